From an optimization exercise on the open Yosys and OpenROAD flow, aimed at small area, a short achievable clock period and few clock cycles per item; shortcuts taken in it are not production practice.
Function was checked by simulation only, so behaviour that the tests miss may differ from the original.
Order is by start time. A run may have started before the one above it ended, and the first run may already hold edits.
Not every run is shown, and edits may drop behaviour that the tests do not exercise.
Power figures rest on the tool's default switching activity, not on a simulated workload.

==> design.v <==
package spq_pkg;
  localparam int unsigned ValW    = 32;
  localparam int unsigned CmdW    = 2;
  localparam int unsigned StatusW = 3;
  localparam logic [CmdW-1:0] CmdInsert = 2'd0;
  localparam logic [CmdW-1:0] CmdDelete = 2'd1;
  localparam logic [CmdW-1:0] CmdList   = 2'd2;
  localparam logic [StatusW-1:0] StDone     = 3'd0;
  localparam logic [StatusW-1:0] StOverflow = 3'd1;
  localparam logic [StatusW-1:0] StEmpty    = 3'd2;
  localparam logic [StatusW-1:0] StNotFound = 3'd3;
  localparam logic [StatusW-1:0] StListed   = 3'd4;
  typedef struct packed {
    logic                   ins;
    logic                   del;
    logic                   rot;
    logic signed [ValW-1:0] val;
  } cell_ctrl_t;
endpackage
module spq_cell (
  input  logic                                clk_i,
  input  spq_pkg::cell_ctrl_t                 ctrl_i,
  input  logic                                occ_i,
  input  logic                                occ_next_i,
  input  logic                                left_t_i,
  input  logic                                left_found_i,
  input  logic signed [spq_pkg::ValW-1:0]     left_val_i,
  input  logic signed [spq_pkg::ValW-1:0]     right_val_i,
  input  logic signed [spq_pkg::ValW-1:0]     head_val_i,
  output logic                                t_o,
  output logic                                found_o,
  output logic signed [spq_pkg::ValW-1:0]     val_o
);
  logic signed [spq_pkg::ValW-1:0] val_q, val_d;
  logic                            eq;
  assign t_o     = !occ_i || (ctrl_i.val >= val_q);
  assign eq      = occ_i && (val_q == ctrl_i.val);
  assign found_o = left_found_i || eq;
  assign val_o   = val_q;
  always_comb begin
    val_d = val_q;
    if (ctrl_i.ins) begin
      if (left_t_i) begin
        val_d = left_val_i;
      end else if (t_o) begin
        val_d = ctrl_i.val;
      end
    end else if (ctrl_i.del) begin
      if (found_o) begin
        val_d = right_val_i;
      end
    end else if (ctrl_i.rot) begin
      if (occ_i && !occ_next_i) begin
        val_d = head_val_i;
      end else if (occ_i) begin
        val_d = right_val_i;
      end
    end
  end
  always_ff @(posedge clk_i) begin
    val_q <= val_d;
  end
endmodule
module sorted_priority_queue #(
  parameter int unsigned DEPTH = 32
) (
  input  logic                                   clk_i,
  input  logic                                   rst_ni,
  input  logic                                   in_valid_i,
  output logic                                   in_stall_o,
  input  logic [spq_pkg::CmdW-1:0]               cmd_i,
  input  logic signed [spq_pkg::ValW-1:0]        value_i,
  output logic                                   out_valid_o,
  input  logic                                   out_stall_i,
  output logic [spq_pkg::StatusW-1:0]            status_o,
  output logic signed [spq_pkg::ValW-1:0]        entry_o,
  output logic                                   last_o
);
  localparam int unsigned CntW = $clog2(DEPTH + 1);
  typedef enum logic [1:0] {
    StIdle = 2'b01,
    StList = 2'b10
  } state_e;
  state_e                            state_q, state_d;
  logic [CntW-1:0]                   count_q, count_d;
  logic [CntW-1:0]                   rem_q, rem_d;
  logic                              out_valid_q, out_valid_d;
  logic [spq_pkg::StatusW-1:0]       status_q, status_d;
  logic signed [spq_pkg::ValW-1:0]   entry_q, entry_d;
  logic                              last_q, last_d;
  spq_pkg::cell_ctrl_t               ctrl;
  logic [DEPTH-1:0]                  occ, t, found;
  logic signed [spq_pkg::ValW-1:0]   vals [DEPTH];
  logic out_free, accept, full, is_ins, is_del, is_list;
  assign out_free   = !out_valid_q || !out_stall_i;
  assign in_stall_o = (state_q != StIdle) || !out_free;
  assign accept     = in_valid_i && !in_stall_o;
  assign full       = (count_q == CntW'(DEPTH));
  assign is_ins     = accept && (cmd_i == spq_pkg::CmdInsert);
  assign is_del     = accept && (cmd_i == spq_pkg::CmdDelete);
  assign is_list    = accept && (cmd_i == spq_pkg::CmdList);
  assign ctrl.ins = is_ins && !full;
  assign ctrl.del = is_del && found[DEPTH-1];
  assign ctrl.rot = (state_q == StList) && out_free;
  assign ctrl.val = value_i;
  always_comb begin
    for (int i = 0; i < DEPTH; i++) begin
      occ[i] = (CntW'(i) < count_q);
    end
  end
  for (genvar g = 0; g < DEPTH; g++) begin : g_cell
    logic                            left_t, left_found, occ_next;
    logic signed [spq_pkg::ValW-1:0] left_val, right_val;
    if (g == 0) begin : g_first
      assign left_t     = 1'b0;
      assign left_found = 1'b0;
      assign left_val   = value_i;
    end else begin : g_mid
      assign left_t     = t[g-1];
      assign left_found = found[g-1];
      assign left_val   = vals[g-1];
    end
    if (g == DEPTH - 1) begin : g_last
      assign right_val = vals[g];
      assign occ_next  = 1'b0;
    end else begin : g_inner
      assign right_val = vals[g+1];
      assign occ_next  = occ[g+1];
    end
    spq_cell u_cell (
      .clk_i        (clk_i),
      .ctrl_i       (ctrl),
      .occ_i        (occ[g]),
      .occ_next_i   (occ_next),
      .left_t_i     (left_t),
      .left_found_i (left_found),
      .left_val_i   (left_val),
      .right_val_i  (right_val),
      .head_val_i   (vals[0]),
      .t_o          (t[g]),
      .found_o      (found[g]),
      .val_o        (vals[g])
    );
  end
  always_comb begin
    state_d     = state_q;
    count_d     = count_q;
    rem_d       = rem_q;
    out_valid_d = out_valid_q && out_stall_i;
    status_d    = status_q;
    entry_d     = entry_q;
    last_d      = last_q;
    case (state_q)
      StIdle: begin
        if (is_ins) begin
          out_valid_d = 1'b1;
          status_d    = full ? spq_pkg::StOverflow : spq_pkg::StDone;
          entry_d     = '0;
          last_d      = 1'b1;
          if (!full) begin
            count_d = count_q + 1'b1;
          end
        end else if (is_del) begin
          out_valid_d = 1'b1;
          entry_d     = '0;
          last_d      = 1'b1;
          if (count_q == '0) begin
            status_d = spq_pkg::StEmpty;
          end else if (!found[DEPTH-1]) begin
            status_d = spq_pkg::StNotFound;
          end else begin
            status_d = spq_pkg::StDone;
            count_d  = count_q - 1'b1;
          end
        end else if (is_list) begin
          if (count_q == '0) begin
            out_valid_d = 1'b1;
            status_d    = spq_pkg::StEmpty;
            entry_d     = '0;
            last_d      = 1'b1;
          end else begin
            rem_d   = count_q;
            state_d = StList;
          end
        end
      end
      StList: begin
        if (out_free) begin
          out_valid_d = 1'b1;
          status_d    = spq_pkg::StListed;
          entry_d     = vals[0];
          last_d      = (rem_q == CntW'(1));
          rem_d       = rem_q - 1'b1;
          if (rem_q == CntW'(1)) begin
            state_d = StIdle;
          end
        end
      end
      default: begin
        state_d = StIdle;
      end
    endcase
  end
  always_ff @(posedge clk_i or negedge rst_ni) begin
    if (!rst_ni) begin
      state_q     <= StIdle;
      count_q     <= '0;
      rem_q       <= '0;
      out_valid_q <= 1'b0;
    end else begin
      state_q     <= state_d;
      count_q     <= count_d;
      rem_q       <= rem_d;
      out_valid_q <= out_valid_d;
    end
  end
  always_ff @(posedge clk_i) begin
    status_q <= status_d;
    entry_q  <= entry_d;
    last_q   <= last_d;
  end
  assign out_valid_o = out_valid_q;
  assign status_o    = status_q;
  assign entry_o     = entry_q;
  assign last_o      = last_q;
endmodule
==> run.sh <==
#!/bin/bash
# synth_recipe.tcl (not shown) runs the flow's synth.tcl, then flattens the netlist and writes it again
# the make line also repeats each setting of config.mk as NAME=value (left out here)
make -C /OpenROAD-flow-scripts/flow DESIGN_CONFIG=/design/flow/config.mk WORK_HOME=/design/flow/orfs CLKGATE_MAP_FILE= SYNTH_SCRIPT=/design/flow/synth_recipe.tcl finish
==> config.mk <==
export PLATFORM = sky130hd
export DESIGN_NAME = sorted_priority_queue
export DESIGN_NICKNAME = sorted_priority_queue
export VERILOG_FILES = /design/flow/design.v
export SDC_FILE = /design/flow/constraint.sdc
export NUM_CORES = 4
export LEC_CHECK = 0
export CAP_MARGIN = 20
export CORE_MARGIN = 2
export CORE_UTILIZATION = 40
export SLEW_MARGIN = 20
==> constraint.sdc <==
create_clock -name core_clock -period 10.0 [get_ports {clk_i}]
set_input_delay 2.0000 -clock core_clock [delete_from_list [all_inputs] [get_ports {clk_i}]]
set_output_delay 2.0000 -clock core_clock [all_outputs]
set_load 0.01 [all_outputs]
==> impl_results.md, run 1 <==
- GPL Wtd Cong: ~1.0
- Hold Path End: count_q[5]
- Post-synthesis simple-gate area fraction: 14.4%
- Maximum vdd drop: ~0.17 mV
- Initial antenna violation count: 27
- Most frequent cells in the layout: edfxtp_1, inv_1, ha_1
- Mapped Nets: 10,600
- Largest net degree at the start of global routing: 165
- Cell Pwr Density: 195 nW/µm²
- CP Max Fanout: 20
- Dominant synthesized flop cell: edfxtp_1
- Finished Layout Cells: ~12,000
- Startpoint Class: primary input
- Post-Syn Instances: about 9,600
- Worst clock skew: 0.0332 ns
- Seq/Total Area, Yosys: 35.7%
- Final Util: 44.4%
- Final Critical Period: 7.46 ns
- WL final: 438,000 µm
- Compound-Gate Fraction of Synth Area: 18.8%
- Number of vias per cell: 6.86
- Fillers: 21,400
- EDFF count, synth: around 1,100
- Critical Path AT: 7.96 ns
- Starting Density: roughly two fifths
- Synth Warn #: 3
- Layout area overhead: 10.6%
- Fin crit share: 74.6%
- MaxCap Viol Count: 0
- Die Area: around 230,000 µm²
- Routed Antenna Nets: 0
- Worst Path Required: 10.51 ns
- Hold Crit Class: reg2reg
- Drt drc: 0
- Num ports: 76
- Synthesized area: 90,100 µm²
- Slew Limit Fails: 0
- Reg-to-reg slack, setup: between 3 and 4 ns
- Ranking of synthesized cells by area: edfxtp_1, ha_1, mux2i_1
- Hold-fix buffers, CTS: 0
- Clock Pin Slew Worst Setup and Hold Paths: 0.06 ns
- DRT iter0 DRCs: 11,800
- Crit-path max cell delay: ~0.85 ns
- Worst slew pin tran: ~1.2 ns
- H-tree levels: 4
- Element type at the critical path end: flop
- Post-CTS sizing: 0
- First-pass GRT wire length: 609,000 µm
- Adder-cell share of the synthesized area: between 10 and 15%
- Number of cells on the worst reg-to-reg path: 12
- Fmax: roughly 130 MHz
- Total Negative Setup Slacks: 0 ns
- Row cnt: between 150 and 200
- Crit path max-delay cell type: nor4_2
- Post-synthesis register bit count: 1,075
- Setup Crit Path Kind: in2reg
- # clock sinks: roughly 1,100
- RSZ-0062 raised after global routing: false
- Share of cells above drive strength 1: roughly a tenth
- Fin. Hold Viols: 0
- Number of global-route vias before repair: 81,300
- XOR/XNOR share of the synthesized area: 0.0583%
- Post-DP HPWL: 320,000 µm
- Critical path buffers and inverters: 6
- Leak Pwr: 42.1 nW
- Critical Path, Cell by Cell: buf_2 > buf_4 > ha_1 > nand4_1 > nor4_2 > nand4_1 > o22ai_1 > nor4_2 > buf_4 > nand4_2 > buf_4 > a21oi_1 > buf_4 > o21ai_0 > o311a_1 > buf_4
- Chip height: 479 µm
- Drt first pass iters: 7
- Most used cell, CP: buf_4
- Critical path depth in cells: 16
- Final setup viols: 0
- Root Driver: clkbuf_16
- Ys async rst share: approximately 1.4%
- Total gr overflow: 0
- Commonest non-fill, non-tap cell in the layout: edfxtp_1
- Clk latency of the worst-skew pair: 0.85 ns
- Crit path from: value_i[21]
- Post-CTS Setup Inserts: 0
- Yosys top cell by area: edfxtp_1
- Status: complete, no violations
- Largest family of logic cells by synthesized area: compound AO/OA/AOI/OAI gates
- Yosys cell types: 100
- GRT Total Usage: 36.8%
- I/O Buffers: between 70 and 80
- Via Count: 85,500
- Die W: between 400 and 500 µm
- Number of buffers created by CTS: 140
- Crit Reg-Reg Endpoint: g_cell[9].u_cell.val_q[1]
- Max-slew headroom: 17.2%
- Min-delay src: count_q[5]
- Core ar.: roughly 220,000 µm²
- Crit path max-delay family: buffers and inverters
- Clock Tree Buf Depth: 3
- Hold Crit Depth: 1
- Post-synthesis mux area share: roughly 8.9%
- Placed Instances: 12,200
- WL/cell: ~35 µm
- Syn_area_per_cell: 9.43 µm²
- RR Startpoint: g_cell[0].u_cell.val_q[22]
- CTS tree: done
- Synth top area share: roughly a third
- Final #Nets: 10,400
kinds of logic (layout without fill, tap and decap cells):
family | after synthesis | after routing
AND/OR/NAND/NOR | 2623 | 2623
buffers and inverters | 1804 | 1702
adder cells (fa/ha/maj) | 1031 | 1031
flip-flops | 1075 | 1075
other | 0 | 18
multiplexers | 789 | 789
XOR/XNOR | 6 | 6
AO/OA/AOI/OAI | 2231 | 2231
how the worst max path moves through the flow:
stage,end
2_1_floorplan,g_cell[21].u_cell.val_q[0]
3_3_place_gp,g_cell[9].u_cell.val_q[2]
3_5_place_dp,g_cell[18].u_cell.val_q[4]
4_1_cts,g_cell[9].u_cell.val_q[6]
5_1_grt,g_cell[18].u_cell.val_q[14]
6_report,g_cell[18].u_cell.val_q[14]
layout make-up:
class | instances | area (µm²) | share of cell area, %
Antenna cell | 18 | 45.0 | 0.0452
Clock buffer | 182 | 3780 | 3.80
Clock inverter | 70 | 673 | 0.675
Inverter | 1035 | 3880 | 3.90
Multi-Input combinational cell | 6680 | 51800 | 52.0
Sequential cell | 1075 | 32200 | 32.3
Tap cell | 2992 | 3740 | 3.76
Timing Repair Buffer | 415 | 3480 | 3.50
metrics by stage:
| stage | hold slack [ns] | worst slack [ns] | cell area, µm² | total power [mW] |
|---|---|---|---|---|
| floorplan | 0.474 | 2.20 | 90100 | 10.9 |
| global placement | 0.457 | 1.55 | 94900 | 13.9 |
| detailed placement | 0.468 | 2.06 | 95000 | 14.0 |
| CTS | 0.479 | 2.91 | 99500 | 19.2 |
| global route | 0.496 | 2.54 | 99600 | 20.0 |
| finish | 0.483 | 2.54 | 99700 | 19.5 |
per-layer routing:
layer | vias to the layer above | GRT usage (%) | routed length, µm | part of all wire, %
met1 | 42400 | 47.3 | 170000 | 39
met2 | 5530 | 55.1 | 188000 | 43
met4 | 16 | 23.3 | 32100 | 7.3
met3 | 1269 | 9.18 | 48500 | 11
li1 | 36300 | - | - | -
met5 | - | 0 | 104 | 0.024
state kept, by name, indices dropped and copies added (netlist names):
name,flops
entry_q,32
out_valid_q,1
rem_q,6
state_q,2
status_q,3
count_q,6
last_q,1
g_cell.u_cell.val_q,1024
synthesized netlist by cell type, drive strengths merged (108+ instances only):
cell	instances
o21ai	205
inv	1035
clkbuf	582
nand2	429
o221ai	456
a21o	166
o31ai	108
a21oi	417
nor2	485
nand3	651
a211oi	198
nand4	306
ha	1031
edfxtp	1060
buf	187
mux2i	657
nor3	454
mux2	132
o211ai	133
report_power, final:
| part | total [mW] | internal [mW] | switching, mW |
|---|---|---|---|
| Combinational | 7.82 | 2.52 | 5.31 |
| Sequential | 6.44 | 5.91 | 0.527 |
| Clock | 5.19 | 2.91 | 2.28 |
Testbench counts, summed over its fixed seeds: cycles 45,862, items 24,000.
==> run 2, diff against run 1 <==
==> design.v (replaced) <==
package spq_pkg;
  localparam int unsigned ValW    = 32;
  localparam int unsigned CmdW    = 2;
  localparam int unsigned StatusW = 3;
  localparam logic [CmdW-1:0] CmdInsert = 2'd0;
  localparam logic [CmdW-1:0] CmdDelete = 2'd1;
  localparam logic [CmdW-1:0] CmdList   = 2'd2;
  localparam logic [StatusW-1:0] StDone     = 3'd0;
  localparam logic [StatusW-1:0] StOverflow = 3'd1;
  localparam logic [StatusW-1:0] StEmpty    = 3'd2;
  localparam logic [StatusW-1:0] StNotFound = 3'd3;
  localparam logic [StatusW-1:0] StListed   = 3'd4;
  typedef struct packed {
    logic                   ins;
    logic                   del;
    logic                   rot;
    logic signed [ValW-1:0] val;
  } cell_ctrl_t;
endpackage
module spq_cell (
  input  logic                            clk_i,
  input  logic                            sel_left_i,
  input  logic                            sel_right_i,
  input  logic                            sel_new_i,
  input  logic [spq_pkg::ValW-1:0]        left_i,
  input  logic [spq_pkg::ValW-1:0]        right_i,
  input  logic [spq_pkg::ValW-1:0]        new_i,
  output logic [spq_pkg::ValW-1:0]        val_o
);
  logic [spq_pkg::ValW-1:0] val_q;
  logic                     hold;
  assign hold = !(sel_left_i || sel_right_i || sel_new_i);
  always_ff @(posedge clk_i) begin
    val_q <= ({spq_pkg::ValW{hold}}        & val_q)
           | ({spq_pkg::ValW{sel_left_i}}  & left_i)
           | ({spq_pkg::ValW{sel_right_i}} & right_i)
           | ({spq_pkg::ValW{sel_new_i}}   & new_i);
  end
  assign val_o = val_q;
endmodule
module sorted_priority_queue #(
  parameter int unsigned DEPTH = 32
) (
  input  logic                                   clk_i,
  input  logic                                   rst_ni,
  input  logic                                   in_valid_i,
  output logic                                   in_stall_o,
  input  logic [spq_pkg::CmdW-1:0]               cmd_i,
  input  logic signed [spq_pkg::ValW-1:0]        value_i,
  output logic                                   out_valid_o,
  input  logic                                   out_stall_i,
  output logic [spq_pkg::StatusW-1:0]            status_o,
  output logic signed [spq_pkg::ValW-1:0]        entry_o,
  output logic                                   last_o
);
  localparam int unsigned W    = spq_pkg::ValW;
  localparam int unsigned CntW = $clog2(DEPTH + 1);
  localparam int unsigned RcW  = $clog2(DEPTH);
  function automatic logic go2_f(input logic s2v, input logic [spq_pkg::CmdW-1:0] cmd,
                                 input logic [RcW-1:0] rc, input logic [CntW-1:0] cnt,
                                 input logic outfull);
    logic lbusy, lword, lrot;
    lbusy = s2v && (cmd == spq_pkg::CmdList) && (cnt != '0);
    lword = lbusy && (CntW'(rc) < cnt);
    lrot  = lbusy && (!lword || !outfull);
    if (lbusy) go2_f = lrot && (rc == RcW'(DEPTH - 1));
    else       go2_f = s2v && !outfull;
  endfunction
  logic [W-1:0]       vals [DEPTH];
  logic [DEPTH-1:0]   sel_l, sel_r, sel_n;
  logic                        s1_v_q;
  logic [spq_pkg::CmdW-1:0]    s1_cmd_q;
  logic [W-1:0]                s1_val_q;
  logic                        s2_v_q;
  logic [spq_pkg::CmdW-1:0]    s2_cmd_q;
  logic [W-1:0]                s2_val_q;
  logic [DEPTH-1:0]            le_q, eq_q;
  logic [RcW-1:0]              rc_q;
  logic [CntW-1:0]             cnt_q;
  logic                        hd_v_q, sk_v_q;
  logic [spq_pkg::StatusW-1:0] hd_st_q, sk_st_q;
  logic [W-1:0]                hd_e_q, sk_e_q;
  logic                        hd_l_q, sk_l_q;
  logic                        in_stall_q;
  logic [DEPTH-1:0] occ, t;
  logic any, full, empty, out_full;
  logic s2_ins, s2_del, lbusy, lword, rot, do_ins, do_del, go2;
  logic push;
  logic [spq_pkg::StatusW-1:0] p_st;
  logic [W-1:0] p_e;
  logic p_l;
  always_comb begin
    for (int i = 0; i < DEPTH; i++) begin
      occ[i] = (CntW'(i) < cnt_q);
    end
  end
  assign t        = le_q | ~occ;
  assign any      = |(eq_q & occ);
  assign full     = (cnt_q == CntW'(DEPTH));
  assign empty    = (cnt_q == '0);
  assign out_full = sk_v_q;
  assign s2_ins = s2_v_q && (s2_cmd_q == spq_pkg::CmdInsert);
  assign s2_del = s2_v_q && (s2_cmd_q == spq_pkg::CmdDelete);
  assign lbusy  = s2_v_q && (s2_cmd_q == spq_pkg::CmdList) && !empty;
  assign lword  = lbusy && (CntW'(rc_q) < cnt_q);
  assign rot    = lbusy && (!lword || !out_full);
  assign do_ins = s2_ins && !full && !out_full;
  assign do_del = s2_del && any && !out_full;
  assign go2    = go2_f(s2_v_q, s2_cmd_q, rc_q, cnt_q, out_full);
  always_comb begin
    push = 1'b0;
    p_st = spq_pkg::StDone;
    p_e  = '0;
    p_l  = 1'b1;
    if (lbusy) begin
      push = lword && !out_full;
      p_st = spq_pkg::StListed;
      p_e  = vals[0];
      p_l  = (CntW'(rc_q) == cnt_q - 1'b1);
    end else begin
      push = s2_v_q && !out_full;
      if (s2_ins) begin
        p_st = full ? spq_pkg::StOverflow : spq_pkg::StDone;
      end else if (s2_del) begin
        p_st = empty ? spq_pkg::StEmpty : (any ? spq_pkg::StDone : spq_pkg::StNotFound);
      end else begin
        p_st = spq_pkg::StEmpty;
      end
    end
  end
  for (genvar g = 0; g < DEPTH; g++) begin : g_sel
    logic tl;
    if (g == 0) begin : g_first
      assign tl = 1'b0;
    end else begin : g_rest
      assign tl = t[g-1];
    end
    assign sel_l[g] = do_ins && tl;
    assign sel_n[g] = do_ins && t[g] && !tl;
    assign sel_r[g] = (do_del && t[g]) || rot;
  end
  for (genvar g = 0; g < DEPTH; g++) begin : g_cell
    logic [W-1:0] lv, rv;
    if (g == 0) begin : g_first
      assign lv = s2_val_q;
    end else begin : g_mid
      assign lv = vals[g-1];
    end
    if (g == DEPTH - 1) begin : g_last
      assign rv = vals[0];
    end else begin : g_inner
      assign rv = vals[g+1];
    end
    spq_cell u_cell (
      .clk_i       (clk_i),
      .sel_left_i  (sel_l[g]),
      .sel_right_i (sel_r[g]),
      .sel_new_i   (sel_n[g]),
      .left_i      (lv),
      .right_i     (rv),
      .new_i       (s2_val_q),
      .val_o       (vals[g])
    );
  end
  logic s1_go, acc;
  logic [DEPTH-1:0] le_c, eq_c, le_n, eq_n;
  logic vv_le, vv_eq;
  assign s1_go = s1_v_q && (!s2_v_q || go2);
  assign acc   = in_valid_i && !in_stall_q;
  always_comb begin
    for (int i = 0; i < DEPTH; i++) begin
      le_c[i] = ({!vals[i][W-1], vals[i][W-2:0]} <= {!s1_val_q[W-1], s1_val_q[W-2:0]});
      eq_c[i] = (vals[i] == s1_val_q);
    end
  end
  assign vv_le = ({!s2_val_q[W-1], s2_val_q[W-2:0]} <= {!s1_val_q[W-1], s1_val_q[W-2:0]});
  assign vv_eq = (s2_val_q == s1_val_q);
  always_comb begin
    for (int i = 0; i < DEPTH; i++) begin
      le_n[i] = le_c[i];
      eq_n[i] = eq_c[i];
      if (sel_l[i]) begin
        le_n[i] = le_c[(i + DEPTH - 1) % DEPTH];
        eq_n[i] = eq_c[(i + DEPTH - 1) % DEPTH];
      end else if (sel_r[i]) begin
        le_n[i] = le_c[(i + 1) % DEPTH];
        eq_n[i] = eq_c[(i + 1) % DEPTH];
      end else if (sel_n[i]) begin
        le_n[i] = vv_le;
        eq_n[i] = vv_eq;
      end
    end
  end
  logic                     s1_v_d, s2_v_d, hd_v_d, sk_v_d, pop;
  logic [CntW-1:0]          cnt_d;
  logic [RcW-1:0]           rc_d;
  logic [spq_pkg::CmdW-1:0] s2_cmd_d;
  assign pop      = hd_v_q && !out_stall_i;
  assign s1_v_d   = (acc && (cmd_i != 2'd3)) || (s1_v_q && !s1_go);
  assign s2_v_d   = s1_go || (s2_v_q && !go2);
  assign s2_cmd_d = s1_go ? s1_cmd_q : s2_cmd_q;
  assign cnt_d    = do_ins ? cnt_q + 1'b1 : (do_del ? cnt_q - 1'b1 : cnt_q);
  assign rc_d     = rot ? rc_q + 1'b1 : rc_q;
  assign sk_v_d   = sk_v_q ? !pop : (hd_v_q && !pop && push);
  assign hd_v_d   = (hd_v_q && !pop) || sk_v_q || push;
  always_ff @(posedge clk_i or negedge rst_ni) begin
    if (!rst_ni) begin
      s1_v_q     <= 1'b0;
      s2_v_q     <= 1'b0;
      cnt_q      <= '0;
      rc_q       <= '0;
      hd_v_q     <= 1'b0;
      sk_v_q     <= 1'b0;
      in_stall_q <= 1'b0;
    end else begin
      s1_v_q     <= s1_v_d;
      s2_v_q     <= s2_v_d;
      cnt_q      <= cnt_d;
      rc_q       <= rc_d;
      hd_v_q     <= hd_v_d;
      sk_v_q     <= sk_v_d;
      in_stall_q <= s1_v_d && s2_v_d && !go2_f(s2_v_d, s2_cmd_d, rc_d, cnt_d, sk_v_d);
    end
  end
  always_ff @(posedge clk_i) begin
    if (acc) begin
      s1_cmd_q <= cmd_i;
      s1_val_q <= value_i;
    end
    if (s1_go) begin
      s2_cmd_q <= s1_cmd_q;
      s2_val_q <= s1_val_q;
      le_q     <= le_n;
      eq_q     <= eq_n;
    end
    if (!hd_v_q || pop) begin
      if (sk_v_q) begin
        hd_st_q <= sk_st_q;
        hd_e_q  <= sk_e_q;
        hd_l_q  <= sk_l_q;
      end else begin
        hd_st_q <= p_st;
        hd_e_q  <= p_e;
        hd_l_q  <= p_l;
      end
    end
    if (!sk_v_q) begin
      sk_st_q <= p_st;
      sk_e_q  <= p_e;
      sk_l_q  <= p_l;
    end
  end
  assign in_stall_o  = in_stall_q;
  assign out_valid_o = hd_v_q;
  assign status_o    = hd_st_q;
  assign entry_o     = hd_e_q;
  assign last_o      = hd_l_q;
endmodule
==> run 2 against run 1 <==
Against the previous run:
- synthesized area fell by 17%
- clock power increased by 8.3%
- first-iteration DRC count increased by 35%
- routed wire length shrank 27%
- setup slack gained 2.2 ns
- clock skew up 0.0026 ns
- flip-flop and latch count grew 169
- critical endpoint is now g_cell[3].u_cell.val_q[24]
- via count fell by 13%
- cell count fell by 12%
- maximum frequency up 42%
- sequential share of layout area is 0.36 points lower
- highest routed layer unchanged
- count of clock-buffer cells in the layout grew 39
==> impl_results.md, run 2 <==
- Root Driver: clkbuf_16 (unchanged)
- Final setup viols: 0 (unchanged)
- Drt first pass iters: 17 (was 7)
- WHS: 0.461 ns (was 0.483 ns)
- Chip height: 436 µm (was 479 µm)
- EDFF count, synth: 166 (was 1,060)
- Post-CTS sizing: 0 (unchanged)
- Critical Path, Cell by Cell: inv_1 > ha_1 > or3b_1 > a21oi_1 > o2111ai_1 > or4_4 > o31ai_4 > buf_4 > o21ai_2 > buf_4 > nor3_2 > buf_4 > nand2_1 > nand2_1 (was buf_2 > buf_4 > ha_1 > nand4_1 > nor4_2 > nand4_1 > o22ai_1 > nor4_2 > buf_4 > nand4_2 > buf_4 > a21oi_1 > buf_4 > o21ai_0 > o311a_1 > buf_4)
- Final Critical Period: 5.24 ns (was 7.46 ns)
- Synthesized area: 74,800 µm² (was 90,100 µm²)
- First-pass GRT wire length: 468,000 µm (was 609,000 µm)
- Leak Pwr: 39.0 nW (was 42.1 nW)
- WL/cell: 29.2 µm (was 35.1 µm)
- CTS tree: done (unchanged)
- Final total power: 27.8 mW (was 19.5 mW)
- Core ar.: 186,000 µm² (was 224,000 µm²)
- Starting Density: 40.3% (was 40.1%)
- Crit path max-delay cell type: nor3_2 (was nor4_2)
- DRT iter0 DRCs: 15,900 (was 11,800)
- Number of buffers created by CTS: 147 (was 140)
- Synth top area share: 28.4% (was 35.3%)
- Total Negative Setup Slacks: 0 ns (unchanged)
- Post-synthesis simple-gate area fraction: 17.9% (was 14.4%)
- Layout area overhead: 11.5% (was 10.6%)
- CP Max Fanout: 36 (was 20)
- Critical Path AT: 6.00 ns (was 7.96 ns)
- MaxCap Viol Count: 0 (unchanged)
- XOR/XNOR share of the synthesized area: 0.129% (was 0.0583%)
- Post-Syn Instances: 8,462 (was 9,559)
- H-tree levels: 4 (unchanged)
- Row cnt: 158 (was 174)
- Post-DP HPWL: 219,000 µm (was 320,000 µm)
- Die W: 436 µm (was 479 µm)
- Maximum vdd drop: 0.218 mV (was 0.172 mV)
- Routed Antenna Nets: 0 (unchanged)
- Slew Limit Fails: 0 (unchanged)
- Fin. Hold Viols: 0 (unchanged)
- Clk latency of the worst-skew pair: 0.85 ns (about the same)
- Share of cells above drive strength 1: 7.34% (was 10.1%)
- Post-CTS Setup Inserts: 0 (unchanged)
- Fmax: 191 MHz (was 134 MHz)
- Post-synthesis mux area share: 0.716% (was 8.95%)
- Most frequent cells in the layout: nand2_1, ha_1, dfxtp_1 (was edfxtp_1, inv_1, ha_1)
- Largest net degree at the start of global routing: 76 (was 165)
- Crit-path max cell delay: 0.76 ns (was 0.85 ns)
- Setup Crit Path Kind: reg2reg (was in2reg)
- WL final: 321,000 µm (was 438,000 µm)
- Mapped Nets: 9,571 (was 10,600)
- Clock Tree Buf Depth: 3 (unchanged)
- Number of global-route vias before repair: 68,800 (was 81,300)
- Dpl cell area: 78,400 µm² (was 95,000 µm²)
- Worst slew pin tran: 1.03 ns (was 1.23 ns)
- Dominant synthesized flop cell: dfxtp_1 (was edfxtp_1)
- Cell with the most instances after synthesis: nand2_1 (was edfxtp_1)
- GRT Total Usage: 32.4% (was 36.8%)
- Num ports: 76 (unchanged)
- GPL Wtd Cong: 0.948 (was 1.04)
- Die Area: 190,000 µm² (was 229,000 µm²)
- I/O Buffers: 75 (unchanged)
- Drt drc: 0 (unchanged)
- Ranking of synthesized cells by area: dfxtp_1, ha_1, a222oi_1 (was edfxtp_1, ha_1, mux2i_1)
- Worst clock skew: 0.0359 ns (was 0.0332 ns)
- Crit path max-delay family: simple AND/OR/NAND/NOR gates (was buffers and inverters)
- Commonest non-fill, non-tap cell in the layout: nand2_1 (was edfxtp_1)
- Seq/Total Area, Yosys: 35.6% (was 35.7%)
- Via Count: 74,100 (was 85,500)
- Fin crit share: 52.4% (was 74.6%)
- Ys async rst share: 1.29% (was 1.40%)
- Hold Crit Class: reg2reg (unchanged)
- Post-synthesis register bit count: 1,244 (was 1,075)
- Critical path buffers and inverters: 4 (was 6)
- Finished Layout Cells: 11,000 (was 12,500)
- Startpoint Class: flop (was primary input)
- Synth top cells by count: nand2_1, ha_1, dfxtp_1 (was edfxtp_1, inv_1, ha_1)
- Initial antenna violation count: 6 (was 27)
- Compound-Gate Fraction of Synth Area: 24.0% (was 18.8%)
- Clock Pin Slew Worst Setup and Hold Paths: 0.06 ns (about the same)
- Placed Instances: 10,700 (was 12,200)
- Element type at the critical path end: flop (unchanged)
- Number of vias per cell: 6.75 (was 6.86)
- Final #Nets: 9,476 (was 10,400)
- Yosys top cell by area: dfxtp_1 (was edfxtp_1)
- Register with the most flip-flops: g_cell.u_cell.val_q (unchanged)
- Cell Pwr Density: 334 nW/µm² (was 195 nW/µm²)
- Largest family of logic cells by synthesized area: compound AO/OA/AOI/OAI gates (unchanged)
- Largest register FFs: 1,024 (unchanged)
- # clock sinks: 1,244 (was 1,075)
- Synth Warn #: 3 (unchanged)
- Status: complete, no violations (unchanged)
- Final Cell Area: 83,400 µm² (was 99,700 µm²)
- Most used cell, CP: buf_4 (unchanged)
- Hold-fix buffers, CTS: 0 (unchanged)
- Total gr overflow: 0 (unchanged)
- RSZ-0062 raised after global routing: false (unchanged)
- Yosys cell types: 79 (was 100)
- Max-slew headroom: 30.5% (was 17.2%)
- Worst Path Required: 10.76 ns (was 10.51 ns)
- Adder-cell share of the synthesized area: 17.9% (was 14.3%)
- Syn_area_per_cell: 8.84 µm² (was 9.43 µm²)
[run 2: cell types whose count changed after synthesis, moves of 388 or more]
cell      previous run  this run
nand2_1            429      2292
dfxtp_1              0      1062
a222oi_1             0       992
inv_1             1035       135
edfxtp_1          1060       166
mux2i_1            657        40
nand3_1            651        78
o221ai_1           455         0
nor3_1             451        63
[run 2: logic make-up after synthesis]
family | after synthesis
fa+ha+maj | 1072
compound gates | 2245
flops | 1244
simple gates | 3158
mux | 52
buf+inv | 680
xor+xnor | 11
[run 2: path summary, 6_finish.rpt]
| path | from | to | slack, ns | cells past startpoint |
|---|---|---|---|---|
| min reg2reg | sk_l_q | sk_l_q | 0.46 | 2 |
| max in group asynchronous | rst_ni | sk_v_q | 7.70 | 1 |
| min in group asynchronous | rst_ni | rc_q[1] | 1.69 | 1 |
| max | cnt_q[1] | g_cell[3].u_cell.val_q[24] | 4.76 | 14 |
| max reg2reg | cnt_q[1] | g_cell[3].u_cell.val_q[24] | 4.76 | 14 |
| min | sk_l_q | sk_l_q | 0.46 | 2 |
[run 2: final cells by class]
type	instances	area, µm²
Fill cell	17600	102000
Multi-Input combinational cell	6538	45700
Sequential cell	1244	26600
Clock buffer	221	4300
Tap cell	2480	3100
Timing Repair Buffer	297	2440
Clock inverter	46	624
Inverter	139	522
Antenna cell	4	10.0
[run 2: per-layer routing]
metal	global-route usage, %	vias to the layer above	wire (µm)
met4	19.8	4	22500
met5	0	-	61
met3	6.49	1042	39000
li1	-	32700	-
met2	49.1	5131	137000
met1	42.4	35300	123000
[run 2: stage by stage]
stage	setup WS [ns]	utilization (%)
2_1_floorplan	2.81	-
3_3_place_gp	5.01	42.2
3_5_place_dp	4.92	42.2
4_1_cts	4.89	44.9
5_1_grt	4.45	44.9
6_report	4.76	44.9
[run 2: worst reg2reg max path, cell delays in order, from the launching register on]
cell	delay (ns)
dfrtp_1	0.57
inv_1	0.23
ha_1	0.52
or3b_1	0.43
a21oi_1	0.37
o2111ai_1	0.18
or4_4	0.47
o31ai_4	0.27
buf_4	0.42
o21ai_2	0.13
buf_4	0.27
nor3_2	0.79
buf_4	0.38
nand2_1	0.10
nand2_1	0.06
[run 2: power by group]
group | internal, mW | switching (mW)
sequential | 7.04 | 2.89
combinational | 4.10 | 8.18
clock | 3.23 | 2.39
total | 14.4 | 13.4
Testbench counts for the RTL of run 2, summed over its fixed seeds: cycles 45,569, items 24,000.
==> run 3, diff against run 2 <==
--- a/design.v
+++ b/design.v
@@ -58,11 +58,11 @@
   localparam int unsigned RcW  = $clog2(DEPTH);
-  function automatic logic go2_f(input logic s2v, input logic [spq_pkg::CmdW-1:0] cmd,
-                                 input logic [RcW-1:0] rc, input logic [CntW-1:0] cnt,
-                                 input logic outfull);
+  function automatic logic go_f(input logic xv, input logic [spq_pkg::CmdW-1:0] cmd,
+                                input logic [RcW-1:0] rc, input logic [CntW-1:0] cnt,
+                                input logic outfull);
     logic lbusy, lword, lrot;
-    lbusy = s2v && (cmd == spq_pkg::CmdList) && (cnt != '0);
+    lbusy = xv && (cmd == spq_pkg::CmdList) && (cnt != '0);
     lword = lbusy && (CntW'(rc) < cnt);
     lrot  = lbusy && (!lword || !outfull);
-    if (lbusy) go2_f = lrot && (rc == RcW'(DEPTH - 1));
-    else       go2_f = s2v && !outfull;
+    if (lbusy) go_f = lrot && (rc == RcW'(DEPTH - 1));
+    else       go_f = xv && !outfull;
   endfunction
@@ -70,9 +70,5 @@
   logic [DEPTH-1:0]   sel_l, sel_r, sel_n;
-  logic                        s1_v_q;
-  logic [spq_pkg::CmdW-1:0]    s1_cmd_q;
-  logic [W-1:0]                s1_val_q;
-  logic                        s2_v_q;
-  logic [spq_pkg::CmdW-1:0]    s2_cmd_q;
-  logic [W-1:0]                s2_val_q;
-  logic [DEPTH-1:0]            le_q, eq_q;
+  logic                        x_v_q;
+  logic [spq_pkg::CmdW-1:0]    x_cmd_q;
+  logic [W-1:0]                x_val_q;
   logic [RcW-1:0]              rc_q;
@@ -84,5 +80,12 @@
   logic                        in_stall_q;
+  logic [DEPTH-1:0] le, eq;
+  always_comb begin
+    for (int i = 0; i < DEPTH; i++) begin
+      le[i] = ({!vals[i][W-1], vals[i][W-2:0]} <= {!x_val_q[W-1], x_val_q[W-2:0]});
+      eq[i] = (vals[i] == x_val_q);
+    end
+  end
   logic [DEPTH-1:0] occ, t;
   logic any, full, empty, out_full;
-  logic s2_ins, s2_del, lbusy, lword, rot, do_ins, do_del, go2;
+  logic x_ins, x_del, lbusy, lword, rot, do_ins, do_del, go;
   logic push;
@@ -96,4 +99,4 @@
   end
-  assign t        = le_q | ~occ;
-  assign any      = |(eq_q & occ);
+  assign t        = le | ~occ;
+  assign any      = |(eq & occ);
   assign full     = (cnt_q == CntW'(DEPTH));
@@ -101,10 +104,10 @@
   assign out_full = sk_v_q;
-  assign s2_ins = s2_v_q && (s2_cmd_q == spq_pkg::CmdInsert);
-  assign s2_del = s2_v_q && (s2_cmd_q == spq_pkg::CmdDelete);
-  assign lbusy  = s2_v_q && (s2_cmd_q == spq_pkg::CmdList) && !empty;
+  assign x_ins  = x_v_q && (x_cmd_q == spq_pkg::CmdInsert);
+  assign x_del  = x_v_q && (x_cmd_q == spq_pkg::CmdDelete);
+  assign lbusy  = x_v_q && (x_cmd_q == spq_pkg::CmdList) && !empty;
   assign lword  = lbusy && (CntW'(rc_q) < cnt_q);
   assign rot    = lbusy && (!lword || !out_full);
-  assign do_ins = s2_ins && !full && !out_full;
-  assign do_del = s2_del && any && !out_full;
-  assign go2    = go2_f(s2_v_q, s2_cmd_q, rc_q, cnt_q, out_full);
+  assign do_ins = x_ins && !full && !out_full;
+  assign do_del = x_del && any && !out_full;
+  assign go     = go_f(x_v_q, x_cmd_q, rc_q, cnt_q, out_full);
   always_comb begin
@@ -120,6 +123,6 @@
     end else begin
-      push = s2_v_q && !out_full;
-      if (s2_ins) begin
+      push = x_v_q && !out_full;
+      if (x_ins) begin
         p_st = full ? spq_pkg::StOverflow : spq_pkg::StDone;
-      end else if (s2_del) begin
+      end else if (x_del) begin
         p_st = empty ? spq_pkg::StEmpty : (any ? spq_pkg::StDone : spq_pkg::StNotFound);
@@ -144,3 +147,3 @@
     if (g == 0) begin : g_first
-      assign lv = s2_val_q;
+      assign lv = x_val_q;
     end else begin : g_mid
@@ -160,3 +163,3 @@
       .right_i     (rv),
-      .new_i       (s2_val_q),
+      .new_i       (x_val_q),
       .val_o       (vals[g])
@@ -164,47 +167,17 @@
   end
-  logic s1_go, acc;
-  logic [DEPTH-1:0] le_c, eq_c, le_n, eq_n;
-  logic vv_le, vv_eq;
-  assign s1_go = s1_v_q && (!s2_v_q || go2);
-  assign acc   = in_valid_i && !in_stall_q;
-  always_comb begin
-    for (int i = 0; i < DEPTH; i++) begin
-      le_c[i] = ({!vals[i][W-1], vals[i][W-2:0]} <= {!s1_val_q[W-1], s1_val_q[W-2:0]});
-      eq_c[i] = (vals[i] == s1_val_q);
-    end
-  end
-  assign vv_le = ({!s2_val_q[W-1], s2_val_q[W-2:0]} <= {!s1_val_q[W-1], s1_val_q[W-2:0]});
-  assign vv_eq = (s2_val_q == s1_val_q);
-  always_comb begin
-    for (int i = 0; i < DEPTH; i++) begin
-      le_n[i] = le_c[i];
-      eq_n[i] = eq_c[i];
-      if (sel_l[i]) begin
-        le_n[i] = le_c[(i + DEPTH - 1) % DEPTH];
-        eq_n[i] = eq_c[(i + DEPTH - 1) % DEPTH];
-      end else if (sel_r[i]) begin
-        le_n[i] = le_c[(i + 1) % DEPTH];
-        eq_n[i] = eq_c[(i + 1) % DEPTH];
-      end else if (sel_n[i]) begin
-        le_n[i] = vv_le;
-        eq_n[i] = vv_eq;
-      end
-    end
-  end
-  logic                     s1_v_d, s2_v_d, hd_v_d, sk_v_d, pop;
+  logic                     acc, x_v_d, hd_v_d, sk_v_d, pop;
   logic [CntW-1:0]          cnt_d;
   logic [RcW-1:0]           rc_d;
-  logic [spq_pkg::CmdW-1:0] s2_cmd_d;
-  assign pop      = hd_v_q && !out_stall_i;
-  assign s1_v_d   = (acc && (cmd_i != 2'd3)) || (s1_v_q && !s1_go);
-  assign s2_v_d   = s1_go || (s2_v_q && !go2);
-  assign s2_cmd_d = s1_go ? s1_cmd_q : s2_cmd_q;
-  assign cnt_d    = do_ins ? cnt_q + 1'b1 : (do_del ? cnt_q - 1'b1 : cnt_q);
-  assign rc_d     = rot ? rc_q + 1'b1 : rc_q;
-  assign sk_v_d   = sk_v_q ? !pop : (hd_v_q && !pop && push);
-  assign hd_v_d   = (hd_v_q && !pop) || sk_v_q || push;
+  logic [spq_pkg::CmdW-1:0] x_cmd_d;
+  assign acc     = in_valid_i && !in_stall_q;
+  assign pop     = hd_v_q && !out_stall_i;
+  assign x_v_d   = (acc && (cmd_i != 2'd3)) || (x_v_q && !go);
+  assign x_cmd_d = acc ? cmd_i : x_cmd_q;
+  assign cnt_d   = do_ins ? cnt_q + 1'b1 : (do_del ? cnt_q - 1'b1 : cnt_q);
+  assign rc_d    = rot ? rc_q + 1'b1 : rc_q;
+  assign sk_v_d  = sk_v_q ? !pop : (hd_v_q && !pop && push);
+  assign hd_v_d  = (hd_v_q && !pop) || sk_v_q || push;
   always_ff @(posedge clk_i or negedge rst_ni) begin
     if (!rst_ni) begin
-      s1_v_q     <= 1'b0;
-      s2_v_q     <= 1'b0;
+      x_v_q      <= 1'b0;
       cnt_q      <= '0;
@@ -215,4 +188,3 @@
     end else begin
-      s1_v_q     <= s1_v_d;
-      s2_v_q     <= s2_v_d;
+      x_v_q      <= x_v_d;
       cnt_q      <= cnt_d;
@@ -221,3 +193,3 @@
       sk_v_q     <= sk_v_d;
-      in_stall_q <= s1_v_d && s2_v_d && !go2_f(s2_v_d, s2_cmd_d, rc_d, cnt_d, sk_v_d);
+      in_stall_q <= x_v_d && !go_f(x_v_d, x_cmd_d, rc_d, cnt_d, sk_v_d);
     end
@@ -226,10 +198,4 @@
     if (acc) begin
-      s1_cmd_q <= cmd_i;
-      s1_val_q <= value_i;
-    end
-    if (s1_go) begin
-      s2_cmd_q <= s1_cmd_q;
-      s2_val_q <= s1_val_q;
-      le_q     <= le_n;
-      eq_q     <= eq_n;
+      x_cmd_q <= cmd_i;
+      x_val_q <= value_i;
     end
==> run 3 against run 2 <==
Against the previous run:
- register-to-register slack worse by 2.1 ns
- sequential share of layout area is 1.7 points lower
- final area fell by 6.1%
- critical endpoint is now g_cell[27].u_cell.val_q[19]
==> impl_results.md, run 3 <==
- Switch Pwr: 12.4 mW (was 13.4 mW)
- Post-CTS sizing: 0 (unchanged)
- Clock Tree Buf Depth: 3 (unchanged)
- Register with the most flip-flops: g_cell.u_cell.val_q (unchanged)
- Met1 usage: 42.9% (was 42.4%)
- Combinational power share: 43.4% (was 44.1%)
- Syn_area_per_cell: 9.51 µm² (was 8.84 µm²)
- Grt met2 use: 48.6% (was 49.1%)
- DRT iter0 DRCs: 11,100 (was 15,900)
- Core ar.: 174,000 µm² (was 186,000 µm²)
- # clock sinks: 1,145 (was 1,244)
- Number of buffers created by CTS: 136 (was 147)
- CP Max Fanout: 32 (was 36)
- Total gr overflow: 0 (unchanged)
- Chip height: 423 µm (was 436 µm)
- WHS: 0.449 ns (was 0.461 ns)
- Cell Pwr Density: 333 nW/µm² (was 334 nW/µm²)
- Slew Limit Fails: 0 (unchanged)
- Drt first pass iters: 12 (was 17)
- Sequential power share: 36.5% (was 35.7%)
- Number of global-route vias before repair: 63,700 (was 68,800)
- Max-slew headroom: 14.6% (was 30.5%)
- Synth top area share: 30.2% (was 28.4%)
- Total Negative Setup Slacks: 0 ns (unchanged)
- Startpoint Class: flop (unchanged)
- Yosys cell types: 76 (was 79)
- Fin. Hold Viols: 0 (unchanged)
- Final setup viols: 0 (unchanged)
- Die Area: 179,000 µm² (was 190,000 µm²)
- Ys async rst share: 1.31% (was 1.29%)
- Critical Path AT: 7.97 ns (was 6.00 ns)
- WL final: 303,000 µm (was 321,000 µm)
- Leak Pwr: 34.8 nW (was 39.0 nW)
- Met3 GRT Util: 7.61% (was 6.49%)
- Initial antenna violation count: 3 (was 6)
- EDFF count, synth: 68 (was 166)
- Element type at the critical path end: flop (unchanged)
- CTS tree: done (unchanged)
- Worst slew pin tran: 1.27 ns (was 1.03 ns)
- Largest register FFs: 1,024 (unchanged)
- Hold-fix buffers, CTS: 0 (unchanged)
- Power Internal: 13.7 mW (was 14.4 mW)
- Commonest non-fill, non-tap cell in the layout: dfxtp_1 (was nand2_1)
- Ranking of synthesized cells by area: dfxtp_1, ha_1, a222oi_1 (unchanged)
- GPL Wtd Cong: 0.989 (was 0.948)
- Seq/Total Area, Yosys: 33.7% (was 35.6%)
- Synth top cells by count: dfxtp_1, ha_1, inv_1 (was nand2_1, ha_1, dfxtp_1)
- GRT Total Usage: 32.5% (was 32.4%)
- WL/cell: 31.2 µm (was 29.2 µm)
- Layout area overhead: 11.5% (about the same)
- Post-CTS Setup Inserts: 0 (unchanged)
- Fin crit share: 72.9% (was 52.4%)
- Most frequent cells in the layout: dfxtp_1, ha_1, inv_1 (was nand2_1, ha_1, dfxtp_1)
- Cell with the most instances after synthesis: dfxtp_1 (was nand2_1)
- Setup Crit Path Kind: reg2reg (unchanged)
- Post-DP HPWL: 211,000 µm (was 219,000 µm)
- Row cnt: 153 (was 158)
- Via Count: 67,400 (was 74,100)
- Synth Warn #: 3 (unchanged)
- Drt drc: 0 (unchanged)
- Starting Density: 40.4% (was 40.3%)
- MaxCap Viol Count: 0 (unchanged)
- Dominant synthesized flop cell: dfxtp_1 (unchanged)
- First-pass GRT wire length: 443,000 µm (was 468,000 µm)
- Worst Path Required: 10.68 ns (was 10.76 ns)
- Num ports: 76 (unchanged)
- Share of cells above drive strength 1: 7.63% (was 7.34%)
- Hold Crit Class: reg2reg (unchanged)
- Clk network pwr share: 20.1% (was 20.2%)
- Mapped Nets: 8,465 (was 9,571)
- Status: complete, no violations (unchanged)
- RSZ-0062 raised after global routing: false (unchanged)
- GR peak layer: met2 (unchanged)
- Worst slack, placed: 3.17 ns (was 4.92 ns)
- Fmax: 137 MHz (was 191 MHz)
- Post-Syn Instances: 7,388 (was 8,462)
- Worst setup margin: 2.71 ns (was 4.76 ns)
- Final #Nets: 8,349 (was 9,476)
- Root Driver: clkbuf_16 (unchanged)
- Final Critical Period: 7.29 ns (was 5.24 ns)
- Routed Antenna Nets: 0 (unchanged)
- Largest net degree at the start of global routing: 66 (was 76)
- Final Util: 45.0% (was 44.9%)
- Post-synthesis register bit count: 1,145 (was 1,244)
- I/O Buffers: 75 (unchanged)
- Synthesized area: 70,300 µm² (was 74,800 µm²)
- Sw frac: 47.5% (was 48.3%)
- Clk latency of the worst-skew pair: 0.81 ns (was 0.85 ns)
- Yosys top cell by area: dfxtp_1 (unchanged)
- Maximum vdd drop: 0.225 mV (was 0.218 mV)
- Worst clock skew: 0.0421 ns (was 0.0359 ns)
- Clock Pin Slew Worst Setup and Hold Paths: 0.06 ns (about the same)
- Die W: 423 µm (was 436 µm)
- Final total power: 26.1 mW (was 27.8 mW)
- H-tree levels: 4 (unchanged)
- Number of vias per cell: 6.94 (was 6.75)
run 3: through the flow:
stage / instance area (µm²) / instances
2_1_floorplan: 70300 / 7388
3_3_place_gp: 73700 / 9456
3_5_place_dp: 73700 / 9458
4_1_cts: 78300 / 9703
5_1_grt: 78300 / 9705
6_report: 78300 / 9708
run 3: worst max-delay path, cell delays in order (launching register included):
cell and delay (ns):
edfxtp_1 0.32, buf_4 0.57, inv_2 0.51, buf_4 0.42, ha_1 0.37, nand4_1 0.15
nor4_1 0.82, nand4b_1 0.61, o2111ai_1 0.46, nor4_2 0.12, a41oi_2 0.35, and2_2 0.61
a21o_1 0.77, buf_4 0.36, nor3_2 0.06, buf_4 0.27, a221o_1 0.34
run 3: area by class of cell:
type                       instances  area, µm²
fill                           16600      95900
multi-input combinational       5151      42700
sequential                      1145      23700
clock buffer                     193       3980
tap                             2325       2910
timing repair buffer             289       2410
inverter                         549       2060
clock inverter                    52        608
antenna                            4       10.0
run 3: logic make-up (layout without fill, tap and decap cells):
logic type               Yosys count  count (layout)  share of synthesized area [%]
flip-flops                      1145            1145                           33.7
multiplexers                       4               4                         0.0605
AND/OR/NAND/NOR                 1188            1188                           8.44
buffers and inverters           1092            1083                           6.22
AO/OA/AOI/OAI                   2908            2908                           33.0
XOR/XNOR                          12              12                          0.150
other                              0               4                              0
adder cells (fa/ha/maj)         1039            1039                           18.5
run 3: path summary, 6_finish.rpt:
| kind | from | end | slack, ns | depth (start not counted) |
|---|---|---|---|---|
| setup / recovery | x_val_q[28] | g_cell[27].u_cell.val_q[19] | 2.71 | 16 |
| hold reg to reg | sk_st_q[2] | sk_st_q[2] | 0.45 | 1 |
| min in group asynchronous | rst_ni | sk_v_q | 1.66 | 1 |
| hold / removal | sk_st_q[2] | sk_st_q[2] | 0.45 | 1 |
| max in group asynchronous | rst_ni | rc_q[2] | 7.84 | 1 |
| setup reg to reg | x_val_q[28] | g_cell[27].u_cell.val_q[19] | 2.71 | 16 |
run 3: layer usage:
layer  wire length, µm  up-vias
met1            121000    32800
met5                 0        -
li1                  -    29400
met4             19100        0
met2            128000     4256
met3             34100      946
run 3: power groups by stage:
| stage | clock (mW) | combinational [mW] | sequential, mW |
|---|---|---|---|
| floorplan | 0 | 7.75 | 7.98 |
| global placement | 0 | 10.6 | 9.44 |
| detailed placement | 0 | 10.9 | 9.44 |
| CTS | 5.25 | 11.0 | 9.35 |
| global route | 5.45 | 12.3 | 9.61 |
| finish | 5.23 | 11.3 | 9.52 |
Testbench counts for the RTL of run 3, summed over its fixed seeds: cycles 45,561, items 24,000.
==> run 4, diff against run 3 <==
--- a/design.v
+++ b/design.v
@@ -58,11 +58,10 @@
   localparam int unsigned RcW  = $clog2(DEPTH);
-  function automatic logic go_f(input logic xv, input logic [spq_pkg::CmdW-1:0] cmd,
-                                input logic [RcW-1:0] rc, input logic [CntW-1:0] cnt,
-                                input logic outfull);
-    logic lbusy, lword, lrot;
-    lbusy = xv && (cmd == spq_pkg::CmdList) && (cnt != '0);
-    lword = lbusy && (CntW'(rc) < cnt);
-    lrot  = lbusy && (!lword || !outfull);
-    if (lbusy) go_f = lrot && (rc == RcW'(DEPTH - 1));
-    else       go_f = xv && !outfull;
+  function automatic logic go2_f(input logic s2v, input logic lst,
+                                 input logic [RcW-1:0] rc, input logic [CntW-1:0] cnt,
+                                 input logic outfull);
+    logic lword, lrot;
+    lword = lst && (CntW'(rc) < cnt);
+    lrot  = lst && (!lword || !outfull);
+    if (lst) go2_f = lrot && (rc == RcW'(DEPTH - 1));
+    else     go2_f = s2v && !outfull;
   endfunction
@@ -70,5 +69,9 @@
   logic [DEPTH-1:0]   sel_l, sel_r, sel_n;
-  logic                        x_v_q;
-  logic [spq_pkg::CmdW-1:0]    x_cmd_q;
-  logic [W-1:0]                x_val_q;
+  logic                        s1_v_q;
+  logic [spq_pkg::CmdW-1:0]    s1_cmd_q;
+  logic [W-1:0]                s1_val_q;
+  logic                        s2_v_q, ins_q, del_q, lst_q;
+  logic [spq_pkg::StatusW-1:0] st_q;
+  logic [W-1:0]                s2_val_q;
+  logic [DEPTH-1:0]            t_q;
   logic [RcW-1:0]              rc_q;
@@ -80,13 +83,3 @@
   logic                        in_stall_q;
-  logic [DEPTH-1:0] le, eq;
-  always_comb begin
-    for (int i = 0; i < DEPTH; i++) begin
-      le[i] = ({!vals[i][W-1], vals[i][W-2:0]} <= {!x_val_q[W-1], x_val_q[W-2:0]});
-      eq[i] = (vals[i] == x_val_q);
-    end
-  end
-  logic [DEPTH-1:0] occ, t;
-  logic any, full, empty, out_full;
-  logic x_ins, x_del, lbusy, lword, rot, do_ins, do_del, go;
-  logic push;
+  logic out_full, ins_go, del_go, lword, rot, go2, push;
   logic [spq_pkg::StatusW-1:0] p_st;
@@ -94,26 +87,10 @@
   logic p_l;
-  always_comb begin
-    for (int i = 0; i < DEPTH; i++) begin
-      occ[i] = (CntW'(i) < cnt_q);
-    end
-  end
-  assign t        = le | ~occ;
-  assign any      = |(eq & occ);
-  assign full     = (cnt_q == CntW'(DEPTH));
-  assign empty    = (cnt_q == '0);
   assign out_full = sk_v_q;
-  assign x_ins  = x_v_q && (x_cmd_q == spq_pkg::CmdInsert);
-  assign x_del  = x_v_q && (x_cmd_q == spq_pkg::CmdDelete);
-  assign lbusy  = x_v_q && (x_cmd_q == spq_pkg::CmdList) && !empty;
-  assign lword  = lbusy && (CntW'(rc_q) < cnt_q);
-  assign rot    = lbusy && (!lword || !out_full);
-  assign do_ins = x_ins && !full && !out_full;
-  assign do_del = x_del && any && !out_full;
-  assign go     = go_f(x_v_q, x_cmd_q, rc_q, cnt_q, out_full);
-  always_comb begin
-    push = 1'b0;
-    p_st = spq_pkg::StDone;
-    p_e  = '0;
-    p_l  = 1'b1;
-    if (lbusy) begin
+  assign ins_go   = ins_q && !out_full;
+  assign del_go   = del_q && !out_full;
+  assign lword    = lst_q && (CntW'(rc_q) < cnt_q);
+  assign rot      = lst_q && (!lword || !out_full);
+  assign go2      = go2_f(s2_v_q, lst_q, rc_q, cnt_q, out_full);
+  always_comb begin
+    if (lst_q) begin
       push = lword && !out_full;
@@ -123,10 +100,6 @@
     end else begin
-      push = x_v_q && !out_full;
-      if (x_ins) begin
-        p_st = full ? spq_pkg::StOverflow : spq_pkg::StDone;
-      end else if (x_del) begin
-        p_st = empty ? spq_pkg::StEmpty : (any ? spq_pkg::StDone : spq_pkg::StNotFound);
-      end else begin
-        p_st = spq_pkg::StEmpty;
-      end
+      push = s2_v_q && !out_full;
+      p_st = st_q;
+      p_e  = '0;
+      p_l  = 1'b1;
     end
@@ -138,7 +111,7 @@
     end else begin : g_rest
-      assign tl = t[g-1];
-    end
-    assign sel_l[g] = do_ins && tl;
-    assign sel_n[g] = do_ins && t[g] && !tl;
-    assign sel_r[g] = (do_del && t[g]) || rot;
+      assign tl = t_q[g-1];
+    end
+    assign sel_l[g] = ins_go && tl;
+    assign sel_n[g] = ins_go && t_q[g] && !tl;
+    assign sel_r[g] = (del_go && t_q[g]) || rot;
   end
@@ -147,3 +120,3 @@
     if (g == 0) begin : g_first
-      assign lv = x_val_q;
+      assign lv = s2_val_q;
     end else begin : g_mid
@@ -163,3 +136,3 @@
       .right_i     (rv),
-      .new_i       (x_val_q),
+      .new_i       (s2_val_q),
       .val_o       (vals[g])
@@ -167,17 +140,83 @@
   end
-  logic                     acc, x_v_d, hd_v_d, sk_v_d, pop;
-  logic [CntW-1:0]          cnt_d;
-  logic [RcW-1:0]           rc_d;
-  logic [spq_pkg::CmdW-1:0] x_cmd_d;
-  assign acc     = in_valid_i && !in_stall_q;
-  assign pop     = hd_v_q && !out_stall_i;
-  assign x_v_d   = (acc && (cmd_i != 2'd3)) || (x_v_q && !go);
-  assign x_cmd_d = acc ? cmd_i : x_cmd_q;
-  assign cnt_d   = do_ins ? cnt_q + 1'b1 : (do_del ? cnt_q - 1'b1 : cnt_q);
-  assign rc_d    = rot ? rc_q + 1'b1 : rc_q;
-  assign sk_v_d  = sk_v_q ? !pop : (hd_v_q && !pop && push);
-  assign hd_v_d  = (hd_v_q && !pop) || sk_v_q || push;
+  logic s1_go, acc;
+  logic [CntW-1:0] cnt_d;
+  logic [DEPTH-1:0] le_c, eq_c, le_n, occ_c, occ_d, mask, t_n;
+  logic vv_le, vv_eq, any_n, full_d, empty_d;
+  logic ins_n, del_n, lst_n;
+  logic [spq_pkg::StatusW-1:0] st_n;
+  assign s1_go = s1_v_q && (!s2_v_q || go2);
+  assign acc   = in_valid_i && !in_stall_q;
+  assign cnt_d = ins_go ? cnt_q + 1'b1 : (del_go ? cnt_q - 1'b1 : cnt_q);
+  always_comb begin
+    for (int i = 0; i < DEPTH; i++) begin
+      le_c[i]  = ({!vals[i][W-1], vals[i][W-2:0]} <= {!s1_val_q[W-1], s1_val_q[W-2:0]});
+      eq_c[i]  = (vals[i] == s1_val_q);
+      occ_c[i] = (CntW'(i) < cnt_q);
+      occ_d[i] = (CntW'(i) < cnt_d);
+    end
+  end
+  assign vv_le = ({!s2_val_q[W-1], s2_val_q[W-2:0]} <= {!s1_val_q[W-1], s1_val_q[W-2:0]});
+  assign vv_eq = (s2_val_q == s1_val_q);
+  always_comb begin
+    for (int i = 0; i < DEPTH; i++) begin
+      le_n[i] = le_c[i];
+      if (sel_l[i]) begin
+        le_n[i] = le_c[(i + DEPTH - 1) % DEPTH];
+      end else if (sel_r[i]) begin
+        le_n[i] = le_c[(i + 1) % DEPTH];
+      end else if (sel_n[i]) begin
+        le_n[i] = vv_le;
+      end
+    end
+  end
+  assign t_n = le_n | ~occ_d;
+  always_comb begin
+    for (int i = 0; i < DEPTH; i++) begin
+      if (rot) begin
+        mask[i] = occ_c[(i + DEPTH - 1) % DEPTH];
+      end else if (i == 0) begin
+        mask[i] = occ_c[i] && !(del_go && t_q[i]);
+      end else begin
+        mask[i] = occ_c[i] && !(del_go && t_q[i] && !t_q[i-1]);
+      end
+    end
+  end
+  assign any_n   = |(eq_c & mask) || (ins_go && vv_eq);
+  assign full_d  = (cnt_d == CntW'(DEPTH));
+  assign empty_d = (cnt_d == '0);
+  always_comb begin
+    ins_n = 1'b0;
+    del_n = 1'b0;
+    lst_n = 1'b0;
+    st_n  = spq_pkg::StEmpty;
+    case (s1_cmd_q)
+      spq_pkg::CmdInsert: begin
+        ins_n = !full_d;
+        st_n  = full_d ? spq_pkg::StOverflow : spq_pkg::StDone;
+      end
+      spq_pkg::CmdDelete: begin
+        del_n = any_n;
+        st_n  = empty_d ? spq_pkg::StEmpty : (any_n ? spq_pkg::StDone : spq_pkg::StNotFound);
+      end
+      default: begin
+        lst_n = !empty_d;
+      end
+    endcase
+  end
+  logic        s1_v_d, s2_v_d, lst_d, hd_v_d, sk_v_d, pop;
+  logic [RcW-1:0] rc_d;
+  assign pop    = hd_v_q && !out_stall_i;
+  assign s1_v_d = (acc && (cmd_i != 2'd3)) || (s1_v_q && !s1_go);
+  assign s2_v_d = s1_go || (s2_v_q && !go2);
+  assign lst_d  = s1_go ? lst_n : (lst_q && !go2);
+  assign rc_d   = rot ? rc_q + 1'b1 : rc_q;
+  assign sk_v_d = sk_v_q ? !pop : (hd_v_q && !pop && push);
+  assign hd_v_d = (hd_v_q && !pop) || sk_v_q || push;
   always_ff @(posedge clk_i or negedge rst_ni) begin
     if (!rst_ni) begin
-      x_v_q      <= 1'b0;
+      s1_v_q     <= 1'b0;
+      s2_v_q     <= 1'b0;
+      ins_q      <= 1'b0;
+      del_q      <= 1'b0;
+      lst_q      <= 1'b0;
       cnt_q      <= '0;
@@ -188,3 +227,7 @@
     end else begin
-      x_v_q      <= x_v_d;
+      s1_v_q     <= s1_v_d;
+      s2_v_q     <= s2_v_d;
+      ins_q      <= s1_go ? ins_n : (ins_q && !go2);
+      del_q      <= s1_go ? del_n : (del_q && !go2);
+      lst_q      <= lst_d;
       cnt_q      <= cnt_d;
@@ -193,3 +236,3 @@
       sk_v_q     <= sk_v_d;
-      in_stall_q <= x_v_d && !go_f(x_v_d, x_cmd_d, rc_d, cnt_d, sk_v_d);
+      in_stall_q <= s1_v_d && s2_v_d && !go2_f(s2_v_d, lst_d, rc_d, cnt_d, sk_v_d);
     end
@@ -198,4 +241,9 @@
     if (acc) begin
-      x_cmd_q <= cmd_i;
-      x_val_q <= value_i;
+      s1_cmd_q <= cmd_i;
+      s1_val_q <= value_i;
+    end
+    if (s1_go) begin
+      s2_val_q <= s1_val_q;
+      st_q     <= st_n;
+      t_q      <= t_n;
     end
==> flow/run.sh (new file) <==
#!/bin/bash
set -euo pipefail
bash standard.sh SETUP_SLACK_MARGIN=6.8 finish > standard_flow.log 2>&1
==> standard.sh (new file) <==
#!/bin/bash
# synth_recipe.tcl (not shown) runs the flow's synth.tcl, then flattens the netlist and writes it again
# the make line also repeats each setting of config.mk as NAME=value (left out here)
make -C /OpenROAD-flow-scripts/flow DESIGN_CONFIG=/design/flow/config.mk WORK_HOME=/design/flow/orfs CLKGATE_MAP_FILE= SYNTH_SCRIPT=/design/flow/synth_recipe.tcl "${@:-finish}"
removed: run.sh
==> run 4 against run 3 <==
Against the previous run:
- cell count up 14%
- clock power up 5.7%
- hold slack better by 0.019 ns
- count of clock-buffer cells in the layout up 10
- still clean on timing, DRC and antenna
- sequential power up 4.0%
- flip-flop and latch count up 70
- critical path type is now reg2out
- largest cell class unchanged
- clock skew down 0.0062 ns
- register-to-register slack better by 3.8 ns
==> impl_results.md, run 4 <==
- CP Max Fanout: 2 (was 32)
- Total gr overflow: 0 (unchanged)
- H-tree levels: 4 (unchanged)
- Number of buffers created by CTS: 142 (was 136)
- Worst clock skew: 0.0359 ns (was 0.0421 ns)
- Yosys cell types: 92 (was 76)
- Final Critical Period: 3.49 ns (was 7.29 ns)
- Yosys top cell by area: dfxtp_1 (unchanged)
- CTS tree: done (unchanged)
- Worst slew pin tran: 1.03 ns (was 1.27 ns)
- Clock Pin Slew Worst Setup and Hold Paths: 0.06 ns (about the same)
- Max-slew headroom: 31.0% (was 14.6%)
- Routed Antenna Nets: 0 (unchanged)
- Final Util: 47.8% (was 45.0%)
- Hold Crit Class: reg2reg (unchanged)
- Die W: 434 µm (was 423 µm)
- Crit-path max cell delay: 0.51 ns (was 0.82 ns)
- # clock sinks: 1,215 (was 1,145)
- GPL Wtd Cong: 0.978 (was 0.989)
- Synthesized area: 73,900 µm² (was 70,300 µm²)
- Die Area: 188,000 µm² (was 179,000 µm²)
- Startpoint Class: flop (unchanged)
- Crit path max-delay cell type: dfrtp_2 (was nor4_1)
- Number of vias per cell: 6.88 (was 6.94)
- Final #Nets: 9,563 (was 8,349)
- Total Negative Setup Slacks: 0 ns (unchanged)
- WL/cell: 30.4 µm (was 31.2 µm)
- Drt first pass iters: 17 (was 12)
- Ranking of synthesized cells by area: dfxtp_1, ha_1, a222oi_1 (unchanged)
- Post-DP HPWL: 219,000 µm (was 211,000 µm)
- Seq/Total Area, Yosys: 34.9% (was 33.7%)
- Largest register FFs: 1,024 (unchanged)
- Core ar.: 183,000 µm² (was 174,000 µm²)
- Post-Syn Instances: 8,335 (was 7,388)
- Dpl cell area: 77,500 µm² (was 73,700 µm²)
- Worst Path Required: 8.00 ns (was 10.68 ns)
- Syn_area_per_cell: 8.86 µm² (was 9.51 µm²)
- Critical Path, Cell by Cell: buf_6 (was buf_4 > inv_2 > buf_4 > ha_1 > nand4_1 > nor4_1 > nand4b_1 > o2111ai_1 > nor4_2 > a41oi_2 > and2_2 > a21o_1 > buf_4 > nor3_2 > buf_4 > a221o_1)
- Crit path max-delay family: flip-flops (was simple AND/OR/NAND/NOR gates)
- Fin crit share: 34.9% (was 72.9%)
- Chip height: 434 µm (was 423 µm)
- Ys async rst share: 1.56% (was 1.31%)
- Synth Warn #: 3 (unchanged)
- Share of cells above drive strength 1: 13.1% (was 7.63%)
- Hold-fix buffers, CTS: 0 (unchanged)
- Num ports: 76 (unchanged)
- Critical path buffers and inverters: 1 (was 5)
- Row cnt: 157 (was 153)
- Starting Density: 40.3% (was 40.4%)
- GRT Total Usage: 34.1% (was 32.5%)
- Maximum vdd drop: 0.238 mV (was 0.225 mV)
- Post-synthesis register bit count: 1,215 (was 1,145)
- Clk latency of the worst-skew pair: 0.83 ns (was 0.81 ns)
- DRT iter0 DRCs: 15,500 (was 11,100)
- Status: complete, no violations (unchanged)
- Register with the most flip-flops: g_cell.u_cell.val_q (unchanged)
- Clock Tree Buf Depth: 3 (unchanged)
- Number of global-route vias before repair: 69,200 (was 63,700)
- I/O Buffers: 75 (unchanged)
- MaxCap Viol Count: 0 (unchanged)
- Commonest non-fill, non-tap cell in the layout: nand2_1 (was dfxtp_1)
- Layout area overhead: 18.7% (was 11.5%)
- Setup Crit Path Kind: reg2out (was reg2reg)
- Final total power: 28.4 mW (was 26.1 mW)
- Synth top cells by count: nand2_1, ha_1, dfxtp_1 (was dfxtp_1, ha_1, inv_1)
- Placed Instances: 10,500 (was 9,458)
- Initial antenna violation count: 10 (was 3)
- Final setup viols: 0 (unchanged)
- Dominant synthesized flop cell: dfxtp_1 (unchanged)
- Synth top area share: 28.7% (was 30.2%)
- Most frequent cells in the layout: nand2_1, dfxtp_1, ha_1 (was dfxtp_1, ha_1, inv_1)
- Fmax: 286 MHz (was 137 MHz)
- Largest net degree at the start of global routing: 54 (was 66)
- WL final: 336,000 µm (was 303,000 µm)
- Mapped Nets: 9,443 (was 8,465)
- Critical Path AT: 1.49 ns (was 7.97 ns)
- Fin. Hold Viols: 0 (unchanged)
- EDFF count, synth: 136 (was 68)
- Leak Pwr: 42.7 nW (was 34.8 nW)
- First-pass GRT wire length: 480,000 µm (was 443,000 µm)
- Element type at the critical path end: output port (was flop)
- Final Cell Area: 87,700 µm² (was 78,300 µm²)
- Drt drc: 0 (unchanged)
- Via Count: 75,900 (was 67,400)
- Root Driver: clkbuf_16 (unchanged)
- Slew Limit Fails: 0 (unchanged)
- Cell Pwr Density: 324 nW/µm² (was 333 nW/µm²)
- Finished Layout Cells: 11,000 (was 9,708)
- RSZ-0062 raised after global routing: true (was false)
- Cell with the most instances after synthesis: nand2_1 (was dfxtp_1)
[run 4: cell types whose count changed in the layout (fill, tap and decap cells not counted), moves of 42 or more]
cell | previous run | this run
nand2_1 | 478 | 2296
o21ai_1 | 349 | 18
a222oi_1 | 512 | 992
a22o_1 | 480 | 7
buf_12 | 2 | 44
a21o_1 | 357 | 462
edfxtp_1 | 68 | 136
inv_1 | 515 | 88
buf_6 | 0 | 47
buf_4 | 210 | 328
a221o_1 | 478 | 6
[run 4: path summary, 6_finish.rpt]
| check | from | end | slack, ns | cells past startpoint |
|---|---|---|---|---|
| max | in_stall_q | in_stall_o | 6.51 | 1 |
| min | sk_e_q[12] | sk_e_q[12] | 0.47 | 2 |
| max reg2reg | s1_val_q[26] | st_q[1] | 6.53 | 12 |
| min reg2reg | sk_e_q[12] | sk_e_q[12] | 0.47 | 2 |
| max in group asynchronous | rst_ni | lst_q | 8.39 | 1 |
| min in group asynchronous | rst_ni | cnt_q[3] | 1.17 | 1 |
[run 4: layout make-up]
cell class	instances	area, µm²
clock inverters	57	683
fillers	16900	95600
inverters	129	810
multi-input cells	6430	47600
diodes	4	10.0
flip-flops and latches	1215	25800
clock buffers	203	4190
repair buffers	536	5490
well taps	2464	3080
repair inverters	1	7.51
[run 4: per-layer routing]
layer  up-vias  GRT usage [%]  routed length (µm)  part of all wire (%)
li1      32800              -                   -                     -
met1     36300           44.3              125000                    37
met2      5759           48.1              136000                    40
met3      1077           9.03               47200                    14
met4         4           25.2               27800                   8.3
met5         -              0                  27                0.0080
[run 4: report_power, final]
group | switching, mW | internal, mW | leakage [nW]
logic | 8.53 | 4.47 | 30.2
clock network | 2.32 | 3.22 | 2.41
registers | 3.06 | 6.84 | 10.1
[run 4: through the flow]
step / hold WS [ns] / setup WS [ns]
CTS: 0.468 / 6.46
global route: 0.491 / 6.48
floorplan: 0.426 / 6.70
finish: 0.468 / 6.51
detailed placement: 0.454 / 5.00
global placement: 0.441 / 5.09
[run 4: kinds of logic after synthesis]
family	synth area share, %
fa+ha+maj	18.1
xor+xnor	0.152
compound gates	25.1
buf+inv	3.72
simple gates	17.7
mux	0.335
flops	34.9
[run 4: timing repair]
| action | in CTS | in global routing |
|---|---|---|
| gates cloned | 19 | 7 |
| pin swaps | 57 | 102 |
| gates resized for setup | 555 | 222 |
| setup endpoints to repair | 1168 | 511 |
| setup buffers | 116 | 106 |
| hold endpoints to repair | 0 | 0 |
Testbench counts for the RTL of run 4, summed over its fixed seeds: cycles 45,569, items 24,000.
==> run 5, diff against run 4 <==
--- a/design.v
+++ b/design.v
@@ -59,8 +59,4 @@
   function automatic logic go2_f(input logic s2v, input logic lst,
-                                 input logic [RcW-1:0] rc, input logic [CntW-1:0] cnt,
-                                 input logic outfull);
-    logic lword, lrot;
-    lword = lst && (CntW'(rc) < cnt);
-    lrot  = lst && (!lword || !outfull);
-    if (lst) go2_f = lrot && (rc == RcW'(DEPTH - 1));
+                                 input logic [RcW-1:0] rc, input logic outfull);
+    if (lst) go2_f = !outfull && (rc == RcW'(DEPTH - 1));
     else     go2_f = s2v && !outfull;
@@ -77,2 +73,3 @@
   logic [RcW-1:0]              rc_q;
+  logic                        lword_q, plast_q;
   logic [CntW-1:0]             cnt_q;
@@ -80,5 +77,6 @@
   logic [spq_pkg::StatusW-1:0] hd_st_q, sk_st_q;
-  logic [W-1:0]                hd_e_q, sk_e_q;
+  logic [W-1:0]                hd_e_q;
   logic                        hd_l_q, sk_l_q;
   logic                        in_stall_q;
+  logic                        out_valid_q, in_stall_po_q;
   logic out_full, ins_go, del_go, lword, rot, go2, push;
@@ -90,5 +88,5 @@
   assign del_go   = del_q && !out_full;
-  assign lword    = lst_q && (CntW'(rc_q) < cnt_q);
-  assign rot      = lst_q && (!lword || !out_full);
-  assign go2      = go2_f(s2_v_q, lst_q, rc_q, cnt_q, out_full);
+  assign lword    = lst_q && lword_q;
+  assign rot      = lst_q && !out_full;
+  assign go2      = go2_f(s2_v_q, lst_q, rc_q, out_full);
   always_comb begin
@@ -98,3 +96,3 @@
       p_e  = vals[0];
-      p_l  = (CntW'(rc_q) == cnt_q - 1'b1);
+      p_l  = plast_q;
     end else begin
@@ -205,5 +203,7 @@
   end
-  logic        s1_v_d, s2_v_d, lst_d, hd_v_d, sk_v_d, pop;
+  logic        s1_v_d, s2_v_d, lst_d, hd_v_d, sk_v_d, pop, sk_lst, in_stall_d;
+  logic        take, from_sk, from_p;
   logic [RcW-1:0] rc_d;
   assign pop    = hd_v_q && !out_stall_i;
+  assign sk_lst = (sk_st_q == spq_pkg::StListed);
   assign s1_v_d = (acc && (cmd_i != 2'd3)) || (s1_v_q && !s1_go);
@@ -214,2 +214,6 @@
   assign hd_v_d = (hd_v_q && !pop) || sk_v_q || push;
+  assign in_stall_d = s1_v_d && s2_v_d && !go2_f(s2_v_d, lst_d, rc_d, sk_v_d);
+  assign take    = !hd_v_q || pop;
+  assign from_sk = take && sk_v_q;
+  assign from_p  = take && !sk_v_q;
   always_ff @(posedge clk_i or negedge rst_ni) begin
@@ -223,3 +227,5 @@
       rc_q       <= '0;
-      hd_v_q     <= 1'b0;
+      lword_q    <= 1'b0;
+      plast_q    <= 1'b0;
+      out_valid_q <= 1'b0;
       sk_v_q     <= 1'b0;
@@ -234,5 +240,7 @@
       rc_q       <= rc_d;
-      hd_v_q     <= hd_v_d;
+      lword_q    <= (CntW'(rc_d) < cnt_d);
+      plast_q    <= (CntW'(rc_d) == cnt_d - 1'b1);
+      out_valid_q <= hd_v_d;
       sk_v_q     <= sk_v_d;
-      in_stall_q <= s1_v_d && s2_v_d && !go2_f(s2_v_d, lst_d, rc_d, cnt_d, sk_v_d);
+      in_stall_q <= in_stall_d;
     end
@@ -249,16 +257,13 @@
     end
-    if (!hd_v_q || pop) begin
-      if (sk_v_q) begin
-        hd_st_q <= sk_st_q;
-        hd_e_q  <= sk_e_q;
-        hd_l_q  <= sk_l_q;
-      end else begin
-        hd_st_q <= p_st;
-        hd_e_q  <= p_e;
-        hd_l_q  <= p_l;
-      end
-    end
+    hd_v_q        <= rst_ni && hd_v_d;
+    in_stall_po_q <= rst_ni && in_stall_d;
+    hd_st_q <= ({spq_pkg::StatusW{from_sk}} & sk_st_q)
+             | ({spq_pkg::StatusW{from_p}}  & p_st)
+             | ({spq_pkg::StatusW{!take}}   & hd_st_q);
+    hd_e_q  <= ({W{from_sk && sk_lst}} & vals[DEPTH-1])
+             | ({W{from_p}}            & p_e)
+             | ({W{!take}}             & hd_e_q);
+    hd_l_q  <= (from_sk && sk_l_q) || (from_p && p_l) || (!take && hd_l_q);
     if (!sk_v_q) begin
       sk_st_q <= p_st;
-      sk_e_q  <= p_e;
       sk_l_q  <= p_l;
@@ -266,4 +271,4 @@
   end
-  assign in_stall_o  = in_stall_q;
-  assign out_valid_o = hd_v_q;
+  assign in_stall_o  = in_stall_po_q;
+  assign out_valid_o = out_valid_q;
   assign status_o    = hd_st_q;
==> run 5 against run 4 <==
Against the previous run:
- global-route usage rose by 0.74 points
- final area fell by 1.9%
- sequential power barely moved
- clock power barely moved
==> impl_results.md, run 5 <==
- Layout area overhead: 18.3% (was 18.7%)
- Element type at the critical path end: flop (was output port)
- Post-DP HPWL: 221,000 µm (was 219,000 µm)
- Total gr overflow: 0 (unchanged)
- Compound-Gate Fraction of Synth Area: 27.3% (was 25.1%)
- Final Cell Area: 86,000 µm² (was 87,700 µm²)
- WL final: 345,000 µm (was 336,000 µm)
- Initial antenna violation count: 11 (was 10)
- Syn_area_per_cell: 8.99 µm² (was 8.86 µm²)
- Final Util: 47.6% (was 47.8%)
- Final setup viols: 0 (unchanged)
- CTS tree: done (unchanged)
- Hold Crit Class: reg2reg (unchanged)
- Post-Syn Instances: 8,090 (was 8,335)
- MaxCap Viol Count: 0 (unchanged)
- Max-slew headroom: 18.6% (was 31.0%)
- Setup Crit Path Kind: reg2reg (was reg2out)
- H-tree levels: 4 (unchanged)
- Worst slew pin tran: 1.22 ns (was 1.03 ns)
- Largest net degree at the start of global routing: 70 (was 54)
- Register with the most flip-flops: g_cell.u_cell.val_q (unchanged)
- Final #Nets: 9,284 (was 9,563)
- Synth Warn #: 3 (unchanged)
- Maximum vdd drop: 0.204 mV (was 0.238 mV)
- WL/cell: 32.3 µm (was 30.4 µm)
- # clock sinks: 1,187 (was 1,215)
- Fmax: 286 MHz (about the same)
- Drt first pass iters: 15 (was 17)
- WHS: 0.443 ns (was 0.468 ns)
- Largest register FFs: 1,024 (unchanged)
- Dpl cell area: 76,300 µm² (was 77,500 µm²)
- Clock Pin Slew Worst Setup and Hold Paths: 0.06 ns (about the same)
- Routed Antenna Nets: 0 (unchanged)
- Status: complete, no violations (unchanged)
- GPL Wtd Cong: 0.962 (was 0.978)
- Ys async rst share: 1.77% (was 1.56%)
- I/O Buffers: 75 (unchanged)
- Post-synthesis simple-gate area fraction: 15.9% (was 17.7%)
- Root Driver: clkbuf_16 (unchanged)
- CP Max Fanout: 15 (was 2)
- Die Area: 185,000 µm² (was 188,000 µm²)
- Critical Path AT: 4.05 ns (was 1.49 ns)
- Adder-cell share of the synthesized area: 18.4% (was 18.1%)
- Die W: 430 µm (was 434 µm)
- RSZ-0062 raised after global routing: true (unchanged)
- Fin crit share: 35.0% (was 34.9%)
- Synth top area share: 29.2% (was 28.7%)
- Number of global-route vias before repair: 69,800 (was 69,200)
- Number of buffers created by CTS: 142 (unchanged)
- Synthesized area: 72,700 µm² (was 73,900 µm²)
- Post-synthesis mux area share: 0.167% (was 0.335%)
- Worst Path Required: 10.56 ns (was 8.00 ns)
- Total Negative Setup Slacks: 0 ns (unchanged)
- Ranking of synthesized cells by area: dfxtp_1, ha_1, a222oi_1 (unchanged)
- Post-synthesis register bit count: 1,187 (was 1,215)
- Row cnt: 156 (was 157)
- Leak Pwr: 38.4 nW (was 42.7 nW)
- Starting Density: 40.2% (was 40.3%)
- Chip height: 430 µm (was 434 µm)
- Seq/Total Area, Yosys: 34.3% (was 34.9%)
- Most frequent cells in the layout: nand2_1, ha_1, dfxtp_1 (was nand2_1, dfxtp_1, ha_1)
- Fillers: 16,700 (was 16,900)
- Clock Tree Buf Depth: 3 (unchanged)
- Synth top cells by count: nand2_1, ha_1, dfxtp_1 (unchanged)
- Startpoint Class: flop (unchanged)
- Mapped Nets: 9,199 (was 9,443)
- Yosys cell types: 82 (was 92)
- Cell with the most instances after synthesis: nand2_1 (unchanged)
- XOR/XNOR share of the synthesized area: 0.177% (was 0.152%)
- Share of cells above drive strength 1: 12.7% (was 13.1%)
- Core ar.: 181,000 µm² (was 183,000 µm²)
- Hold-fix buffers, CTS: 0 (unchanged)
- DRT iter0 DRCs: 13,300 (was 15,500)
- Cell Pwr Density: 342 nW/µm² (was 324 nW/µm²)
- Slew Limit Fails: 0 (unchanged)
- EDFF count, synth: 104 (was 136)
- Clk latency of the worst-skew pair: 0.84 ns (was 0.83 ns)
- GRT Total Usage: 34.8% (was 34.1%)
- Dominant synthesized flop cell: dfxtp_1 (unchanged)
- Num ports: 76 (unchanged)
- Yosys top cell by area: dfxtp_1 (unchanged)
- Via Count: 75,500 (was 75,900)
- Largest family of logic cells by synthesized area: compound AO/OA/AOI/OAI gates (unchanged)
- Drt drc: 0 (unchanged)
- Fin. Hold Viols: 0 (unchanged)
- Commonest non-fill, non-tap cell in the layout: nand2_1 (unchanged)
- First-pass GRT wire length: 485,000 µm (was 480,000 µm)
- Number of vias per cell: 7.08 (was 6.88)
- Worst clock skew: 0.0405 ns (was 0.0359 ns)
- Final Critical Period: 3.50 ns (was 3.49 ns)
run 5: changes by cell type after synthesis, moves of 39 or more:
cell	before	now
a211oi_1	16	55
nand3_1	32	141
a22o_1	8	311
clkbuf_1	454	537
a21oi_1	312	459
inv_1	125	176
a221o_1	6	346
o21a_1	73	14
and3_1	49	10
buf_2	107	8
a21o_1	462	78
a222oi_1	992	704
nand2_1	2306	1766
nor2_1	122	163
run 5: layout make-up:
cell class / instances / area (µm²) / share of cell area (%)
Timing Repair Buffer: 482 / 4970 / 5.78
Multi-Input combinational cell: 6177 / 47100 / 54.8
Clock buffer: 212 / 4210 / 4.89
Inverter: 178 / 1030 / 1.20
Tap cell: 2370 / 2970 / 3.45
Timing Repair inverter: 7 / 55.1 / 0.0640
Antenna cell: 8 / 20.0 / 0.0233
Sequential cell: 1187 / 25000 / 29.0
Clock inverter: 46 / 658 / 0.765
run 5: cell families after synthesis:
group / Yosys count
xor gates and xnor gates: 13
buffers and inverters: 734
muxes: 12
DFF: 1187
adders and majority gates: 1071
AOI/OAI and AO/OA: 2430
and+or+nand+nor: 2643
run 5: stage by stage:
stage	power (mW)	setup slack (ns)	std cells
after floorplan	16.7	6.80	8090
after global placement	21.7	5.20	10200
after detailed placement	22.2	5.20	10200
after CTS	28.3	6.65	10600
after global routing	30.7	6.44	10700
final	29.4	6.50	10700
run 5: power breakdown:
group	internal (mW)	total [mW]	switching, mW
sequential	6.80	10.1	3.31
clock	3.30	5.55	2.25
combinational	4.96	13.7	8.79
total	15.1	29.4	14.3
run 5: worst max-delay path, cell delays in order (launching register included):
cell        delay (ns)
edfxtp_1          0.51
clkinvlp_4        0.16
buf_4             0.17
buf_12            0.19
buf_4             0.17
ha_1              0.29
nand3_1           0.09
nor2_1            0.35
o311ai_1          0.26
o22ai_1           0.33
nor4_1            0.12
nand4_1           0.11
buf_6             0.13
nor3_2            0.05
a211o_1           0.28
run 5: path summary, 6_finish.rpt:
path	endpoint	slack (ns)	start	depth (start not counted)
max	st_q[1]	6.50	s1_val_q[15]	14
min	g_cell[22].u_cell.val_q[31]	0.44	g_cell[22].u_cell.val_q[31]	2
max reg2reg	st_q[1]	6.50	s1_val_q[15]	14
min reg2reg	g_cell[22].u_cell.val_q[31]	0.44	g_cell[22].u_cell.val_q[31]	2
max in group asynchronous	lst_q	8.10	rst_ni	2
min in group asynchronous	in_stall_q	1.56	rst_ni	2
run 5: repair_timing:
action,CTS,global route
setup buffers,118,74
endpoints found under the setup margin,219,137
pin swaps,35,80
gates resized for setup,589,151
gates cloned,13,15
run 5: routing by layer:
layer	part of all wire [%]	track usage, %	wire length [µm]	vias up
li1	-	-	-	32400
met4	8.6	24.1	29500	10
met2	43	53.2	147000	5386
met5	0.019	0	67	-
met3	13	9.20	43100	1413
met1	36	42.6	125000	36300
Testbench counts for the RTL of run 5, summed over its fixed seeds: cycles 45,569, items 24,000.
==> run 6, diff against run 5 <==
--- a/design.v
+++ b/design.v
@@ -67,3 +67,3 @@
   logic [spq_pkg::CmdW-1:0]    s1_cmd_q;
-  logic [W-1:0]                s1_val_q;
+  logic [W-1:0]                s1_valn_q, s1_val;    
   logic                        s2_v_q, ins_q, del_q, lst_q;
@@ -144,2 +144,3 @@
   logic [spq_pkg::StatusW-1:0] st_n;
+  assign s1_val = ~s1_valn_q;
   assign s1_go = s1_v_q && (!s2_v_q || go2);
@@ -149,4 +150,4 @@
     for (int i = 0; i < DEPTH; i++) begin
-      le_c[i]  = ({!vals[i][W-1], vals[i][W-2:0]} <= {!s1_val_q[W-1], s1_val_q[W-2:0]});
-      eq_c[i]  = (vals[i] == s1_val_q);
+      le_c[i]  = ({!vals[i][W-1], vals[i][W-2:0]} <= {!s1_val[W-1], s1_val[W-2:0]});
+      eq_c[i]  = (vals[i] == s1_val);
       occ_c[i] = (CntW'(i) < cnt_q);
@@ -155,4 +156,4 @@
   end
-  assign vv_le = ({!s2_val_q[W-1], s2_val_q[W-2:0]} <= {!s1_val_q[W-1], s1_val_q[W-2:0]});
-  assign vv_eq = (s2_val_q == s1_val_q);
+  assign vv_le = ({!s2_val_q[W-1], s2_val_q[W-2:0]} <= {!s1_val[W-1], s1_val[W-2:0]});
+  assign vv_eq = (s2_val_q == s1_val);
   always_comb begin
@@ -250,6 +251,6 @@
       s1_cmd_q <= cmd_i;
-      s1_val_q <= value_i;
+      s1_valn_q <= ~value_i;
     end
     if (s1_go) begin
-      s2_val_q <= s1_val_q;
+      s2_val_q <= s1_val;
       st_q     <= st_n;
--- a/config.mk
+++ b/config.mk
@@ -8,4 +8,7 @@
 export CAP_MARGIN = 20
+export CELL_PAD_IN_SITES_DETAIL_PLACEMENT = 1
 export CORE_MARGIN = 2
-export CORE_UTILIZATION = 40
+export CORE_UTILIZATION = 50
+export CTS_CLUSTER_DIAMETER = 70
+export CTS_CLUSTER_SIZE = 24
 export SLEW_MARGIN = 20
==> run 6 against run 5 <==
Against the previous run:
- critical path depth fell by 3
- count of clock-buffer cells in the layout decreased by 98
- cell count shrank 2.8%
- setup slack improved by 0.0045 ns
- die area down 20%
- synthesized area is 0.24% higher
- combinational power decreased by 4%
- flip-flop and latch count is the same
- via count grew 4.7%
==> impl_results.md, run 6 <==
- Hold-fix buffers, CTS: 0 (unchanged)
- Synth top cells by count: nand2_1, ha_1, dfxtp_1 (unchanged)
- Final #Nets: 9,470 (was 9,284)
- Die W: 386 µm (was 430 µm)
- EDFF count, synth: 104 (unchanged)
- Most frequent cells in the layout: nand2_1, ha_1, dfxtp_1 (unchanged)
- Clk network pwr share: 17.4% (was 18.9%)
- Max-slew headroom: 24.7% (was 18.6%)
- Synth top area share: 29.2% (about the same)
- Seq/Total Area, Yosys: 34.2% (was 34.3%)
- Maximum vdd drop: 0.250 mV (was 0.204 mV)
- RR Startpoint: s1_valn_q[21] (was s1_val_q[15])
- Root Driver: clkbuf_16 (unchanged)
- Slew Limit Fails: 0 (unchanged)
- Chip height: 386 µm (was 430 µm)
- Synthesized area: 72,900 µm² (was 72,700 µm²)
- Post-synthesis register bit count: 1,187 (unchanged)
- Yosys cell types: 101 (was 82)
- Drt first pass iters: 17 (was 15)
- Crit-path max cell delay: 0.45 ns (was 0.51 ns)
- Placed Instances: 10,000 (was 10,200)
- Seq. cell area: 25,000 µm² (about the same)
- Setup Crit Path Kind: reg2reg (unchanged)
- Via Count: 79,100 (was 75,500)
- Element type at the critical path end: flop (unchanged)
- Commonest non-fill, non-tap cell in the layout: nand2_1 (unchanged)
- I/O Buffers: 75 (unchanged)
- Layout area overhead: 14.4% (was 18.3%)
- CTS tree: done (unchanged)
- Sequential power share: 33.9% (was 34.4%)
- Sw frac: 51.5% (was 48.8%)
- # clock sinks: 1,187 (unchanged)
- DRT iter0 DRCs: 15,000 (was 13,300)
- Ys async rst share: 1.77% (unchanged)
- Status: complete, no violations (unchanged)
- Final Cell Area: 83,400 µm² (was 86,000 µm²)
- H-tree levels: 3 (was 4)
- Cell Pwr Density: 323 nW/µm² (was 342 nW/µm²)
- WL final: 358,000 µm (was 345,000 µm)
- Ranking of synthesized cells by area: dfxtp_1, ha_1, a222oi_1 (unchanged)
- Core ar.: 145,000 µm² (was 181,000 µm²)
- Register with the most flip-flops: g_cell.u_cell.val_q (unchanged)
- Final total power: 27.0 mW (was 29.4 mW)
- RSZ-0062 raised after global routing: true (unchanged)
- Dominant synthesized flop cell: dfxtp_1 (unchanged)
- Reg-to-reg slack, setup: 6.51 ns (was 6.50 ns)
- Final setup viols: 0 (unchanged)
- Worst slew pin tran: 1.13 ns (was 1.22 ns)
- Num ports: 76 (unchanged)
- Fmax: 286 MHz (about the same)
- Yosys top cell by area: dfxtp_1 (unchanged)
- Fin. Hold Viols: 0 (unchanged)
- Number of cells on the worst reg-to-reg path: 11 (was 14)
- Min-delay src: g_cell[1].u_cell.val_q[0] (was g_cell[22].u_cell.val_q[31])
- Routed Antenna Nets: 0 (unchanged)
- Startpoint Class: flop (unchanged)
- Crit path from: s1_valn_q[21] (was s1_val_q[15])
- Switch Pwr: 13.9 mW (was 14.3 mW)
- Share of cells above drive strength 1: 11.3% (was 12.7%)
- MaxCap Viol Count: 0 (unchanged)
- Initial antenna violation count: 9 (was 11)
- Critical Path, Cell by Cell: buf_12 > buf_4 > ha_1 > nand4_1 > nor3_2 > nand3_1 > inv_1 > a32oi_1 > nand4_2 > nor4_4 > a211o_1 (was clkinvlp_4 > buf_4 > buf_12 > buf_4 > ha_1 > nand3_1 > nor2_1 > o311ai_1 > o22ai_1 > nor4_1 > nand4_1 > buf_6 > nor3_2 > a211o_1)
- WL/cell: 34.5 µm (was 32.3 µm)
- Number of global-route vias before repair: 76,600 (was 69,800)
- Largest net degree at the start of global routing: 66 (was 70)
- Finished Layout Cells: 10,400 (was 10,700)
- Leak Pwr: 38.2 nW (was 38.4 nW)
- Number of vias per cell: 7.62 (was 7.08)
- GRT Total Usage: 45.7% (was 34.8%)
- Row cnt: 140 (was 156)
- Worst clock skew: 0.0531 ns (was 0.0405 ns)
- Crit path max-delay cell type: nor3_2 (was edfxtp_1)
- Total Negative Setup Slacks: 0 ns (unchanged)
- Crit Reg-Reg Endpoint: st_q[1] (unchanged)
- Die Area: 149,000 µm² (was 185,000 µm²)
- Combinational power share: 48.7% (was 46.7%)
- Drt drc: 0 (unchanged)
- Fillers: 16,400 (was 16,700)
- Clock Pin Slew Worst Setup and Hold Paths: 0.09 ns (was 0.06 ns)
- Clk latency of the worst-skew pair: 0.79 ns (was 0.84 ns)
- Final Util: 57.4% (was 47.6%)
- Critical Path AT: 4.01 ns (was 4.05 ns)
- Number of buffers created by CTS: 103 (was 142)
- GPL Wtd Cong: 0.962 (about the same)
- CP endpoint: st_q[1] (unchanged)
- Cell with the most instances after synthesis: nand2_1 (unchanged)
- Post-Syn Instances: 8,371 (was 8,090)
- Mapped Nets: 9,480 (was 9,199)
- Synth Warn #: 3 (unchanged)
- Syn_area_per_cell: 8.71 µm² (was 8.99 µm²)
- CP Max Fanout: 8 (was 15)
- Post-DP HPWL: 237,000 µm (was 221,000 µm)
- Worst Path Required: 10.51 ns (was 10.56 ns)
- Power Internal: 13.1 mW (was 15.1 mW)
- Starting Density: 50.2% (was 40.2%)
- Hold Crit Class: reg2reg (unchanged)
- Dpl cell area: 75,800 µm² (was 76,300 µm²)
- Fin crit share: 34.9% (was 35.0%)
- First-pass GRT wire length: 513,000 µm (was 485,000 µm)
- Largest register FFs: 1,024 (unchanged)
- Multi-input logic area: 46,700 µm² (was 47,100 µm²)
- Total gr overflow: 0 (unchanged)
- Clock Tree Buf Depth: 3 (unchanged)
- Final Critical Period: 3.49 ns (was 3.50 ns)
==> run 6: cell families after synthesis <==
family          Yosys count  synth area share (%)
buf+inv                 779                  4.29
simple gates           3130                  18.5
mux                       7                0.0996
flops                  1187                  34.2
xor+xnor                 14                 0.230
fa+ha+maj              1071                  18.4
compound gates         2183                  24.3
==> run 6: how the worst min path moves through the flow <==
stage,endpoint,slack [ns],cells past startpoint
floorplan,g_cell[24].u_cell.val_q[0],0.43,2
global placement,hd_st_q[2],0.44,1
detailed placement,g_cell[1].u_cell.val_q[0],0.46,2
CTS,g_cell[1].u_cell.val_q[0],0.47,2
global route,g_cell[1].u_cell.val_q[0],0.49,2
finish,g_cell[1].u_cell.val_q[0],0.47,2
==> run 6: timing repair <==
item                                    4_1_cts  5_1_grt
cloned                                        9        2
pin swaps                                    24       84
setup buffers                                80       67
endpoints found under the setup margin     1071      207
resized for setup                           516      164
hold endpoints to repair                      0        0
==> run 6: layout make-up <==
class	count	share of cell area (%)
Clock buffer	114	3.30
Clock inverter	82	1.36
Timing Repair Buffer	439	5.45
Inverter	220	1.04
Multi-Input combinational cell	6408	56.0
Tap cell	1917	2.88
Antenna cell	4	0.0120
Sequential cell	1187	30.0
Timing Repair inverter	2	0.0165
==> run 6: power groups by stage <==
| stage | logic, mW | registers [mW] | clock network, mW |
|---|---|---|---|
| after global routing | 14.0 | 9.15 | 4.87 |
| after global placement | 11.0 | 8.94 | 0 |
| after CTS | 12.2 | 8.91 | 4.70 |
| final | 13.1 | 9.14 | 4.70 |
| after detailed placement | 11.6 | 9.01 | 0 |
| after floorplan | 7.76 | 7.76 | 0 |
==> run 6: stage by stage <==
stage / hold WS, ns / worst slack, ns
final: 0.472 / 6.51
after global routing: 0.489 / 6.54
after CTS: 0.470 / 6.49
after detailed placement: 0.459 / 5.65
after global placement: 0.436 / 5.82
after floorplan: 0.435 / 6.81
==> run 6: routing by layer <==
layer	vias up	track usage (%)	wire length, µm
met1	39100	59.6	133000
li1	32700	-	-
met2	5829	65.1	146000
met3	1432	12.6	49300
met5	-	0	175
met4	12	31.6	28700
==> run 6: critical path: cells and delay by family, from the launching register on <==
family / cells / cell delay, ns
simple gates: 5 / 1.42
buf+inv: 3 / 0.65
flops: 1 / 0.43
compound gates: 2 / 0.38
fa+ha+maj: 1 / 0.33
Testbench counts for the RTL of run 6, summed over its fixed seeds: cycles 45,569, items 24,000.
==> run 7, diff against run 6 <==
--- a/config.mk
+++ b/config.mk
@@ -11,4 +11,4 @@
 export CORE_UTILIZATION = 50
-export CTS_CLUSTER_DIAMETER = 70
-export CTS_CLUSTER_SIZE = 24
+export CTS_CLUSTER_DIAMETER = 80
+export CTS_CLUSTER_SIZE = 30
 export SLEW_MARGIN = 20
==> run 7 against run 6 <==
Against the previous run:
- routed wire length is 0.69% higher
- flip-flop and latch count is the same
- final area increased by 0.23%
- clock power decreased by 15%
- maximum frequency is 0.20% lower
- non-clock buffer count increased by 32
- clock skew up 0.0078 ns
==> impl_results.md, run 7 <==
- Leak Pwr: 38.2 nW (about the same)
- WHS: 0.478 ns (was 0.472 ns)
- Maximum vdd drop: 0.222 mV (was 0.250 mV)
- Hold Crit Class: reg2reg (unchanged)
- Synth top area share: 29.2% (unchanged)
- Fin crit share: 35.0% (was 34.9%)
- Initial antenna violation count: 13 (was 9)
- Hold Crit Depth: 2 (unchanged)
- Syn_area_per_cell: 8.71 µm² (unchanged)
- First-pass GRT wire length: 511,000 µm (was 513,000 µm)
- GRT Total Usage: 45.5% (was 45.7%)
- Setup Crit Path Kind: reg2reg (unchanged)
- GPL Wtd Cong: 0.962 (unchanged)
- Worst clock skew: 0.0609 ns (was 0.0531 ns)
- Number of cells on the worst reg-to-reg path: 10 (was 11)
- Synth top cells by count: nand2_1, ha_1, dfxtp_1 (unchanged)
- Final setup viols: 0 (unchanged)
- Fmax: 286 MHz (about the same)
- Final #Nets: 9,481 (was 9,470)
- Status: complete, no violations (unchanged)
- Commonest non-fill, non-tap cell in the layout: nand2_1 (unchanged)
- Routed Antenna Nets: 0 (unchanged)
- Seq/Total Area, Yosys: 34.2% (unchanged)
- Total gr overflow: 0 (unchanged)
- Synth Warn #: 3 (unchanged)
- Most frequent cells in the layout: nand2_1, ha_1, dfxtp_1 (unchanged)
- Final total power: 26.4 mW (was 27.0 mW)
- Die W: 386 µm (unchanged)
- Via Count: 79,000 (was 79,100)
- Post-DP HPWL: 237,000 µm (unchanged)
- Row cnt: 140 (unchanged)
- Cell Pwr Density: 316 nW/µm² (was 323 nW/µm²)
- Min-delay src: g_cell[1].u_cell.val_q[0] (unchanged)
- Fin. Hold Viols: 0 (unchanged)
- RSZ-0062 raised after global routing: true (unchanged)
- Post-synthesis simple-gate area fraction: 18.5% (unchanged)
- Final Util: 57.5% (was 57.4%)
- Final Cell Area: 83,600 µm² (was 83,400 µm²)
- Synthesized area: 72,900 µm² (unchanged)
- Cell with the most instances after synthesis: nand2_1 (unchanged)
- Number of buffers created by CTS: 82 (was 103)
- MaxCap Viol Count: 0 (unchanged)
- Max-slew headroom: 22.7% (was 24.7%)
- CP Max Fanout: 21 (was 8)
- Element type at the critical path end: flop (unchanged)
- DRT iter0 DRCs: 14,800 (was 15,000)
- Largest register FFs: 1,024 (unchanged)
- Starting Density: 50.2% (unchanged)
- XOR/XNOR share of the synthesized area: 0.230% (unchanged)
- Reg-to-reg slack, setup: 6.50 ns (was 6.51 ns)
- Dominant synthesized flop cell: dfxtp_1 (unchanged)
- RR Startpoint: s1_valn_q[14] (was s1_valn_q[21])
- Clock Pin Slew Worst Setup and Hold Paths: 0.11 ns (was 0.09 ns)
- Hold Path End: g_cell[1].u_cell.val_q[0] (unchanged)
- Crit Reg-Reg Endpoint: st_q[0] (was st_q[1])
- EDFF count, synth: 104 (unchanged)
- Post-synthesis register bit count: 1,187 (unchanged)
- Critical Path AT: 4.12 ns (was 4.01 ns)
- Drt drc: 0 (unchanged)
- WL/cell: 34.7 µm (was 34.5 µm)
- Yosys top cell by area: dfxtp_1 (unchanged)
- Fillers: 16,400 (about the same)
- Drt first pass iters: 14 (was 17)
- Layout area overhead: 14.6% (was 14.4%)
- Slew Limit Fails: 0 (unchanged)
- Startpoint Class: flop (unchanged)
- I/O Buffers: 75 (unchanged)
- Worst Path Required: 10.62 ns (was 10.51 ns)
- Chip height: 386 µm (unchanged)
- Post-Syn Instances: 8,371 (unchanged)
- # clock sinks: 1,187 (unchanged)
- Clock Tree Buf Depth: 3 (unchanged)
- CTS tree: done (unchanged)
- Worst slew pin tran: 1.16 ns (was 1.13 ns)
- WL final: 360,000 µm (was 358,000 µm)
- Mapped Nets: 9,480 (unchanged)
- Compound-Gate Fraction of Synth Area: 24.3% (unchanged)
- Ranking of synthesized cells by area: dfxtp_1, ha_1, a222oi_1 (unchanged)
- Crit path from: s1_valn_q[14] (was s1_valn_q[21])
- Number of global-route vias before repair: 76,400 (was 76,600)
- Total Negative Setup Slacks: 0 ns (unchanged)
- Dpl cell area: 75,800 µm² (unchanged)
- Yosys cell types: 101 (unchanged)
- Root Driver: clkbuf_16 (unchanged)
- Clk latency of the worst-skew pair: 0.79 ns (about the same)
- Core ar.: 145,000 µm² (unchanged)
- Num ports: 76 (unchanged)
- Number of vias per cell: 7.62 (about the same)
- Share of cells above drive strength 1: 11.7% (was 11.3%)
- Adder-cell share of the synthesized area: 18.4% (unchanged)
- Largest net degree at the start of global routing: 66 (unchanged)
- Register with the most flip-flops: g_cell.u_cell.val_q (unchanged)
- Ys async rst share: 1.77% (unchanged)
- Post-synthesis mux area share: 0.0996% (unchanged)
- Die Area: 149,000 µm² (unchanged)
- Largest family of logic cells by synthesized area: compound AO/OA/AOI/OAI gates (unchanged)
- H-tree levels: 3 (unchanged)
- Final Critical Period: 3.50 ns (was 3.49 ns)
==> run 7: cell types whose count changed in the layout (fill, tap and decap cells not counted), moves of 5 or more <==
cell / before / now
inv_6: 15 / 8
buf_4: 268 / 280
clkinvlp_4: 6 / 1
ha_4: 20 / 35
buf_12: 44 / 54
clkbuf_16: 109 / 92
ha_1: 1050 / 1035
buf_16: 9 / 18
bufinv_16: 8 / 1
==> run 7: worst max-delay path by stage <==
stage	slack, ns	end
after detailed placement	5.65	t_q[20]
after floorplan	6.81	t_q[7]
after global routing	6.59	st_q[1]
after CTS	6.53	st_q[1]
final	6.50	st_q[0]
after global placement	5.82	st_q[0]
==> run 7: where the power goes <==
| group | total [mW] | switching [mW] | internal [mW] |
|---|---|---|---|
| sequential | 9.13 | 2.67 | 6.46 |
| combinational | 13.3 | 8.91 | 4.42 |
| clock | 3.98 | 2.24 | 1.74 |
| total | 26.4 | 13.8 | 12.6 |
==> run 7: cell type report <==
type | instances | area, µm² | share of cell area [%]
Clock buffer | 90 | 2160 | 2.59
Clock inverter | 64 | 870 | 1.04
Tap cell | 1917 | 2400 | 2.87
Inverter | 220 | 871 | 1.04
Multi-Input combinational cell | 6407 | 47100 | 56.4
Timing Repair Buffer | 471 | 5130 | 6.14
Timing Repair inverter | 3 | 30.0 | 0.0359
Sequential cell | 1187 | 25000 | 29.9
Antenna cell | 7 | 17.5 | 0.0210
==> run 7: cell families after synthesis <==
logic type | after synthesis
AO/OA/AOI/OAI | 2183
XOR/XNOR | 14
adder cells (fa/ha/maj) | 1071
buffers and inverters | 779
flip-flops | 1187
multiplexers | 7
AND/OR/NAND/NOR | 3130
==> run 7: layer usage <==
| metal | routed length [µm] | global-route usage (%) | vias up | share of wire, % |
|---|---|---|---|---|
| li1 | - | - | 32700 | - |
| met3 | 51800 | 12.3 | 1389 | 14 |
| met2 | 146000 | 64.7 | 5956 | 41 |
| met1 | 132000 | 59.3 | 38900 | 37 |
| met5 | 62 | 0 | - | 0.017 |
| met4 | 29700 | 32.1 | 10 | 8.2 |
==> run 7: critical path: stages, from the launching register on <==
cell	delay, ns
edfxtp_1	0.40
buf_12	0.25
buf_8	0.27
ha_1	0.31
nand4_1	0.21
or4_1	0.30
a211oi_2	0.06
a222oi_1	0.71
nand4_1	0.30
nor4_4	0.37
o21a_1	0.15
==> run 7: what timing repair did <==
| item | CTS | global route |
|---|---|---|
| resized for setup | 553 | 233 |
| pin swaps | 46 | 92 |
| hold buffers | 0 | 0 |
| setup buffers | 80 | 93 |
| setup endpoints to repair | 1089 | 159 |
| cloned | 8 | 9 |
==> run 7: stage by stage <==
stage / cells / setup slack (ns)
after floorplan: 8371 / 6.81
after global placement: 10000 / 5.82
after detailed placement: 10000 / 5.65
after CTS: 10300 / 6.53
after global routing: 10400 / 6.59
final: 10400 / 6.50
==> run 8, diff against run 7 <==
--- a/design.v
+++ b/design.v
@@ -67,3 +67,3 @@
   logic [spq_pkg::CmdW-1:0]    s1_cmd_q;
-  logic [W-1:0]                s1_valn_q, s1_val;    
+  logic [W-1:0]                s1_val_q;
   logic                        s2_v_q, ins_q, del_q, lst_q;
@@ -144,3 +144,2 @@
   logic [spq_pkg::StatusW-1:0] st_n;
-  assign s1_val = ~s1_valn_q;
   assign s1_go = s1_v_q && (!s2_v_q || go2);
@@ -150,4 +149,4 @@
     for (int i = 0; i < DEPTH; i++) begin
-      le_c[i]  = ({!vals[i][W-1], vals[i][W-2:0]} <= {!s1_val[W-1], s1_val[W-2:0]});
-      eq_c[i]  = (vals[i] == s1_val);
+      le_c[i]  = ({!vals[i][W-1], vals[i][W-2:0]} <= {!s1_val_q[W-1], s1_val_q[W-2:0]});
+      eq_c[i]  = (vals[i] == s1_val_q);
       occ_c[i] = (CntW'(i) < cnt_q);
@@ -156,4 +155,4 @@
   end
-  assign vv_le = ({!s2_val_q[W-1], s2_val_q[W-2:0]} <= {!s1_val[W-1], s1_val[W-2:0]});
-  assign vv_eq = (s2_val_q == s1_val);
+  assign vv_le = ({!s2_val_q[W-1], s2_val_q[W-2:0]} <= {!s1_val_q[W-1], s1_val_q[W-2:0]});
+  assign vv_eq = (s2_val_q == s1_val_q);
   always_comb begin
@@ -251,6 +250,6 @@
       s1_cmd_q <= cmd_i;
-      s1_valn_q <= ~value_i;
+      s1_val_q <= value_i;
     end
     if (s1_go) begin
-      s2_val_q <= s1_val;
+      s2_val_q <= s1_val_q;
       st_q     <= st_n;
--- a/config.mk
+++ b/config.mk
@@ -11,4 +11,4 @@
 export CORE_UTILIZATION = 50
-export CTS_CLUSTER_DIAMETER = 80
-export CTS_CLUSTER_SIZE = 30
+export CTS_CLUSTER_DIAMETER = 70
+export CTS_CLUSTER_SIZE = 24
 export SLEW_MARGIN = 20
==> run 8 against run 7 <==
Against the previous run:
- highest routed layer unchanged
- still clean on timing, DRC and antenna
- register-to-register slack got worse by 0.12 ns
- setup slack worse by 0.12 ns
- maximum frequency shrank 3.3%
- final area rose by 3.5%
- largest cell class unchanged
- clock power up 15%
- hold slack lost 0.018 ns
==> impl_results.md, run 8 <==
- Status: complete, no violations (unchanged)
- Dominant synthesized flop cell: dfxtp_1 (unchanged)
- Worst Path Required: 10.66 ns (was 10.62 ns)
- Core ar.: 144,000 µm² (was 145,000 µm²)
- Drt first pass iters: 17 (was 14)
- Clk latency of the worst-skew pair: 0.80 ns (was 0.79 ns)
- H-tree levels: 3 (unchanged)
- Num ports: 76 (unchanged)
- Post-DP HPWL: 242,000 µm (was 237,000 µm)
- WL final: 386,000 µm (was 360,000 µm)
- GRT Total Usage: 47.4% (was 45.5%)
- Reg-to-reg slack, setup: 6.38 ns (was 6.50 ns)
- Largest register FFs: 1,024 (unchanged)
- Routed Antenna Nets: 0 (unchanged)
- Worst slew pin tran: 1.07 ns (was 1.16 ns)
- First-pass GRT wire length: 526,000 µm (was 511,000 µm)
- Syn_area_per_cell: 8.99 µm² (was 8.71 µm²)
- Fin crit share: 36.2% (was 35.0%)
- Final Cell Area: 86,500 µm² (was 83,600 µm²)
- Yosys top cell by area: dfxtp_1 (unchanged)
- Startpoint Class: flop (unchanged)
- Layout area overhead: 19.0% (was 14.6%)
- Critical Path, Cell by Cell: or2_2 > a21oi_1 > a2bb2oi_1 > o22ai_1 > nor4_1 > nand4_1 > buf_4 > nor4b_4 > nor2_1 (was buf_12 > buf_8 > ha_1 > nand4_1 > or4_1 > a211oi_2 > a222oi_1 > nand4_1 > nor4_4 > o21a_1)
- Crit-path max cell delay: 0.74 ns (was 0.71 ns)
- Total Negative Setup Slacks: 0 ns (unchanged)
- Synth top cells by count: nand2_1, ha_1, dfxtp_1 (unchanged)
- Mapped Nets: 9,199 (was 9,480)
- Share of cells above drive strength 1: 14.7% (was 11.7%)
- Clock Pin Slew Worst Setup and Hold Paths: 0.09 ns (was 0.11 ns)
- Chip height: 385 µm (was 386 µm)
- CP Max Fanout: 18 (was 21)
- Largest net degree at the start of global routing: 70 (was 66)
- Critical path buffers and inverters: 1 (was 2)
- MaxCap Viol Count: 0 (unchanged)
- Cell with the most instances after synthesis: nand2_1 (unchanged)
- Number of buffers created by CTS: 104 (was 82)
- Synth Warn #: 3 (unchanged)
- Starting Density: 50.5% (was 50.2%)
- Number of global-route vias before repair: 77,100 (was 76,400)
- Fillers: 15,900 (was 16,400)
- EDFF count, synth: 104 (unchanged)
- Number of vias per cell: 7.84 (was 7.62)
- Element type at the critical path end: flop (unchanged)
- Register with the most flip-flops: g_cell.u_cell.val_q (unchanged)
- Worst clock skew: 0.0435 ns (was 0.0609 ns)
- # clock sinks: 1,187 (unchanged)
- Final setup viols: 0 (unchanged)
- Synthesized area: 72,700 µm² (was 72,900 µm²)
- Cell Pwr Density: 345 nW/µm² (was 316 nW/µm²)
- Hold Crit Class: reg2reg (unchanged)
- Fin. Hold Viols: 0 (unchanged)
- Root Driver: clkbuf_16 (unchanged)
- Yosys cell types: 82 (was 101)
- Most frequent cells in the layout: nand2_1, dfxtp_1, ha_1 (was nand2_1, ha_1, dfxtp_1)
- Slew Limit Fails: 0 (unchanged)
- DRT iter0 DRCs: 14,600 (was 14,800)
- Maximum vdd drop: 0.269 mV (was 0.222 mV)
- Seq/Total Area, Yosys: 34.3% (was 34.2%)
- Commonest non-fill, non-tap cell in the layout: nand2_1 (unchanged)
- CTS tree: done (unchanged)
- Die W: 385 µm (was 386 µm)
- WL/cell: 37.7 µm (was 34.7 µm)
- Drt drc: 0 (unchanged)
- Max-slew headroom: 28.6% (was 22.7%)
- Setup Crit Path Kind: reg2reg (unchanged)
- Final Util: 60.1% (was 57.5%)
- Crit path max-delay cell type: dfrtp_1 (was a222oi_1)
- Via Count: 80,400 (was 79,000)
- Post-Syn Instances: 8,090 (was 8,371)
- Leak Pwr: 38.6 nW (was 38.2 nW)
- I/O Buffers: 75 (unchanged)
- Final Critical Period: 3.62 ns (was 3.50 ns)
- Hold-fix buffers, CTS: 0 (unchanged)
- Post-synthesis register bit count: 1,187 (unchanged)
- Die Area: 148,000 µm² (was 149,000 µm²)
- Dpl cell area: 75,900 µm² (was 75,800 µm²)
- Synth top area share: 29.2% (about the same)
- Crit path max-delay family: simple AND/OR/NAND/NOR gates (unchanged)
- Fmax: 276 MHz (was 286 MHz)
- Row cnt: 139 (was 140)
- RSZ-0062 raised after global routing: true (unchanged)
- Clock Tree Buf Depth: 3 (unchanged)
- GPL Wtd Cong: 1.01 (was 0.962)
- Total gr overflow: 0 (unchanged)
- Ranking of synthesized cells by area: dfxtp_1, ha_1, a222oi_1 (unchanged)
- Final #Nets: 9,356 (was 9,481)
- Critical Path AT: 4.28 ns (was 4.12 ns)
- Initial antenna violation count: 19 (was 13)
- Ys async rst share: 1.77% (unchanged)
[run 8: changes by cell type after synthesis, moves of 16 or more]
cell | previous run | this run
clkbuf_1 | 443 | 537
buf_2 | 101 | 8
a221o_1 | 82 | 346
nor2_1 | 147 | 163
inv_1 | 215 | 176
a22o_1 | 67 | 311
nand2_1 | 2260 | 1766
a221oi_1 | 42 | 26
o21ai_0 | 154 | 178
nand3_1 | 165 | 141
a222oi_1 | 961 | 704
nor3_1 | 77 | 98
[run 8: cell families (layout without fill, tap and decap cells)]
logic type	after synthesis	in the layout	share of synthesized area (%)
simple gates	2643	2647	15.9
compound gates	2430	2433	27.3
flops	1187	1187	34.3
fa+ha+maj	1071	1071	18.4
buf+inv	734	973	3.80
xor+xnor	13	13	0.177
mux	12	12	0.167
other cells	0	10	0
[run 8: report_power, final]
| part | leakage (nW) | switching (mW) | internal [mW] |
|---|---|---|---|
| registers | 9.96 | 3.49 | 6.80 |
| logic | 26.9 | 9.66 | 5.34 |
| clock network | 1.81 | 2.36 | 2.21 |
| total | 38.6 | 15.5 | 14.4 |
[run 8: area by class of cell]
class,count,area [µm²],share of cell area (%)
Clock inverter,79,1010,1.16
Clock buffer,116,2730,3.16
Inverter,178,897,1.04
Tap cell,1903,2380,2.75
Timing Repair inverter,3,26.3,0.0304
Timing Repair Buffer,597,6410,7.41
Antenna cell,10,25.0,0.0289
Sequential cell,1187,25000,28.9
Multi-Input combinational cell,6176,48000,55.5
[run 8: through the flow]
| stage | power (mW) | hold WS (ns) | worst slack [ns] | cells |
|---|---|---|---|---|
| 6_report | 29.9 | 0.460 | 6.38 | 10200 |
| 5_1_grt | 30.9 | 0.496 | 6.43 | 10200 |
| 4_1_cts | 27.7 | 0.451 | 6.57 | 10000 |
| 3_5_place_dp | 22.5 | 0.437 | 5.26 | 9731 |
| 3_3_place_gp | 21.7 | 0.431 | 5.33 | 9731 |
| 2_1_floorplan | 16.7 | 0.422 | 6.80 | 8090 |
[run 8: routing by layer]
metal / routed length [µm] / global-route usage (%) / part of all wire [%]
met1: 133000 / 57.5 / 34
met2: 160000 / 70.4 / 42
met3: 54300 / 14.1 / 14
met4: 38200 / 36.2 / 9.9
met5: 259 / 0 / 0.067
[run 8: final timing paths]
check                                                   end                         from  cells after the start
min in group asynchronous                        in_stall_q                       rst_ni                      2
worst max register to register                        del_q                     cnt_q[4]                      9
worst max-delay path                                  del_q                     cnt_q[4]                      9
max in group asynchronous                          cnt_q[2]                       rst_ni                      2
worst min-delay path            g_cell[22].u_cell.val_q[31]  g_cell[22].u_cell.val_q[31]                      2
worst min register to register  g_cell[22].u_cell.val_q[31]  g_cell[22].u_cell.val_q[31]                      2
[run 8: repair_timing]
item                       4_1_cts  5_1_grt
setup buffers                   94      189
setup endpoints to repair      459      126
gates resized for setup        609      351
pin swaps                       28      165
gates cloned                    15       15
[run 8: worst min-delay path, stage by stage (launching register included)]
cell	delay (ns)
dfxtp_1	0.32
nand2_1	0.05
nand2_1	0.05
Testbench counts for the RTL of run 8, summed over its fixed seeds: cycles 45,569, items 24,000.

## re-timing with driven ports
In the flow no input, the clock included, has a driving cell. The finished layouts below were timed again as built, in two steps. Step 1 sets driving cells, clkbuf_16 on the clock port and buf_2 on the other inputs (assumed; they add their load-dependent delay and slew). Step 2 also shifts input and output timing later by t, the mid clock arrival at the registers, as if the neighbouring blocks saw the same clock. Slacks: no drivers / after step 1 / after step 2; pairs: no drivers / after step 1.
| run | t (ns) | setup slack, ns | hold WS [ns] |
|---|---|---|---|
| run 1 | 0.925 | 2.543 / 2.601 / 1.675 | 0.483 / 0.483 / 0.483 |
| run 2 | 0.912 | 4.764 / 4.764 / 4.764 | 0.461 / 0.461 / 0.461 |
| run 3 | 0.873 | 2.712 / 2.712 / 2.712 | 0.449 / 0.449 / 0.449 |
| run 4 | 0.901 | 6.507 / 6.421 / 6.319 | 0.468 / 0.468 / 0.468 |
| run 5 | 0.917 | 6.502 / 6.502 / 6.128 | 0.443 / 0.443 / 0.443 |
| run 6 | 0.851 | 6.506 / 6.506 / 6.187 | 0.472 / 0.472 / 0.472 |
| run 7 | 0.848 | 6.499 / 6.499 / 6.203 | 0.478 / 0.478 / 0.478 |
| run 8 | 0.865 | 6.380 / 6.380 / 6.068 | 0.460 / 0.460 / 0.460 |
After both steps setup and hold are still met in every run listed. The setup slack of run 1, which loses most, moves by +0.058 ns with the drivers and by -0.868 ns with both steps.
